This design comes from an exercise in tuning for small area and few clock cycles per item on the open sky130 flow, not from production work.
RTL that was checked went through simulation tests only; none was proved equivalent to the original.
The runs stand in the order in which they began. Some may have run side by side, so a run need not build on the results above it, and the first need not be the original design.
The series may have gaps, and a smaller design here may also do less where the tests do not look.
The RTL of run 2 was laid out without a check of its function.
No activity file was given, so power comes from the tool's default toggle rates. The clock port is modelled as an ideal driver; clocking choices that lean on that would not hold on a real chip.

[design/flow/config.mk]
export PLATFORM = sky130hd
export DESIGN_NAME = core_top
export DESIGN_NICKNAME = core_top
export VERILOG_FILES = /design/flow/design.v
export SDC_FILE = /design/flow/constraint.sdc
export NUM_CORES = 4
export LEC_CHECK = 0
export CAP_MARGIN = 20
export CORE_MARGIN = 2
export CORE_UTILIZATION = 40
export SLEW_MARGIN = 20
[design/flow/constraint.sdc]
create_clock -name core_clock -period 4.5 [get_ports {clk_i}]
set_input_delay 0.9000 -clock core_clock [delete_from_list [all_inputs] [get_ports {clk_i}]]
set_output_delay 0.9000 -clock core_clock [all_outputs]
set_load 0.01 [all_outputs]
[design/flow/design.v]
`default_nettype none
package core_pkg;
  typedef logic [31:0] xlen_t;       
  typedef logic [31:0] instr_t;      
  typedef logic [4:0]  reg_addr_t;   
  typedef enum logic [6:0] {
    OPCODE_OP_IMM = 7'h13,
    OPCODE_OP     = 7'h33,
    OPCODE_LUI    = 7'h37
  } opcode_e;
  typedef enum logic [3:0] {
    ALU_ADD,
    ALU_SUB,
    ALU_SLL,
    ALU_SLT,
    ALU_SLTU,
    ALU_XOR,
    ALU_SRL,
    ALU_SRA,
    ALU_OR,
    ALU_AND
  } alu_op_e;
  typedef struct packed {
    logic   valid;   
    instr_t instr;
    xlen_t  pc;
  } if_id_t;
  typedef struct packed {
    logic      valid;
    alu_op_e   alu_op;
    xlen_t     op_a;
    xlen_t     op_b;
    reg_addr_t rd;
    logic      we;      
    xlen_t     pc;
  } id_ex_t;
  typedef struct packed {
    logic      valid;
    reg_addr_t rd;
    logic      we;
    xlen_t     result;
  } ex_wb_t;
  typedef struct packed {
    logic      we;
    reg_addr_t rd;
    xlen_t     value;
  } fwd_t;
endpackage
`default_nettype wire
`default_nettype none
module fetch_stage (
  input  wire logic            clk_i,
  input  wire logic            rst_i,
  input  wire core_pkg::xlen_t boot_addr_i,
  input  wire logic            fetch_enable_i,
  output logic                 instr_req_o,
  output core_pkg::xlen_t      instr_addr_o,
  input  wire logic            instr_gnt_i,
  input  wire logic            instr_rvalid_i,
  input  wire core_pkg::instr_t instr_rdata_i,
  output core_pkg::if_id_t     if_id_o,
  output logic                 if_busy_o
);
  typedef enum logic {
    IF_IDLE,        
    IF_WAIT_RESP    
  } if_state_e;
  if_state_e        state_q;
  core_pkg::xlen_t  pc_q;        
  core_pkg::xlen_t  resp_pc_q;   
  logic             req_hold_q;  
  logic             can_req;
  core_pkg::if_id_t if_id_q;
  assign can_req      = (state_q == IF_IDLE) || instr_rvalid_i;
  assign instr_req_o  = can_req && (fetch_enable_i || req_hold_q);  
  assign instr_addr_o = pc_q;
  assign if_busy_o    = instr_req_o || (state_q == IF_WAIT_RESP);
  always_ff @(posedge clk_i) begin
    if (rst_i) begin
      state_q    <= IF_IDLE;
      pc_q       <= boot_addr_i;   
      req_hold_q <= 1'b0;
    end else begin
      req_hold_q <= instr_req_o && !instr_gnt_i;
      if (instr_req_o && instr_gnt_i) begin
        state_q <= IF_WAIT_RESP;   
        pc_q    <= pc_q + 32'd4;
      end else if (instr_rvalid_i) begin
        state_q <= IF_IDLE;
      end
    end
  end
  always_ff @(posedge clk_i) begin
    if (instr_req_o && instr_gnt_i) begin
      resp_pc_q <= pc_q;
    end
  end
  always_ff @(posedge clk_i) begin
    if (rst_i) begin
      if_id_q.valid <= 1'b0;
    end else begin
      if_id_q.valid <= instr_rvalid_i;   
      if_id_q.instr <= instr_rdata_i;
      if_id_q.pc    <= resp_pc_q;
    end
  end
  assign if_id_o = if_id_q;
endmodule
`default_nettype wire
`default_nettype none
module decode_stage #(
  parameter bit RV32E = 1'b0
) (
  input  wire logic               clk_i,
  input  wire logic               rst_i,
  input  wire core_pkg::if_id_t   if_id_i,
  output core_pkg::reg_addr_t     rf_raddr_a_o,
  output core_pkg::reg_addr_t     rf_raddr_b_o,
  input  wire core_pkg::xlen_t    rf_rdata_a_i,
  input  wire core_pkg::xlen_t    rf_rdata_b_i,
  input  wire core_pkg::fwd_t     fwd_i,
  output core_pkg::id_ex_t        id_ex_o
);
  core_pkg::instr_t    instr;
  core_pkg::reg_addr_t rd;
  core_pkg::reg_addr_t rs1;
  core_pkg::reg_addr_t rs2;
  logic [2:0]          funct3;
  logic [6:0]          funct7;
  core_pkg::xlen_t     imm_i;
  core_pkg::xlen_t     imm_u;
  core_pkg::xlen_t     rs1_val;
  core_pkg::xlen_t     rs2_val;
  core_pkg::alu_op_e   base_op;
  core_pkg::alu_op_e   alu_op;
  core_pkg::xlen_t     op_a;
  core_pkg::xlen_t     op_b;
  logic                illegal;
  logic                uses_rs1;
  logic                uses_rs2;
  logic                rv32e_bad;
  core_pkg::id_ex_t    id_ex_q;
  assign instr  = if_id_i.instr;
  assign rd     = instr[11:7];
  assign funct3 = instr[14:12];
  assign rs1    = instr[19:15];
  assign rs2    = instr[24:20];
  assign funct7 = instr[31:25];
  assign imm_i  = {{20{instr[31]}}, instr[31:20]};   
  assign imm_u  = {instr[31:12], 12'b0};
  assign rf_raddr_a_o = rs1;
  assign rf_raddr_b_o = rs2;
  assign rs1_val = (fwd_i.we && fwd_i.rd == rs1) ? fwd_i.value : rf_rdata_a_i;
  assign rs2_val = (fwd_i.we && fwd_i.rd == rs2) ? fwd_i.value : rf_rdata_b_i;
  always_comb begin
    case (funct3)
      3'b000:  base_op = core_pkg::ALU_ADD;
      3'b001:  base_op = core_pkg::ALU_SLL;
      3'b010:  base_op = core_pkg::ALU_SLT;
      3'b011:  base_op = core_pkg::ALU_SLTU;
      3'b100:  base_op = core_pkg::ALU_XOR;
      3'b101:  base_op = core_pkg::ALU_SRL;
      3'b110:  base_op = core_pkg::ALU_OR;
      default: base_op = core_pkg::ALU_AND;
    endcase
  end
  always_comb begin
    alu_op   = base_op;
    illegal  = 1'b0;
    uses_rs1 = 1'b1;
    uses_rs2 = 1'b0;
    op_a     = rs1_val;
    op_b     = imm_i;
    case (instr[6:0])
      core_pkg::OPCODE_OP: begin
        uses_rs2 = 1'b1;
        op_b     = rs2_val;
        if (funct7 == 7'b0100000 && funct3 == 3'b000) alu_op = core_pkg::ALU_SUB;
        else if (funct7 == 7'b0100000 && funct3 == 3'b101) alu_op = core_pkg::ALU_SRA;
        else if (funct7 != 7'b0000000) illegal = 1'b1;
      end
      core_pkg::OPCODE_OP_IMM: begin
        if (funct3 == 3'b001 && funct7 != 7'b0000000) illegal = 1'b1;   
        if (funct3 == 3'b101) begin
          if (funct7 == 7'b0100000) alu_op = core_pkg::ALU_SRA;
          else if (funct7 != 7'b0000000) illegal = 1'b1;
        end
      end
      core_pkg::OPCODE_LUI: begin
        uses_rs1 = 1'b0;             
        alu_op   = core_pkg::ALU_ADD;
        op_a     = '0;
        op_b     = imm_u;
      end
      default: illegal = 1'b1;       
    endcase
  end
  assign rv32e_bad = RV32E && (rd[4] || (uses_rs1 && rs1[4]) || (uses_rs2 && rs2[4]));
  always_ff @(posedge clk_i) begin
    if (rst_i) begin
      id_ex_q.valid <= 1'b0;
      id_ex_q.we    <= 1'b0;
    end else begin
      id_ex_q.valid  <= if_id_i.valid;
      id_ex_q.we     <= if_id_i.valid && !illegal && !rv32e_bad && (rd != '0);
      id_ex_q.alu_op <= alu_op;
      id_ex_q.op_a   <= op_a;
      id_ex_q.op_b   <= op_b;
      id_ex_q.rd     <= rd;
      id_ex_q.pc     <= if_id_i.pc;
    end
  end
  assign id_ex_o = id_ex_q;
endmodule
`default_nettype wire
`default_nettype none
module register_file #(
  parameter bit RV32E = 1'b0
) (
  input  wire logic                clk_i,
  input  wire logic                rst_i,
  input  wire core_pkg::reg_addr_t raddr_a_i,
  input  wire core_pkg::reg_addr_t raddr_b_i,
  output core_pkg::xlen_t          rdata_a_o,
  output core_pkg::xlen_t          rdata_b_o,
  input  wire core_pkg::ex_wb_t    wb_i
);
  localparam int NUM_REGS = RV32E ? 16 : 32;
  localparam int ADDR_W   = RV32E ? 4 : 5;
  core_pkg::xlen_t     regs_q [NUM_REGS];
  core_pkg::reg_addr_t raddr  [2];
  core_pkg::xlen_t     rdata  [2];
  logic                wr_en;
  assign wr_en = wb_i.valid && wb_i.we && (wb_i.rd != '0) && !(RV32E && wb_i.rd[4]);
  always_ff @(posedge clk_i) begin
    if (rst_i) begin
      for (int i = 0; i < NUM_REGS; i++) begin
        regs_q[i] <= '0;
      end
    end else if (wr_en) begin
      regs_q[wb_i.rd[ADDR_W-1:0]] <= wb_i.result;
    end
  end
  assign raddr[0] = raddr_a_i;
  assign raddr[1] = raddr_b_i;
  for (genvar p = 0; p < 2; p++) begin : g_read
    always_comb begin
      if (raddr[p] == '0) rdata[p] = '0;                                    
      else if (wr_en && wb_i.rd == raddr[p]) rdata[p] = wb_i.result;        
      else if (RV32E && raddr[p][4]) rdata[p] = '0;
      else rdata[p] = regs_q[raddr[p][ADDR_W-1:0]];
    end
  end
  assign rdata_a_o = rdata[0];
  assign rdata_b_o = rdata[1];
endmodule
`default_nettype wire
`default_nettype none
module execute_stage (
  input  wire logic             clk_i,
  input  wire logic             rst_i,
  input  wire core_pkg::id_ex_t id_ex_i,
  output core_pkg::fwd_t        fwd_o,     
  output core_pkg::ex_wb_t      ex_wb_o
);
  core_pkg::xlen_t  op_a;
  core_pkg::xlen_t  op_b;
  logic [4:0]       shamt;
  core_pkg::xlen_t  alu_result;
  core_pkg::ex_wb_t ex_wb_q;
  assign op_a  = id_ex_i.op_a;
  assign op_b  = id_ex_i.op_b;
  assign shamt = op_b[4:0];   
  always_comb begin
    case (id_ex_i.alu_op)
      core_pkg::ALU_ADD:  alu_result = op_a + op_b;
      core_pkg::ALU_SUB:  alu_result = op_a - op_b;
      core_pkg::ALU_SLL:  alu_result = op_a << shamt;
      core_pkg::ALU_SLT:  alu_result = {31'b0, $signed(op_a) < $signed(op_b)};
      core_pkg::ALU_SLTU: alu_result = {31'b0, op_a < op_b};
      core_pkg::ALU_XOR:  alu_result = op_a ^ op_b;
      core_pkg::ALU_SRL:  alu_result = op_a >> shamt;
      core_pkg::ALU_SRA:  alu_result = $unsigned($signed(op_a) >>> shamt);   
      core_pkg::ALU_OR:   alu_result = op_a | op_b;
      default:            alu_result = op_a & op_b;
    endcase
  end
  assign fwd_o.we    = id_ex_i.valid && id_ex_i.we;
  assign fwd_o.rd    = id_ex_i.rd;
  assign fwd_o.value = alu_result;
  always_ff @(posedge clk_i) begin
    if (rst_i) begin
      ex_wb_q.valid <= 1'b0;
      ex_wb_q.we    <= 1'b0;
    end else begin
      ex_wb_q.valid  <= id_ex_i.valid;
      ex_wb_q.we     <= id_ex_i.valid && id_ex_i.we;
      ex_wb_q.rd     <= id_ex_i.rd;
      ex_wb_q.result <= alu_result;
    end
  end
  assign ex_wb_o = ex_wb_q;
endmodule
`default_nettype wire
`default_nettype none
module core_top #(
  parameter bit RV32E = 1'b0
) (
  input  wire logic                 clk_i,
  input  wire logic                 rst_i,
  input  wire core_pkg::xlen_t      boot_addr_i,
  input  wire logic                 fetch_enable_i,
  output logic                      instr_req_o,
  output core_pkg::xlen_t           instr_addr_o,
  input  wire logic                 instr_gnt_i,
  input  wire logic                 instr_rvalid_i,
  input  wire core_pkg::instr_t     instr_rdata_i,
  output logic                      rf_we_wb_o,
  output core_pkg::reg_addr_t       rf_waddr_wb_o,
  output core_pkg::xlen_t           rf_wdata_wb_o,
  output logic                      core_busy_o
);
  core_pkg::if_id_t    if_id;
  core_pkg::id_ex_t    id_ex;
  core_pkg::ex_wb_t    ex_wb;
  core_pkg::fwd_t      fwd;
  core_pkg::reg_addr_t rf_raddr_a;
  core_pkg::reg_addr_t rf_raddr_b;
  core_pkg::xlen_t     rf_rdata_a;
  core_pkg::xlen_t     rf_rdata_b;
  logic                if_busy;
  fetch_stage i_fetch_stage (
    .clk_i          (clk_i),
    .rst_i          (rst_i),
    .boot_addr_i    (boot_addr_i),
    .fetch_enable_i (fetch_enable_i),
    .instr_req_o    (instr_req_o),
    .instr_addr_o   (instr_addr_o),
    .instr_gnt_i    (instr_gnt_i),
    .instr_rvalid_i (instr_rvalid_i),
    .instr_rdata_i  (instr_rdata_i),
    .if_id_o        (if_id),
    .if_busy_o      (if_busy)
  );
  decode_stage #(.RV32E(RV32E)) i_decode_stage (
    .clk_i        (clk_i),
    .rst_i        (rst_i),
    .if_id_i      (if_id),
    .rf_raddr_a_o (rf_raddr_a),
    .rf_raddr_b_o (rf_raddr_b),
    .rf_rdata_a_i (rf_rdata_a),
    .rf_rdata_b_i (rf_rdata_b),
    .fwd_i        (fwd),        
    .id_ex_o      (id_ex)
  );
  register_file #(.RV32E(RV32E)) i_register_file (
    .clk_i     (clk_i),
    .rst_i     (rst_i),
    .raddr_a_i (rf_raddr_a),
    .raddr_b_i (rf_raddr_b),
    .rdata_a_o (rf_rdata_a),
    .rdata_b_o (rf_rdata_b),
    .wb_i      (ex_wb)         
  );
  execute_stage i_execute_stage (
    .clk_i   (clk_i),
    .rst_i   (rst_i),
    .id_ex_i (id_ex),
    .fwd_o   (fwd),
    .ex_wb_o (ex_wb)
  );
  assign rf_we_wb_o    = ex_wb.valid && ex_wb.we;
  assign rf_waddr_wb_o = ex_wb.rd;
  assign rf_wdata_wb_o = ex_wb.result;
  assign core_busy_o = if_busy || if_id.valid || id_ex.valid || ex_wb.valid;
endmodule
`default_nettype wire
[design/flow/run.sh]
#!/bin/bash
# synth_recipe.tcl (not shown) runs the flow's synth.tcl, then flattens the netlist and writes it again
# the make line also repeats each setting of config.mk as NAME=value (left out here)
make -C /OpenROAD-flow-scripts/flow DESIGN_CONFIG=/design/flow/config.mk WORK_HOME=/design/flow/orfs CLKGATE_MAP_FILE= SYNTH_SCRIPT=/design/flow/synth_recipe.tcl finish
==> out/qor.yml, run 1 <==
outcome:
  run_status: "finished clean"
sta:
  worst_pin_slew_ps: 1110
  post-route-min-period_ps: 4160
  finalSetupViolations: 0
  tns_ps: 0
  max_slew_headroom_at_the_worst_pin_pct: 26.2
  final_max_slew_viol_count: 0
  setup_repair_after_global_routing_missed_its_margin: "no"
  achievable-frequency_mhz: 241
  final.hold.worst_slack_ps: 450
  hold_violations: 0
  clock_skew_ps: 45.6
  final_critical_path_setup_slack_ps: 345
  final.period_utilization_pct: 92.3
cts:
  cts_made_buffers: 140
  ctsLongestPathBuffers: 3
  cts_num_sinks: 1215
  tritoncts: "done"
  ctsResizeCount: 0
  cts_hold_repair.buffers: 0
  worst_setup_hold_path_clk_slew_ps: 60
  setup_buffers_after_cts: 0
  htreeDepth: 4
  cts.root.buffer_cell: "clkbuf_16"
  clk_latency_ps: 810
global_route:
  overflow_left_after_global_routing: 0
  grt_pass1_wl_um: 382000
  largest_net_degree_at_the_start_of_global_routing: 113
  first_global_vias: 49500
  grt.total_usage_pct: 29.2
  antenna_found_initial: 27
floorplanning:
  initial_utilization_pct: 40.3
  fp.dieArea_um2: 184000
  num_io_pins: 141
  chipHeight_um: 429
  core_box_area_um2: 179000
  placementRows: 155
  dieWidth_um: 429
critical_path:
  max_stage_delay_ps: 870
  setup.worst_path.end_class: "flop"
  critPathLaunchType: "flop"
  worst_path_max_delay_cell: "or4b_1"
  worst-setup-path-type: "flop to flop"
  timing.critical_path.cells: "buf_4, or4b_1, nor2_1, o211ai_1, a22oi_1, or3_1, a211oi_1, o41ai_1"
  r2r_start: "i_decode_stage.id_ex_q[102]$_DFFE_PN_"
  ff2ff_setup_slack_ps: 340
  crit_path_end: "i_decode_stage.id_ex_q[59]$_DFFE_PN_"
  r2r-end: "i_decode_stage.id_ex_q[59]$_DFFE_PN_"
  highest_net_fanout_along_the_worst_path: 21
  r2r_cells: 8
  crit_required_ps: 5090
  worstPathArrival_ps: 4740
  crit_start: "i_decode_stage.id_ex_q[102]$_DFFE_PN_"
routing:
  firstDrtPassIters: 8
  routed_length_per_instance_um: 34.6
  drt_wl_total_um: 272000
  detailedRoute.firstIterationViolations: 7119
  drc_violations_left: 0
  detailroute.via_count: 50300
  drtAntennaViolNets: 0
  post_drt_via_cell_ratio: 6.41
place:
  gp_congestion: 0.983
  placed_wire_length_estimate_um: 182000
  dp_cells: 7593
  port-buffer-count: 140
  preCtsSetupSlack_ps: 536
  placement.cell_area_um2: 77900
yosys:
  synth-async-reset-ratio_pct: 0
  synth_edf_count: 1198
  synth_cell_type_count: 94
  ys.warnings.count: 6
  ys_seq_area_share_pct: 50.3
  synth.avg_cell_area_um2: 13.7
  synthCells: 5273
  synth-seq-cells: 1215
  syn_area_um2: 72100
  synth_flop_cell: "edfxtp_1"
cells_and_area:
  n_fill_cell: 15800
  mostFrequentLayoutCell: "edfxtp_1"
  syn_to_final_growth_pct: 14.0
  drive_above_1_share_pct: 24.5
  final_nets: 5559
  stdcell_count: 7853
  layout.cells.most_common_list: "edfxtp_1 (1198), and2_1 (1015), mux4_2 (700), buf_4 (294), nor2_1 (233)"
  design_area_um2: 82300
power:
  internal_power_w: 0.0221
  power.static_leakage_nw: 29.5
  max-vdd-ir-drop_mv: 0.460
  power_switching_share_pct: 30.6
  p_comb_share_pct: 22.9
  pwr-share-seq_pct: 42.7
  netSwitchingPower_w: 0.00976
  p_per_area_nw_per_um2: 388
  clockPowerShare_pct: 34.5
worst_hold_path:
  number_of_instances_on_the_worst_hold_path: 0
  timing.hold.worst.class: "flop to flop"
job:
  max_cap_viol_count: 0
## per-stage QoR
step	util (%)	power, W
6_report	46.0	0.0319
3_5_place_dp	43.6	0.0209
2_1_floorplan	-	0.0179
4_1_cts	46.0	0.0318
3_3_place_gp	43.6	0.0209
5_1_grt	46.0	0.0327
## power groups by stage
stage               Sequential (W)  Clock, W  Combinational, W
floorplan                   0.0136         0           0.00433
global placement            0.0138         0           0.00710
detailed placement          0.0138         0           0.00710
CTS                         0.0136    0.0111           0.00712
global route                0.0137    0.0115           0.00754
finish                      0.0136    0.0110           0.00729
## area by class of cell
cell class	instances	area (µm²)	area share, %
repair buffers	473	4390	5.34
diodes	8	20.0	0.0243
clock buffers	181	3670	4.46
well taps	2355	2950	3.58
multi-input cells	3438	33800	41.1
clock inverters	70	616	0.748
flip-flops and latches	1215	36300	44.2
inverters	113	432	0.525
## layer usage
layer / global-route usage (%) / share of wire (%)
met2: 45.9 / 46
met5: 0 / 0.016
met1: 38.6 / 38
met3: 6.17 / 10
met4: 14.3 / 5.6
## Yosys cell counts (32+ instances only)
| library cell | number | area (µm²) |
|---|---|---|
| edfxtp_1 | 1198 | 36000 |
| a21oi_1 | 171 | 856 |
| buf_2 | 32 | 160 |
| nor2_1 | 262 | 983 |
| o211ai_1 | 32 | 240 |
| mux4_2 | 700 | 15800 |
| inv_1 | 108 | 405 |
| buf_4 | 37 | 278 |
| xnor2_1 | 42 | 368 |
| o21ai_1 | 33 | 165 |
| ha_1 | 107 | 1340 |
| nand3_1 | 41 | 205 |
| buf_1 | 84 | 315 |
| clkbuf_1 | 379 | 1420 |
| o21ai_0 | 160 | 801 |
| nand2_1 | 181 | 679 |
| and2_1 | 1015 | 6350 |
| nor3_1 | 47 | 235 |
| mux2i_1 | 93 | 931 |
## flip-flops by register name, summed over array words and instances (netlist names), named ones only
signal and flops:
i_register_file.regs_q 1024, i_decode_stage.id_ex_q 75, i_execute_stage.ex_wb_q 39, i_fetch_stage.if_id_q 33, i_fetch_stage.pc_q 32, i_fetch_stage.req_hold_q 1, i_fetch_stage.state_q 1
## critical path, delay by kind of cell (launching register included)
kind            cells  cell delay (ps)
buf+inv             1              260
flops               1              420
simple gates        3             1780
compound gates      4             1480
## kinds of logic (layout without fill, tap and decap cells)
group                      Yosys count  after routing  synth area share, %
and+or+nand+nor                   1678           1678                 13.0
other                                1             40              0.00520
buffers and inverters              651            837                 3.72
adders and majority gates          109            109                 1.91
DFF                               1215           1215                 50.3
muxes                              827            827                 23.7
AOI/OAI and AO/OA                  722            722                 6.54
xor gates and xnor gates            70             70                0.850
## worst min path at each step
stage / from / end / slack, ps
2_1_floorplan: i_fetch_stage.if_id_q[43]$_DFFE_PN_ / i_decode_stage.id_ex_q[37]$_DFFE_PN_ / 420
3_3_place_gp: i_fetch_stage.if_id_q[42]$_DFFE_PN_ / i_decode_stage.id_ex_q[36]$_DFFE_PN_ / 440
3_5_place_dp: i_fetch_stage.if_id_q[42]$_DFFE_PN_ / i_decode_stage.id_ex_q[36]$_DFFE_PN_ / 440
4_1_cts: i_fetch_stage.if_id_q[42]$_DFFE_PN_ / i_decode_stage.id_ex_q[36]$_DFFE_PN_ / 450
5_1_grt: i_fetch_stage.if_id_q[41]$_DFFE_PN_ / i_decode_stage.id_ex_q[35]$_DFFE_PN_ / 460
6_report: i_fetch_stage.if_id_q[42]$_DFFE_PN_ / i_decode_stage.id_ex_q[36]$_DFFE_PN_ / 450
Testbench counts, summed over its fixed seeds: cycles 2,088, items 2,048.
==> inputs of run 2 (changes only) <==
==> design/flow/design.v (replaced) <==
`default_nettype none
package core_pkg;
  typedef logic [31:0] xlen_t;       
  typedef logic [31:0] instr_t;      
  typedef logic [4:0]  reg_addr_t;   
  typedef struct packed {
    logic        we;       
    logic        is_op;    
    logic        is_lui;
    logic        ren_a;    
    logic        ren_b;    
    logic        byp_a;    
    logic        byp_b;    
    logic [19:0] hi;       
    reg_addr_t   rd;
  } dec_t;
endpackage
`default_nettype wire
`default_nettype none
module fetch_stage (
  input  wire logic            clk_i,
  input  wire logic            rst_i,
  input  wire core_pkg::xlen_t boot_addr_i,
  input  wire logic            fetch_enable_i,
  output logic                 instr_req_o,
  output core_pkg::xlen_t      instr_addr_o,
  input  wire logic            instr_gnt_i,
  input  wire logic            instr_rvalid_i,
  output logic                 if_busy_o
);
  logic        wait_q;    
  logic        hold_q;    
  logic [29:0] pc_q;      
  logic        acc;
  assign instr_req_o  = (!wait_q || instr_rvalid_i) && (fetch_enable_i || hold_q);
  assign instr_addr_o = {pc_q, 2'b00};
  assign acc          = instr_req_o && instr_gnt_i;
  assign if_busy_o    = instr_req_o || wait_q;
  always_ff @(posedge clk_i) begin
    if (rst_i) begin
      wait_q <= 1'b0;
      hold_q <= 1'b0;
      pc_q   <= boot_addr_i[31:2];
    end else begin
      wait_q <= acc || (wait_q && !instr_rvalid_i);
      hold_q <= instr_req_o && !instr_gnt_i;
      pc_q   <= pc_q + {29'd0, acc};
    end
  end
endmodule
`default_nettype wire
`default_nettype none
module decode_stage (
  input  wire logic             clk_i,
  input  wire logic             rst_i,
  input  wire logic             rvalid_i,
  input  wire core_pkg::instr_t instr_i,
  input  wire logic             dec_we_i,
  input  wire core_pkg::reg_addr_t dec_rd_i,
  output core_pkg::dec_t        dec_o
);
  logic [6:0] opc;
  logic [2:0] f3;
  logic [6:0] f7;
  logic       is_op;
  logic       is_imm;
  logic       is_lui;
  logic       legal;
  logic       f7_zero;
  logic       f7_alt;
  logic       byp_a;
  logic       byp_b;
  core_pkg::dec_t dec_q;
  assign opc     = instr_i[6:0];
  assign f3      = instr_i[14:12];
  assign f7      = instr_i[31:25];
  assign is_op   = opc == 7'h33;
  assign is_imm  = opc == 7'h13;
  assign is_lui  = opc == 7'h37;
  assign f7_zero = f7 == 7'b0000000;
  assign f7_alt  = f7 == 7'b0100000;
  always_comb begin
    legal = is_lui;
    if (is_op)
      legal = f7_zero || (f7_alt && (f3 == 3'b000 || f3 == 3'b101));
    if (is_imm)
      legal = (f3 == 3'b001) ? f7_zero :
              (f3 == 3'b101) ? (f7_zero || f7_alt) : 1'b1;
  end
  assign byp_a = !is_lui && dec_we_i && dec_rd_i == instr_i[19:15];
  assign byp_b = is_op && dec_we_i && dec_rd_i == instr_i[24:20];
  always_ff @(posedge clk_i) begin
    if (rst_i) begin
      dec_q.we <= 1'b0;
    end else begin
      dec_q.we <= rvalid_i && legal && (instr_i[11:7] != 5'd0);
    end
    dec_q.is_op  <= is_op;
    dec_q.is_lui <= is_lui;
    dec_q.ren_a  <= !is_lui && !byp_a;
    dec_q.ren_b  <= is_op && !byp_b;
    dec_q.byp_a  <= byp_a;
    dec_q.byp_b  <= byp_b;
    dec_q.hi     <= instr_i[31:12];
    dec_q.rd     <= instr_i[11:7];
  end
  assign dec_o = dec_q;
endmodule
`default_nettype wire
`default_nettype none
module rf_bit (
  input  wire logic clk_i,
  input  wire logic we_i,
  input  wire logic keep_i,
  input  wire logic d_i,
  output logic      q_o
);
  always_ff @(posedge clk_i) begin
    q_o <= (we_i & d_i) | (keep_i & q_o);
  end
endmodule
module rf_ao3 (
  input  wire logic [2:0] s_i,
  input  wire logic [2:0] d_i,
  output logic            y_no
);
  assign y_no = !(|(s_i & d_i));
endmodule
module rf_ao2 (
  input  wire logic [1:0] s_i,
  input  wire logic [1:0] d_i,
  output logic            y_no
);
  assign y_no = !(|(s_i & d_i));
endmodule
module rf_or11 (
  input  wire logic [10:0] n_i,
  output logic             y_o
);
  assign y_o = !(&n_i);
endmodule
module rf_rd_bit (
  input  wire logic [31:0] sel_i,    
  input  wire logic [31:0] d_i,
  output logic             y_o
);
  logic [10:0] n;
  for (genvar g = 0; g < 10; g++) begin : g_ao
    rf_ao3 i_ao3 (
      .s_i  (sel_i[3*g+2:3*g]),
      .d_i  (d_i[3*g+2:3*g]),
      .y_no (n[g])
    );
  end
  rf_ao2 i_ao2 (
    .s_i  (sel_i[31:30]),
    .d_i  (d_i[31:30]),
    .y_no (n[10])
  );
  rf_or11 i_or (
    .n_i (n),
    .y_o (y_o)
  );
endmodule
module register_file (
  input  wire logic                clk_i,
  input  wire logic                rst_i,
  input  wire core_pkg::reg_addr_t raddr_a_i,
  input  wire logic                ren_a_i,
  input  wire logic                byp_a_i,
  input  wire core_pkg::reg_addr_t raddr_b_i,
  input  wire logic                ren_b_i,
  input  wire logic                byp_b_i,
  output core_pkg::xlen_t          rdata_a_o,
  output core_pkg::xlen_t          rdata_b_o,
  input  wire logic                we_i,
  input  wire core_pkg::reg_addr_t waddr_i,
  input  wire core_pkg::xlen_t     wdata_i
);
  logic [31:0]     q     [32];    
  logic [31:0]     col   [32];    
  core_pkg::xlen_t wd;
  logic [31:1]     row_we;
  logic [31:1]     row_keep;
  logic [31:0]     sel_a;
  logic [31:0]     sel_b;
  assign wd    = wdata_i & {32{!rst_i}};
  always_comb begin
    sel_a[0] = byp_a_i;
    sel_b[0] = byp_b_i;
    for (int r = 1; r < 32; r++) begin
      row_we[r]   = rst_i || (we_i && waddr_i == 5'(r));
      row_keep[r] = !row_we[r];
      sel_a[r]    = ren_a_i && raddr_a_i == 5'(r);
      sel_b[r]    = ren_b_i && raddr_b_i == 5'(r);
    end
  end
  for (genvar r = 1; r < 32; r++) begin : g_row
    for (genvar b = 0; b < 32; b++) begin : g_bit
      rf_bit i_bit (
        .clk_i  (clk_i),
        .we_i   (row_we[r]),
        .keep_i (row_keep[r]),
        .d_i    (wd[b]),
        .q_o    (q[r][b])
      );
      assign col[b][r] = q[r][b];
    end
  end
  for (genvar b = 0; b < 32; b++) begin : g_rd
    assign col[b][0] = wdata_i[b];
    rf_rd_bit i_rd_a (
      .sel_i (sel_a),
      .d_i   (col[b]),
      .y_o   (rdata_a_o[b])
    );
    rf_rd_bit i_rd_b (
      .sel_i (sel_b),
      .d_i   (col[b]),
      .y_o   (rdata_b_o[b])
    );
  end
endmodule
`default_nettype wire
`default_nettype none
module execute_stage (
  input  wire logic            clk_i,
  input  wire logic            rst_i,
  input  wire core_pkg::dec_t  dec_i,
  input  wire core_pkg::xlen_t rs1_i,    
  input  wire core_pkg::xlen_t rs2_i,    
  output logic                 wb_we_o,
  output core_pkg::reg_addr_t  wb_rd_o,
  output core_pkg::xlen_t      wb_data_o
);
  logic [2:0]      f3;
  logic            alt;
  core_pkg::xlen_t a;
  core_pkg::xlen_t b;
  core_pkg::xlen_t bx;
  core_pkg::xlen_t imm;
  logic            sub;
  logic [33:0]     sum;
  logic            lt;
  logic            ltu;
  logic            left;
  logic [4:0]      shamt;
  core_pkg::xlen_t sh_in;
  core_pkg::xlen_t sh_out;
  logic            fill;
  core_pkg::xlen_t p;
  core_pkg::xlen_t g;
  logic            s_add;
  logic            s_sll;
  logic            s_sr;
  logic            s_p;
  logic            s_g;
  core_pkg::xlen_t result;
  assign f3  = dec_i.is_lui ? 3'b000 : dec_i.hi[2:0];
  assign alt = dec_i.hi[18];   
  always_comb begin
    if (dec_i.is_lui)     imm = {dec_i.hi, 12'd0};
    else if (dec_i.is_op) imm = '0;
    else                  imm = {{20{dec_i.hi[19]}}, dec_i.hi[19:8]};
  end
  assign a = rs1_i;
  assign b = rs2_i | imm;
  assign sub = (f3 == 3'b000 && dec_i.is_op && alt) || f3 == 3'b010 || f3 == 3'b011;
  assign bx  = b ^ {32{sub}};
  assign sum = {1'b0, a, 1'b1} + {1'b0, bx, sub};
  assign ltu = !sum[33];
  assign lt  = (a[31] ^ b[31]) ? a[31] : sum[32];
  assign p = a ^ bx;
  assign g = a & bx;
  assign left  = !f3[2];
  assign shamt = b[4:0];
  assign fill  = alt && a[31] && f3[2];
  always_comb begin
    for (int i = 0; i < 32; i++) sh_in[i] = left ? a[31-i] : a[i];
  end
  assign sh_out = 32'($signed({fill, sh_in}) >>> shamt);
  assign s_add = f3 == 3'b000;
  assign s_sll = f3 == 3'b001;
  assign s_sr  = f3 == 3'b101;
  assign s_p   = f3 == 3'b100 || f3 == 3'b110;    
  assign s_g   = f3 == 3'b110 || f3 == 3'b111;    
  always_comb begin
    for (int i = 0; i < 32; i++) begin
      result[i] = (s_add && sum[i+1]) || (s_sll && sh_out[31-i]) || (s_sr && sh_out[i]) ||
                  (s_p && p[i]) || (s_g && g[i]);
    end
    result[0] = result[0] || (f3 == 3'b010 && lt) || (f3 == 3'b011 && ltu);
  end
  always_ff @(posedge clk_i) begin
    if (rst_i) begin
      wb_we_o <= 1'b0;
    end else begin
      wb_we_o <= dec_i.we;
    end
    wb_rd_o   <= dec_i.rd;
    wb_data_o <= result;
  end
endmodule
`default_nettype wire
`default_nettype none
module core_top (
  input  wire logic                 clk_i,
  input  wire logic                 rst_i,
  input  wire core_pkg::xlen_t      boot_addr_i,
  input  wire logic                 fetch_enable_i,
  output logic                      instr_req_o,
  output core_pkg::xlen_t           instr_addr_o,
  input  wire logic                 instr_gnt_i,
  input  wire logic                 instr_rvalid_i,
  input  wire core_pkg::instr_t     instr_rdata_i,
  output logic                      rf_we_wb_o,
  output core_pkg::reg_addr_t       rf_waddr_wb_o,
  output core_pkg::xlen_t           rf_wdata_wb_o,
  output logic                      core_busy_o
);
  core_pkg::dec_t      dec;
  core_pkg::xlen_t     rs1_val;
  core_pkg::xlen_t     rs2_val;
  logic                wb_we;
  core_pkg::reg_addr_t wb_rd;
  core_pkg::xlen_t     wb_data;
  logic                if_busy;
  fetch_stage i_fetch_stage (
    .clk_i          (clk_i),
    .rst_i          (rst_i),
    .boot_addr_i    (boot_addr_i),
    .fetch_enable_i (fetch_enable_i),
    .instr_req_o    (instr_req_o),
    .instr_addr_o   (instr_addr_o),
    .instr_gnt_i    (instr_gnt_i),
    .instr_rvalid_i (instr_rvalid_i),
    .if_busy_o      (if_busy)
  );
  decode_stage i_decode_stage (
    .clk_i    (clk_i),
    .rst_i    (rst_i),
    .rvalid_i (instr_rvalid_i),
    .instr_i  (instr_rdata_i),
    .dec_we_i (dec.we),
    .dec_rd_i (dec.rd),
    .dec_o    (dec)
  );
  register_file i_register_file (
    .clk_i     (clk_i),
    .rst_i     (rst_i),
    .raddr_a_i (dec.hi[7:3]),               
    .ren_a_i   (dec.ren_a),
    .byp_a_i   (dec.byp_a),
    .raddr_b_i (dec.hi[12:8]),              
    .ren_b_i   (dec.ren_b),
    .byp_b_i   (dec.byp_b),
    .rdata_a_o (rs1_val),
    .rdata_b_o (rs2_val),
    .we_i      (wb_we),
    .waddr_i   (wb_rd),
    .wdata_i   (wb_data)
  );
  execute_stage i_execute_stage (
    .clk_i     (clk_i),
    .rst_i     (rst_i),
    .dec_i     (dec),
    .rs1_i     (rs1_val),
    .rs2_i     (rs2_val),
    .wb_we_o   (wb_we),
    .wb_rd_o   (wb_rd),
    .wb_data_o (wb_data)
  );
  assign rf_we_wb_o    = wb_we;
  assign rf_waddr_wb_o = wb_rd;
  assign rf_wdata_wb_o = wb_data;
  assign core_busy_o   = if_busy || dec.we || wb_we;
endmodule
`default_nettype wire
--- a/design/flow/config.mk
+++ b/design/flow/config.mk
@@ -9,3 +9,5 @@
 export CORE_MARGIN = 2
 export CORE_UTILIZATION = 40
 export SLEW_MARGIN = 20
+export SYNTH_HIERARCHICAL = 1
+export SYNTH_MINIMUM_KEEP_SIZE = 0
==> run 2 against run 1 <==
Net effect: now fails the layout checks on negative setup slack; synthesized cell count down 20%; sequential share of layout area is 11 points lower; setup slack got worse by 780 ps; die area is 34% lower; design area shrank 19%; sequential power is 9% lower; clock power decreased by 5%; critical path depth is 15 higher; combinational power decreased by 13%; critical path type unchanged; largest power group unchanged.
==> out/qor.yml, run 2 <==
critical_path:
  critPathLaunchType: "flop"
  worstPathArrival_ps: 5570
  worst-setup-path-type: "flop to flop"
  crit_required_ps: 5130
  setup.worst_path.end_class: "flop"
  highest_net_fanout_along_the_worst_path: 9
cells_and_area:
  n_fill_cell: 9979
  top_register: "i_register_file.g_row.g_bit.i_bit.q_o"
  layout.cells.most_common_list: "dfxtp_1 (1082), a22o_1 (992), buf_4 (876), a222oi_1 (652), nand4_1 (148)"
  syn_to_final_growth_pct: 40.6
  stdcell_count: 7093
  largest_register_ffs: 992
  regArea_um2: 21900
  top_regs: "i_register_file.g_row.g_bit.i_bit.q_o x992, i_decode_stage.dec_q x32, i_execute_stage.wb_data_o x32"
  drive_above_1_share_pct: 32.4
  utilization_pct: 56.6
  mostFrequentLayoutCell: "dfxtp_1"
  final_nets: 5548
  multi_input_comb_area_um2: 28100
cts:
  cts_hold_repair.buffers: 0
  cts_made_buffers: 115
  ctsLongestPathBuffers: 3
  cts.root.buffer_cell: "clkbuf_16"
  clk_latency_ps: 770
  cts_num_sinks: 1094
  htreeDepth: 3
  tritoncts: "done"
  worst_setup_hold_path_clk_slew_ps: 80
yosys:
  synthCells: 4233
  synth_flop_cell: "dfxtp_1"
  synth.most_common_cell: "dfxtp_1"
  synth_edf_count: 0
  synth.avg_cell_area_um2: 11.2
  syn_area_um2: 47500
  ys_seq_area_share_pct: 46.1
  share_of_yosys_cell_area_claimed_by_the_top_area_cell_type_pct: 46.1
  synth-seq-cells: 1094
  synth_cell_type_count: 95
  post-synth-top-area-cell: "dfxtp_1"
  netlist_top_cells_count: "dfxtp_1 (1094), a22o_1 (992), a222oi_1 (652)"
  ys.warnings.count: 14
  yosys-top-cells-area: "dfxtp_1 (46%), a22o_1 (18%), a222oi_1 (14%), mux2i_1 (3.0%), nand4_1 (2.0%)"
  synth-async-reset-ratio_pct: 0
floorplanning:
  fp.dieArea_um2: 121000
  num_io_pins: 141
  initial_utilization_pct: 40.2
  core_box_area_um2: 118000
  chipHeight_um: 348
  placementRows: 126
  dieWidth_um: 348
sta:
  achievable-frequency_mhz: 203
  final_critical_path_setup_slack_ps: -436
  clock_skew_ps: 40.5
  final_max_slew_viol_count: 0
  max_slew_headroom_at_the_worst_pin_pct: 20.3
  worst_pin_slew_ps: 1190
  hold_violations: 0
  setup_repair_after_global_routing_missed_its_margin: "yes"
  finalSetupViolations: 32
  post-route-min-period_ps: 4940
  final.period_utilization_pct: 110
place:
  dp_cells: 6647
  placed_wire_length_estimate_um: 164000
  gp_congestion: 1.02
  port-buffer-count: 136
  preCtsSetupSlack_ps: -660
routing:
  firstDrtPassIters: 15
  dr_wl_met3_um: 40100
  detailedRoute.firstIterationViolations: 12400
  highest_layer: "met5"
  routed_length_per_instance_um: 36.7
  drt_wl_total_um: 260000
  met2RoutedLength_um: 104000
  post_drt_via_cell_ratio: 7.46
  drc_violations_left: 0
  detailroute.via_count: 52900
  drtAntennaViolNets: 0
  wl_met1_um: 93000
global_route:
  grt_pass1_wl_um: 359000
  overflow_left_after_global_routing: 0
  antenna_found_initial: 28
  largest_net_degree_at_the_start_of_global_routing: 55
  grt.total_usage_pct: 40.3
  first_global_vias: 48300
power:
  max-vdd-ir-drop_mv: 0.305
  power.static_leakage_nw: 26.3
  p_per_area_nw_per_um2: 437
outcome:
  check-failures: "negative setup slack"
  run_status: "complete, but fails checks"
job:
  max_cap_viol_count: 0
worst_hold_path:
  timing.hold.worst.class: "flop to flop"
-- run 2: cell count changes in the layout (fill, tap and decap cells not counted), sizes merged, moves of 693 or more --
cell	before	now
dfxtp	17	1094
mux4	700	7
edfxtp	1198	0
and2	1015	7
a22o	8	992
buf	334	1034
-- run 2: layer usage --
metal | GRT usage (%) | vias up
li1 | - | 21400
met1 | 50.8 | 25600
met2 | 57.0 | 4793
met3 | 14.9 | 1118
met4 | 27.3 | 22
met5 | 0.240 | -
-- run 2: worst paths after layout --
path                                                  startpoint                                    end  slack [ps]  cells after the start
worst max-delay path            i_decode_stage.dec_q[15]$_DFF_P_  i_execute_stage.wb_data_o[29]$_DFF_P_        -440                     23
worst min register to register   i_decode_stage.dec_q[1]$_DFF_P_     i_execute_stage.wb_rd_o[1]$_DFF_P_         430                      0
worst max register to register  i_decode_stage.dec_q[15]$_DFF_P_  i_execute_stage.wb_data_o[29]$_DFF_P_        -440                     23
worst min-delay path             i_decode_stage.dec_q[1]$_DFF_P_     i_execute_stage.wb_rd_o[1]$_DFF_P_         430                      0
-- run 2: per-module statistics from Yosys (local to each module, per instance), a selection --
module | area (µm²) | times used
execute_stage | 6400 | 1
decode_stage | 897 | 1
rf_ao2 | 12.5 | 64
rf_ao3 | 10.0 | 640
core_top | 6.26 | 1
rf_or11 | 23.8 | 64
register_file | 1250 | 1
fetch_stage | 1630 | 1
rf_bit | 28.8 | 992
-- run 2: report_power, final --
part	switching, W	internal, W	total, W
clock network	0.00430	0.00609	0.0104
logic	0.00345	0.00289	0.00633
registers	0.00132	0.0111	0.0124
total	0.00906	0.0201	0.0291
-- run 2: cell type report --
class / count / share of cell area [%]
clock buffer: 167 / 5.20
multi-input combinational: 3049 / 42.1
tap: 1536 / 2.88
inverter: 11 / 0.0619
sequential: 1094 / 32.9
clock inverter: 49 / 1.01
timing repair buffer: 1173 / 15.9
antenna: 14 / 0.0525
-- run 2: metrics by stage --
step / hold WS [ps] / TNS [ps] / area (µm²) / power [W]
after floorplan: 373 / -1.36 / 47700 / 0.0150
after global placement: 390 / -15000 / 58400 / 0.0178
final: 432 / -8720 / 66700 / 0.0291
after detailed placement: 391 / -14530 / 58400 / 0.0179
after global routing: 430 / -9860 / 66700 / 0.0299
after CTS: 428 / -3650 / 64500 / 0.0284
-- run 2: worst max-delay path: stages (launching register included) --
cell and delay [ps]:
dfxtp_2 340, buf_6 130, nand4b_1 150, buf_12 180, nor2_4 120, buf_4 170, buf_4 130, a222oi_1 490
nand4_1 390, or3_4 490, a211oi_2 170, buf_4 190, xnor2_4 150, ha_4 250, a21oi_2 170, buf_4 120
o21bai_1 50, a21o_1 190, a21o_1 180, a21o_1 200, a31oi_4 160, o31ai_4 100, xnor2_1 160, o211ai_1 100
-- run 2: repair_timing --
item	4_1_cts	5_1_grt
setup buffers	94	100
setup endpoints to repair	32	32
pin swaps	187	200
gates resized for setup	227	257
gates cloned	27	7
-- run 2: kinds of logic (layout without fill, tap and decap cells) --
kind of cell | after synthesis | in the layout | share of synthesized area (%)
adder cells (fa/ha/maj) | 35 | 35 | 0.923
buffers and inverters | 120 | 1400 | 1.18
flip-flops | 1094 | 1094 | 46.1
multiplexers | 158 | 158 | 3.57
XOR/XNOR | 86 | 86 | 1.59
AND/OR/NAND/NOR | 683 | 712 | 8.04
AO/OA/AOI/OAI | 2056 | 2056 | 38.5
other | 1 | 16 | 0.00790
==> inputs of run 3 (changes only) <==
--- a/design/flow/design.v
+++ b/design/flow/design.v
@@ -4,16 +4,16 @@
   typedef logic [31:0] instr_t;      
   typedef logic [4:0]  reg_addr_t;   
   typedef struct packed {
-    logic        we;       
-    logic        is_op;    
-    logic        is_lui;
-    logic        ren_a;    
-    logic        ren_b;    
-    logic        byp_a;    
-    logic        byp_b;    
-    logic [19:0] hi;       
-    reg_addr_t   rd;
-  } dec_t;
+    logic       we;        
+    reg_addr_t  rd;
+    logic [2:0] f3;        
+    logic       sub;       
+    logic       arith;     
+    logic       fwd_a;     
+    logic       fwd_b;     
+    xlen_t      op_a;
+    xlen_t      op_b;
+  } ex_t;
 endpackage
 `default_nettype wire
 `default_nettype none
@@ -51,28 +51,39 @@
 `default_nettype wire
 `default_nettype none
 module decode_stage (
-  input  wire logic             clk_i,
-  input  wire logic             rst_i,
-  input  wire logic             rvalid_i,
-  input  wire core_pkg::instr_t instr_i,
-  input  wire logic             dec_we_i,
-  input  wire core_pkg::reg_addr_t dec_rd_i,
-  output core_pkg::dec_t        dec_o
+  input  wire logic                clk_i,
+  input  wire logic                rst_i,
+  input  wire logic                rvalid_i,
+  input  wire core_pkg::instr_t    instr_i,
+  output core_pkg::reg_addr_t      raddr_a_o,
+  output logic                     ren_a_o,
+  output core_pkg::reg_addr_t      raddr_b_o,
+  output logic                     ren_b_o,
+  input  wire core_pkg::xlen_t     rdata_a_i,
+  input  wire core_pkg::xlen_t     rdata_b_i,
+  input  wire logic                ex_we_i,
+  input  wire core_pkg::reg_addr_t ex_rd_i,
+  output core_pkg::ex_t            ex_o
 );
-  logic [6:0] opc;
-  logic [2:0] f3;
-  logic [6:0] f7;
-  logic       is_op;
-  logic       is_imm;
-  logic       is_lui;
-  logic       legal;
-  logic       f7_zero;
-  logic       f7_alt;
-  logic       byp_a;
-  logic       byp_b;
-  core_pkg::dec_t dec_q;
+  logic [6:0]          opc;
+  logic [2:0]          f3;
+  logic [6:0]          f7;
+  core_pkg::reg_addr_t rd;
+  core_pkg::reg_addr_t rs1;
+  core_pkg::reg_addr_t rs2;
+  logic                is_op;
+  logic                is_imm;
+  logic                is_lui;
+  logic                legal;
+  logic                f7_zero;
+  logic                f7_alt;
+  core_pkg::xlen_t     imm;
+  core_pkg::ex_t       ex_q;
   assign opc     = instr_i[6:0];
+  assign rd      = instr_i[11:7];
   assign f3      = instr_i[14:12];
+  assign rs1     = instr_i[19:15];
+  assign rs2     = instr_i[24:20];
   assign f7      = instr_i[31:25];
   assign is_op   = opc == 7'h33;
   assign is_imm  = opc == 7'h13;
@@ -87,24 +98,31 @@
       legal = (f3 == 3'b001) ? f7_zero :
               (f3 == 3'b101) ? (f7_zero || f7_alt) : 1'b1;
   end
-  assign byp_a = !is_lui && dec_we_i && dec_rd_i == instr_i[19:15];
-  assign byp_b = is_op && dec_we_i && dec_rd_i == instr_i[24:20];
+  always_comb begin
+    if (is_lui)     imm = {instr_i[31:12], 12'd0};
+    else if (is_op) imm = '0;
+    else            imm = {{20{instr_i[31]}}, instr_i[31:20]};
+  end
+  assign raddr_a_o = rs1;
+  assign ren_a_o   = !is_lui;
+  assign raddr_b_o = rs2;
+  assign ren_b_o   = is_op;
   always_ff @(posedge clk_i) begin
     if (rst_i) begin
-      dec_q.we <= 1'b0;
+      ex_q.we <= 1'b0;
     end else begin
-      dec_q.we <= rvalid_i && legal && (instr_i[11:7] != 5'd0);
+      ex_q.we <= rvalid_i && legal && (rd != 5'd0);
     end
-    dec_q.is_op  <= is_op;
-    dec_q.is_lui <= is_lui;
-    dec_q.ren_a  <= !is_lui && !byp_a;
-    dec_q.ren_b  <= is_op && !byp_b;
-    dec_q.byp_a  <= byp_a;
-    dec_q.byp_b  <= byp_b;
-    dec_q.hi     <= instr_i[31:12];
-    dec_q.rd     <= instr_i[11:7];
+    ex_q.rd    <= rd;
+    ex_q.f3    <= is_lui ? 3'b000 : f3;
+    ex_q.sub   <= (is_op && f3 == 3'b000 && instr_i[30]) || (!is_lui && (f3 == 3'b010 || f3 == 3'b011));
+    ex_q.arith <= instr_i[30];
+    ex_q.fwd_a <= !is_lui && ex_we_i && ex_rd_i == rs1;
+    ex_q.fwd_b <= is_op && ex_we_i && ex_rd_i == rs2;
+    ex_q.op_a  <= rdata_a_i;
+    ex_q.op_b  <= rdata_b_i | imm;
   end
-  assign dec_o = dec_q;
+  assign ex_o = ex_q;
 endmodule
 `default_nettype wire
 `default_nettype none
@@ -167,10 +185,8 @@
   input  wire logic                rst_i,
   input  wire core_pkg::reg_addr_t raddr_a_i,
   input  wire logic                ren_a_i,
-  input  wire logic                byp_a_i,
   input  wire core_pkg::reg_addr_t raddr_b_i,
   input  wire logic                ren_b_i,
-  input  wire logic                byp_b_i,
   output core_pkg::xlen_t          rdata_a_o,
   output core_pkg::xlen_t          rdata_b_o,
   input  wire logic                we_i,
@@ -184,15 +200,19 @@
   logic [31:1]     row_keep;
   logic [31:0]     sel_a;
   logic [31:0]     sel_b;
+  logic            byp_a;
+  logic            byp_b;
   assign wd    = wdata_i & {32{!rst_i}};
+  assign byp_a = we_i && waddr_i == raddr_a_i;    
+  assign byp_b = we_i && waddr_i == raddr_b_i;
   always_comb begin
-    sel_a[0] = byp_a_i;
-    sel_b[0] = byp_b_i;
+    sel_a[0] = ren_a_i && byp_a;
+    sel_b[0] = ren_b_i && byp_b;
     for (int r = 1; r < 32; r++) begin
       row_we[r]   = rst_i || (we_i && waddr_i == 5'(r));
       row_keep[r] = !row_we[r];
-      sel_a[r]    = ren_a_i && raddr_a_i == 5'(r);
-      sel_b[r]    = ren_b_i && raddr_b_i == 5'(r);
+      sel_a[r]    = ren_a_i && !byp_a && raddr_a_i == 5'(r);
+      sel_b[r]    = ren_b_i && !byp_b && raddr_b_i == 5'(r);
     end
   end
   for (genvar r = 1; r < 32; r++) begin : g_row
@@ -226,20 +246,15 @@
 module execute_stage (
   input  wire logic            clk_i,
   input  wire logic            rst_i,
-  input  wire core_pkg::dec_t  dec_i,
-  input  wire core_pkg::xlen_t rs1_i,    
-  input  wire core_pkg::xlen_t rs2_i,    
+  input  wire core_pkg::ex_t   ex_i,
   output logic                 wb_we_o,
   output core_pkg::reg_addr_t  wb_rd_o,
   output core_pkg::xlen_t      wb_data_o
 );
   logic [2:0]      f3;
-  logic            alt;
   core_pkg::xlen_t a;
   core_pkg::xlen_t b;
   core_pkg::xlen_t bx;
-  core_pkg::xlen_t imm;
-  logic            sub;
   logic [33:0]     sum;
   logic            lt;
   logic            ltu;
@@ -256,25 +271,18 @@
   logic            s_p;
   logic            s_g;
   core_pkg::xlen_t result;
-  assign f3  = dec_i.is_lui ? 3'b000 : dec_i.hi[2:0];
-  assign alt = dec_i.hi[18];   
-  always_comb begin
-    if (dec_i.is_lui)     imm = {dec_i.hi, 12'd0};
-    else if (dec_i.is_op) imm = '0;
-    else                  imm = {{20{dec_i.hi[19]}}, dec_i.hi[19:8]};
-  end
-  assign a = rs1_i;
-  assign b = rs2_i | imm;
-  assign sub = (f3 == 3'b000 && dec_i.is_op && alt) || f3 == 3'b010 || f3 == 3'b011;
-  assign bx  = b ^ {32{sub}};
-  assign sum = {1'b0, a, 1'b1} + {1'b0, bx, sub};
+  assign f3 = ex_i.f3;
+  assign a = ex_i.fwd_a ? wb_data_o : ex_i.op_a;
+  assign b = ex_i.fwd_b ? wb_data_o : ex_i.op_b;
+  assign bx  = b ^ {32{ex_i.sub}};
+  assign sum = {1'b0, a, 1'b1} + {1'b0, bx, ex_i.sub};
   assign ltu = !sum[33];
   assign lt  = (a[31] ^ b[31]) ? a[31] : sum[32];
   assign p = a ^ bx;
   assign g = a & bx;
   assign left  = !f3[2];
   assign shamt = b[4:0];
-  assign fill  = alt && a[31] && f3[2];
+  assign fill  = ex_i.arith && a[31] && f3[2];
   always_comb begin
     for (int i = 0; i < 32; i++) sh_in[i] = left ? a[31-i] : a[i];
   end
@@ -295,9 +303,9 @@
     if (rst_i) begin
       wb_we_o <= 1'b0;
     end else begin
-      wb_we_o <= dec_i.we;
+      wb_we_o <= ex_i.we;
     end
-    wb_rd_o   <= dec_i.rd;
+    wb_rd_o   <= ex_i.rd;
     wb_data_o <= result;
   end
 endmodule
@@ -318,9 +326,13 @@
   output core_pkg::xlen_t           rf_wdata_wb_o,
   output logic                      core_busy_o
 );
-  core_pkg::dec_t      dec;
-  core_pkg::xlen_t     rs1_val;
-  core_pkg::xlen_t     rs2_val;
+  core_pkg::reg_addr_t raddr_a;
+  core_pkg::reg_addr_t raddr_b;
+  logic                ren_a;
+  logic                ren_b;
+  core_pkg::xlen_t     rdata_a;
+  core_pkg::xlen_t     rdata_b;
+  core_pkg::ex_t       ex;
   logic                wb_we;
   core_pkg::reg_addr_t wb_rd;
   core_pkg::xlen_t     wb_data;
@@ -337,25 +349,29 @@
     .if_busy_o      (if_busy)
   );
   decode_stage i_decode_stage (
-    .clk_i    (clk_i),
-    .rst_i    (rst_i),
-    .rvalid_i (instr_rvalid_i),
-    .instr_i  (instr_rdata_i),
-    .dec_we_i (dec.we),
-    .dec_rd_i (dec.rd),
-    .dec_o    (dec)
+    .clk_i     (clk_i),
+    .rst_i     (rst_i),
+    .rvalid_i  (instr_rvalid_i),
+    .instr_i   (instr_rdata_i),
+    .raddr_a_o (raddr_a),
+    .ren_a_o   (ren_a),
+    .raddr_b_o (raddr_b),
+    .ren_b_o   (ren_b),
+    .rdata_a_i (rdata_a),
+    .rdata_b_i (rdata_b),
+    .ex_we_i   (ex.we),
+    .ex_rd_i   (ex.rd),
+    .ex_o      (ex)
   );
   register_file i_register_file (
     .clk_i     (clk_i),
     .rst_i     (rst_i),
-    .raddr_a_i (dec.hi[7:3]),               
-    .ren_a_i   (dec.ren_a),
-    .byp_a_i   (dec.byp_a),
-    .raddr_b_i (dec.hi[12:8]),              
-    .ren_b_i   (dec.ren_b),
-    .byp_b_i   (dec.byp_b),
-    .rdata_a_o (rs1_val),
-    .rdata_b_o (rs2_val),
+    .raddr_a_i (raddr_a),
+    .ren_a_i   (ren_a),
+    .raddr_b_i (raddr_b),
+    .ren_b_i   (ren_b),
+    .rdata_a_o (rdata_a),
+    .rdata_b_o (rdata_b),
     .we_i      (wb_we),
     .waddr_i   (wb_rd),
     .wdata_i   (wb_data)
@@ -363,9 +379,7 @@
   execute_stage i_execute_stage (
     .clk_i     (clk_i),
     .rst_i     (rst_i),
-    .dec_i     (dec),
-    .rs1_i     (rs1_val),
-    .rs2_i     (rs2_val),
+    .ex_i      (ex),
     .wb_we_o   (wb_we),
     .wb_rd_o   (wb_rd),
     .wb_data_o (wb_data)
@@ -373,6 +387,6 @@
   assign rf_we_wb_o    = wb_we;
   assign rf_waddr_wb_o = wb_rd;
   assign rf_wdata_wb_o = wb_data;
-  assign core_busy_o   = if_busy || dec.we || wb_we;
+  assign core_busy_o   = if_busy || ex.we || wb_we;
 endmodule
 `default_nettype wire
==> run 3 against run 2 <==
Net effect: now clean on timing, DRC and antenna; wire length decreased by 4.5%; via count decreased by 3.0%; power decreased by 4.9%; register-to-register slack improved by 700 ps; clock skew decreased by 3.1 ps; setup slack improved by 700 ps; die area increased by 5.9%; hold slack got worse by 35 ps; critical path type unchanged; critical endpoint is now i_execute_stage.wb_data_o[0]$_DFF_P_; largest power group unchanged.
==> out/qor.yml, run 3 <==
power:
  power.static_leakage_nw: 23.5
  max-vdd-ir-drop_mv: 0.361
  p_comb_share_pct: 17.4
  p_per_area_nw_per_um2: 445
  design_power_total_w: 0.0277
  power_switching_share_pct: 30.4
  netSwitchingPower_w: 0.00844
  clockPowerShare_pct: 37.1
  internal_power_w: 0.0193
  pwr-share-seq_pct: 45.5
sta:
  final_max_slew_viol_count: 0
  final.hold.worst_slack_ps: 397
  clock_skew_ps: 37.4
  achievable-frequency_mhz: 236
  hold_violations: 0
  worst_pin_slew_ps: 1230
  finalSetupViolations: 0
  post-route-min-period_ps: 4240
  setup_repair_after_global_routing_missed_its_margin: "no"
  max_slew_headroom_at_the_worst_pin_pct: 17.5
  final.period_utilization_pct: 94.2
global_route:
  antenna_found_initial: 16
  grt.total_usage_pct: 37.1
  first_global_vias: 47900
  grt_pass1_wl_um: 350000
  largest_net_degree_at_the_start_of_global_routing: 73
  overflow_left_after_global_routing: 0
worst_hold_path:
  timing.hold.worst.class: "flop to flop"
  hp-start: "i_decode_stage.ex_q[72]$_DFF_P_"
yosys:
  netlist_top_cells_count: "dfxtp_1 (1139), a22o_1 (993), a222oi_1 (646)"
  syn_area_um2: 50300
  synth_flop_cell: "dfxtp_1"
  synth-async-reset-ratio_pct: 0
  synth.most_common_cell: "dfxtp_1"
  yosys-top-cells-area: "dfxtp_1 (45%), a22o_1 (17%), a222oi_1 (13%), nand4_1 (1.8%), a22oi_2 (1.6%)"
  post-synth-top-area-cell: "dfxtp_1"
  ys_seq_area_share_pct: 45.3
  synth-seq-cells: 1139
  synthCells: 4544
  synth_cell_type_count: 103
  ys.warnings.count: 14
  synth_edf_count: 0
  share_of_yosys_cell_area_claimed_by_the_top_area_cell_type_pct: 45.3
  synth.avg_cell_area_um2: 11.1
cells_and_area:
  multi_input_comb_area_um2: 27800
  top_register: "i_register_file.g_row.g_bit.i_bit.q_o"
  mostFrequentLayoutCell: "dfxtp_1"
  top_regs: "i_register_file.g_row.g_bit.i_bit.q_o x992, i_decode_stage.ex_q x77, i_execute_stage.wb_data_o x32"
  syn_to_final_growth_pct: 23.9
  drive_above_1_share_pct: 18.4
  layout.cells.most_common_list: "dfxtp_1 (1135), a22o_1 (993), a222oi_1 (646), buf_4 (358), nand2_1 (185)"
  largest_register_ffs: 992
  n_fill_cell: 11300
  final_nets: 5191
  regArea_um2: 22800
cts:
  cts_made_buffers: 119
  setup_buffers_after_cts: 0
  htreeDepth: 3
  clk_latency_ps: 790
  cts_num_sinks: 1139
  ctsLongestPathBuffers: 3
  tritoncts: "done"
  worst_setup_hold_path_clk_slew_ps: 60
  cts.root.buffer_cell: "clkbuf_16"
critical_path:
  highest_net_fanout_along_the_worst_path: 17
  setup.worst_path.end_class: "flop"
  worst_path_max_delay_cell: "dfxtp_2"
  crit_required_ps: 5160
  worstPathArrival_ps: 4900
  critPathLaunchType: "flop"
  timing.critical_path.cells: "buf_4, xnor2_1, ha_1, nand3_1, and4b_1, nor2_1, a221oi_2, buf_4, o21ai_1, a31o_2, nand3_1, a31oi_1, a221oi_1, or3_1"
  worst-setup-path-type: "flop to flop"
  crit_start: "i_decode_stage.ex_q[67]$_DFF_P_"
  r2r_start: "i_decode_stage.ex_q[67]$_DFF_P_"
  max_stage_delay_ps: 800
routing:
  routed_length_per_instance_um: 36.3
  detailroute.via_count: 51300
  post_drt_via_cell_ratio: 7.50
  firstDrtPassIters: 14
  drc_violations_left: 0
  detailedRoute.firstIterationViolations: 10800
  drt_wl_total_um: 248000
  drtAntennaViolNets: 0
job:
  max_cap_viol_count: 0
place:
  gp_congestion: 1.02
  placed_wire_length_estimate_um: 162000
  port-buffer-count: 136
floorplanning:
  core_box_area_um2: 125000
  num_io_pins: 141
  chipHeight_um: 359
  placementRows: 130
  fp.dieArea_um2: 129000
  initial_utilization_pct: 40.2
  dieWidth_um: 359
outcome:
  run_status: "finished clean"
## run 3: path summary, 6_finish.rpt
check,to,slack (ps),cells past startpoint
max,i_execute_stage.wb_data_o[0]$_DFF_P_,260,14
min,i_execute_stage.wb_rd_o[1]$_DFF_P_,400,0
min reg2reg,i_execute_stage.wb_rd_o[1]$_DFF_P_,400,0
max reg2reg,i_execute_stage.wb_data_o[0]$_DFF_P_,260,14
## run 3: metrics by stage
stage | area (µm²) | setup TNS, ps | utilization [%] | std cells | setup WS [ps]
3_5_place_dp | 58200 | -93.0 | 46.5 | 6611 | -93.0
2_1_floorplan | 50300 | 0 | - | 4545 | 217
6_report | 62300 | 0 | 49.8 | 6846 | 262
4_1_cts | 62200 | 0 | 49.7 | 6832 | 304
3_3_place_gp | 58100 | -25.2 | 46.4 | 6604 | -25.2
5_1_grt | 62300 | 0 | 49.7 | 6839 | 95.7
## run 3: Yosys stat by module (local to each module, per instance), a selection
module	cells inside	copies in the design	flip-flops and latches	cell area, µm²
rf_or11	4	64	0	23.8
fetch_stage	191	1	32	1630
rf_ao2	1	64	0	12.5
rf_bit	2	992	1	28.8
decode_stage	170	1	77	2210
core_top	1	1	0	6.26
register_file	300	1	0	1940
execute_stage	938	1	38	7250
rf_ao3	1	640	0	10.0
## run 3: critical path: cells and delay by family (launching register included)
family | cells | cell delay [ps]
adders and majority gates | 1 | 340
DFF | 1 | 800
and+or+nand+nor | 5 | 1080
buffers and inverters | 2 | 570
AOI/OAI and AO/OA | 5 | 1200
xor gates and xnor gates | 1 | 110
## run 3: power by group through the flow
stage | logic, W | registers (W) | clock network (W)
final | 0.00483 | 0.0126 | 0.0103
after global routing | 0.00503 | 0.0127 | 0.0108
after CTS | 0.00464 | 0.0125 | 0.0103
after detailed placement | 0.00462 | 0.0127 | 0
after global placement | 0.00456 | 0.0127 | 0
after floorplan | 0.00268 | 0.0124 | 0
## run 3: logic make-up after synthesis
| family | synth area share (%) |
|---|---|
| AO/OA/AOI/OAI | 38.2 |
| multiplexers | 4.08 |
| adder cells (fa/ha/maj) | 0.870 |
| other | 0.00745 |
| buffers and inverters | 1.76 |
| XOR/XNOR | 1.62 |
| AND/OR/NAND/NOR | 8.14 |
| flip-flops | 45.3 |
## run 3: timing repair
| action | 4_1_cts | 5_1_grt |
|---|---|---|
| resized for setup | 0 | 1 |
| endpoints found under the hold margin | 0 | 0 |
| hold buffers | 0 | 0 |
| setup endpoints to repair | 0 | 1 |
## run 3: per-layer routing
layer / vias to the layer above / global-route usage (%) / part of all wire (%)
met1: 25200 / 47.4 / 37
met4: 8 / 23.6 / 7.2
met3: 895 / 12.9 / 15
met2: 4215 / 53.1 / 41
met5: - / 0.0370 / 0.025
li1: 21100 / - / -
## run 3: cell type report
| class | count | share of cell area (%) |
|---|---|---|
| multi-input combinational | 3240 | 44.6 |
| sequential | 1139 | 36.6 |
| timing repair buffer | 570 | 8.85 |
| clock buffer | 167 | 5.47 |
| tap | 1650 | 3.31 |
| clock inverter | 54 | 0.982 |
| inverter | 17 | 0.102 |
| antenna | 9 | 0.0361 |
Testbench counts for the RTL of run 3, summed over its fixed seeds: cycles 2,080, items 2,048.
==> inputs of run 4 (changes only) <==
--- a/design/flow/design.v
+++ b/design/flow/design.v
@@ -243,6 +243,96 @@
 endmodule
 `default_nettype wire
 `default_nettype none
+module sh_mux2i (
+  input  wire logic a0_i,
+  input  wire logic a1_i,
+  input  wire logic s_i,
+  output logic      y_no
+);
+  assign y_no = !(s_i ? a1_i : a0_i);
+endmodule
+module shifter (
+  input  wire core_pkg::xlen_t a_i,
+  input  wire logic            left_i,
+  input  wire logic [4:0]      shamt_i,
+  input  wire logic            fill_i,
+  output core_pkg::xlen_t      y_o
+);
+  logic [31:0] x [7];
+  logic [5:1]  f;
+  assign x[0] = a_i;
+  for (genvar k = 1; k < 6; k++) begin : g_fill
+    assign f[k] = (k % 2 == 0) ? fill_i : !fill_i;
+  end
+  for (genvar i = 0; i < 32; i++) begin : g_rev
+    sh_mux2i i_mux (
+      .a0_i (x[0][i]),
+      .a1_i (x[0][31-i]),
+      .s_i  (left_i),
+      .y_no (x[1][i])
+    );
+  end
+  for (genvar k = 0; k < 5; k++) begin : g_lvl
+    for (genvar i = 0; i < 32; i++) begin : g_bit
+      if (i + (1 << k) < 32) begin : g_in
+        sh_mux2i i_mux (
+          .a0_i (x[k+1][i]),
+          .a1_i (x[k+1][i + (1 << k)]),
+          .s_i  (shamt_i[k]),
+          .y_no (x[k+2][i])
+        );
+      end else begin : g_fill
+        sh_mux2i i_mux (
+          .a0_i (x[k+1][i]),
+          .a1_i (f[k+1]),
+          .s_i  (shamt_i[k]),
+          .y_no (x[k+2][i])
+        );
+      end
+    end
+  end
+  assign y_o = x[6];
+endmodule
+module adder (
+  input  wire core_pkg::xlen_t a_i,
+  input  wire core_pkg::xlen_t b_i,
+  input  wire logic            cin_i,
+  output core_pkg::xlen_t      p_o,      
+  output core_pkg::xlen_t      g_o,      
+  output logic [33:0]          s_o
+);
+  logic [32:0] p;
+  logic [32:0] g;
+  logic [32:0] gg;
+  logic [32:0] pp;
+  always_comb begin
+    p  = {a_i ^ b_i, 1'b0};
+    g  = {a_i & b_i, cin_i};
+    gg = g;
+    pp = p;
+    for (int l = 0; l < 6; l++) begin
+      for (int i = 0; i < 33; i++) begin
+        if ((i + 1) % (2 << l) == 0 && i >= (1 << l)) begin
+          gg[i] = gg[i] | (pp[i] & gg[i - (1 << l)]);
+          pp[i] = pp[i] & pp[i - (1 << l)];
+        end
+      end
+    end
+    for (int l = 4; l >= 0; l--) begin
+      for (int i = 0; i < 33; i++) begin
+        if ((i + 1) % (2 << l) == (1 << l) && i >= (2 << l)) begin
+          gg[i] = gg[i] | (pp[i] & gg[i - (1 << l)]);
+          pp[i] = pp[i] & pp[i - (1 << l)];
+        end
+      end
+    end
+    s_o[0] = 1'b1;
+    for (int i = 1; i < 33; i++) s_o[i] = p[i] ^ gg[i-1];
+    s_o[33] = gg[32];
+  end
+  assign p_o = p[32:1];
+  assign g_o = g[32:1];
+endmodule
 module execute_stage (
   input  wire logic            clk_i,
   input  wire logic            rst_i,
@@ -260,7 +350,6 @@
   logic            ltu;
   logic            left;
   logic [4:0]      shamt;
-  core_pkg::xlen_t sh_in;
   core_pkg::xlen_t sh_out;
   logic            fill;
   core_pkg::xlen_t p;
@@ -275,18 +364,26 @@
   assign a = ex_i.fwd_a ? wb_data_o : ex_i.op_a;
   assign b = ex_i.fwd_b ? wb_data_o : ex_i.op_b;
   assign bx  = b ^ {32{ex_i.sub}};
-  assign sum = {1'b0, a, 1'b1} + {1'b0, bx, ex_i.sub};
+  adder i_adder (
+    .a_i   (a),
+    .b_i   (bx),
+    .cin_i (ex_i.sub),
+    .p_o   (p),
+    .g_o   (g),
+    .s_o   (sum)
+  );
   assign ltu = !sum[33];
   assign lt  = (a[31] ^ b[31]) ? a[31] : sum[32];
-  assign p = a ^ bx;
-  assign g = a & bx;
   assign left  = !f3[2];
   assign shamt = b[4:0];
   assign fill  = ex_i.arith && a[31] && f3[2];
-  always_comb begin
-    for (int i = 0; i < 32; i++) sh_in[i] = left ? a[31-i] : a[i];
-  end
-  assign sh_out = 32'($signed({fill, sh_in}) >>> shamt);
+  shifter i_shifter (
+    .a_i     (a),
+    .left_i  (left),
+    .shamt_i (shamt),
+    .fill_i  (fill),
+    .y_o     (sh_out)
+  );
   assign s_add = f3 == 3'b000;
   assign s_sll = f3 == 3'b001;
   assign s_sr  = f3 == 3'b101;
==> design/flow/flow/run.sh (new file) <==
#!/bin/bash
# The standard layout (standard.sh, with the standard synthesis), with three
# changes to how it is made:
#  - clock tree: clkbuf_8 buffers over clusters of at most 16 sinks, and no
#    dummy loads;
#  - ports buffered with buf_2 cells;
#  - after global-route timing repair, cells on paths with positive slack
#    are downsized (ORFS's RECOVER_POWER).
# make's full output goes to make.log here; each ORFS step also keeps its
# own log under orfs/logs/.
set -euo pipefail
bash standard.sh \
  "CTS_ARGS=-sink_clustering_enable -repair_clock_nets -dont_use_dummy_load -buf_list sky130_fd_sc_hd__clkbuf_8 -sink_clustering_size 16 -sink_clustering_max_diameter 50" \
  "BUFFER_PORTS_ARGS=-buffer_cell sky130_fd_sc_hd__buf_2" \
  RECOVER_POWER=100 \
  finish > make.log 2>&1
==> design/flow/standard.sh (new file) <==
#!/bin/bash
# synth_recipe.tcl (not shown) runs the flow's synth.tcl, then flattens the netlist and writes it again
# the make line also repeats each setting of config.mk as NAME=value (left out here)
make -C /OpenROAD-flow-scripts/flow DESIGN_CONFIG=/design/flow/config.mk WORK_HOME=/design/flow/orfs CLKGATE_MAP_FILE= SYNTH_SCRIPT=/design/flow/synth_recipe.tcl "${@:-finish}"
==> design/flow/config.mk (replaced) <==
export PLATFORM = sky130hd
export DESIGN_NAME = core_top
export DESIGN_NICKNAME = core_top
export VERILOG_FILES = /design/flow/design.v
export SDC_FILE = /design/flow/constraint.sdc
export NUM_CORES = 4
export LEC_CHECK = 0
export CAP_MARGIN = 10
export CORE_MARGIN = 2
export CORE_UTILIZATION = 55
export SLEW_MARGIN = 10
export SYNTH_HIERARCHICAL = 1
export SYNTH_MINIMUM_KEEP_SIZE = 0
removed: design/flow/run.sh
==> run 4 against run 3 <==
Net effect: now fails the layout checks on max-capacitance violations, max-slew violations, negative setup slack; via count fell by 5.9%; clock skew rose by 75 ps; synthesized area fell by 1.8%; setup slack got worse by 290 ps; global-route usage rose by 9.0 points; clock-buffer cell count fell by 52; design area fell by 11%; critical endpoint is now i_register_file.g_row[4].g_bit[13].i_bit.q_o$_DFF_P_; highest routed layer unchanged.
==> out/qor.yml, run 4 <==
floorplanning:
  placementRows: 109
  chipHeight_um: 304
  num_io_pins: 141
  fp.dieArea_um2: 92300
  dieWidth_um: 304
  initial_utilization_pct: 55.7
  core_box_area_um2: 88800
global_route:
  grt_pass1_wl_um: 317000
  antenna_found_initial: 24
  overflow_left_after_global_routing: 0
  first_global_vias: 44700
  largest_net_degree_at_the_start_of_global_routing: 72
  grt.total_usage_pct: 46.2
place:
  placement.cell_area_um2: 54600
  placed_wire_length_estimate_um: 145000
  port-buffer-count: 136
  gp_congestion: 0.993
cells_and_area:
  utilization_pct: 62.8
  largest_register_ffs: 992
  final_nets: 4830
  top_register: "i_register_file.g_row.g_bit.i_bit.q_o"
  mostFrequentLayoutCell: "dfxtp_1"
  layout.cells.most_common_list: "dfxtp_1 (1134), a22o_1 (992), a222oi_1 (640), mux2i_1 (235), buf_4 (199)"
  syn_to_final_growth_pct: 12.7
  drive_above_1_share_pct: 14.9
  top_regs: "i_register_file.g_row.g_bit.i_bit.q_o x992, i_decode_stage.ex_q x77, i_execute_stage.wb_data_o x32"
  design_area_um2: 55700
power:
  p_per_area_nw_per_um2: 393
  power.static_leakage_nw: 21.2
  design_power_total_w: 0.0219
  max-vdd-ir-drop_mv: 0.338
cts:
  cts_made_buffers: 115
  worst_setup_hold_path_clk_slew_ps: 100
  cts.root.buffer_cell: "clkbuf_8"
  clk_latency_ps: 860
  ctsLongestPathBuffers: 3
  cts_hold_repair.buffers: 0
  tritoncts: "done"
  htreeDepth: 3
  cts_num_sinks: 1139
routing:
  wl_met1_um: 82100
  firstDrtPassIters: 15
  post_drt_via_cell_ratio: 8.22
  drt_wl_total_um: 225000
  drtAntennaViolNets: 0
  drc_violations_left: 0
  met2RoutedLength_um: 87900
  dr_wl_met3_um: 37500
  detailroute.via_count: 48300
  routed_length_per_instance_um: 38.2
  detailedRoute.firstIterationViolations: 10800
  highest_layer: "met5"
sta:
  final.period_utilization_pct: 101
  post-route-min-period_ps: 4530
  clock_skew_ps: 113
  final_critical_path_setup_slack_ps: -31.8
  final_max_slew_viol_count: 1255
  finalSetupViolations: 3
  worst_pin_slew_ps: 2360
  hold_violations: 0
  achievable-frequency_mhz: 221
  setup_repair_after_global_routing_missed_its_margin: "no"
  max_slew_headroom_at_the_worst_pin_pct: -57.2
  tns_ps: -61.8
outcome:
  check-failures: "max-capacitance violations, max-slew violations, negative setup slack"
  run_status: "complete, but fails checks"
critical_path:
  worst-setup-path-type: "flop to flop"
  crit_required_ps: 5220
  highest_net_fanout_along_the_worst_path: 17
  setup.worst_path.end_class: "flop"
  worstPathArrival_ps: 5260
  critPathLaunchType: "flop"
  r2r_cells: 6
yosys:
  ys.warnings.count: 18
  synthCells: 4267
  syn_area_um2: 49400
  synth.avg_cell_area_um2: 11.6
worst_hold_path:
  timing.hold.worst.class: "primary input to flop"
  number_of_instances_on_the_worst_hold_path: 1
job:
  max_cap_viol_count: 40
==> run 4: timing repair <==
action / CTS / global route
endpoints found under the hold margin: 0 / 0
setup buffers: 0 / 0
endpoints found under the setup margin: 0 / 1
gates resized for setup: 0 / 1
==> run 4: worst paths after layout <==
check / end / start / slack, ps
min reg2reg: i_execute_stage.wb_rd_o[1]$_DFF_P_ / i_decode_stage.ex_q[72]$_DFF_P_ / 490
max: i_register_file.g_row[4].g_bit[13].i_bit.q_o$_DFF_P_ / i_execute_stage.wb_rd_o[2]$_DFF_P_ / -30
min: i_decode_stage.ex_q[74]$_DFF_P_ / instr_rdata_i[10] / 200
max reg2reg: i_register_file.g_row[4].g_bit[13].i_bit.q_o$_DFF_P_ / i_execute_stage.wb_rd_o[2]$_DFF_P_ / -30
==> run 4: layout make-up <==
cell class / count / area [µm²]
sequential: 1139 / 22800
fill: 7372 / 33100
multi-input combinational: 2992 / 26900
inverter: 30 / 113
antenna: 9 / 22.5
timing repair buffer: 431 / 2860
tap: 1165 / 1460
clock buffer: 115 / 1580
==> run 4: worst max-delay path, stage by stage, from the launching register on <==
cell,delay (ps)
dfxtp_1,470
clkbuf_1,970
nor2b_1,250
clkbuf_1,500
a21o_1,860
clkbuf_1,1100
a22o_1,280
==> run 4: routing by layer <==
layer	global-route usage, %	up-vias
li1	-	19700
met5	0	-
met2	63.2	4288
met1	60.1	23400
met3	19.1	931
met4	28.3	8
==> run 4: power by group <==
part | total, W | internal, W | switching, W
logic | 0.00376 | 0.00153 | 0.00223
registers | 0.0124 | 0.0113 | 0.00113
clock network | 0.00575 | 0.00225 | 0.00350
total | 0.0219 | 0.0150 | 0.00686
==> run 4: per-stage QoR <==
stage | hold WS (ps) | setup slack [ps] | std cells
after global placement | 468 | 208 | 5757
after floorplan | 375 | 217 | 4268
after CTS | 186 | 229 | 5872
after detailed placement | 468 | 135 | 5757
after global routing | 191 | 24.1 | 5875
final | 205 | -31.8 | 5881
Testbench counts for the RTL of run 4, summed over its fixed seeds: cycles 2,080, items 2,048.
==> inputs of run 5 (changes only) <==
==> design/flow/flow/run.sh (replaced) <==
#!/bin/bash
# The standard layout (standard.sh, with the standard synthesis), with two
# changes to how it is made:
#  - clock tree: clkbuf_8 buffers over clusters of at most 16 sinks, and no
#    dummy loads;
#  - ports buffered with buf_2 cells.
# make's full output goes to make.log here; each ORFS step also keeps its
# own log under orfs/logs/.
set -euo pipefail
bash standard.sh \
  "CTS_ARGS=-sink_clustering_enable -repair_clock_nets -dont_use_dummy_load -buf_list sky130_fd_sc_hd__clkbuf_8 -sink_clustering_size 16 -sink_clustering_max_diameter 50" \
  "BUFFER_PORTS_ARGS=-buffer_cell sky130_fd_sc_hd__buf_2" \
  finish > make.log 2>&1
==> run 5 against run 4 <==
Net effect: the run now finishes clean; first-iteration DRC count is 1.2% higher; largest power group unchanged; clock-buffer cell count unchanged; critical path type unchanged; cell count about the same; clock power is essentially flat; hold slack improved by 3.3 ps.
==> out/qor.yml, run 5 <==
global_route:
  grt_pass1_wl_um: 317000
  first_global_vias: 44700
  overflow_left_after_global_routing: 0
  grt.total_usage_pct: 46.2
  largest_net_degree_at_the_start_of_global_routing: 72
  antenna_found_initial: 24
power:
  max-vdd-ir-drop_mv: 0.335
  internal_power_w: 0.0151
  netSwitchingPower_w: 0.00686
  p_per_area_nw_per_um2: 390
  power.static_leakage_nw: 21.7
  clockPowerShare_pct: 26.2
  power_switching_share_pct: 31.3
  pwr-share-seq_pct: 56.5
  p_comb_share_pct: 17.3
outcome:
  run_status: "finished clean"
cts:
  cts_made_buffers: 115
  htreeDepth: 3
  cts_num_sinks: 1139
  ctsLongestPathBuffers: 3
  tritoncts: "done"
  cts.root.buffer_cell: "clkbuf_8"
  clk_latency_ps: 860
  worst_setup_hold_path_clk_slew_ps: 100
  ctsResizeCount: 0
  setup_buffers_after_cts: 0
  cts_hold_repair.buffers: 0
cells_and_area:
  final_nets: 4830
  top_regs: "i_register_file.g_row.g_bit.i_bit.q_o x992, i_decode_stage.ex_q x77, i_execute_stage.wb_data_o x32"
  mostFrequentLayoutCell: "dfxtp_1"
  largest_register_ffs: 992
  layout.cells.most_common_list: "dfxtp_1 (1134), a22o_1 (992), a222oi_1 (640), buf_4 (270), mux2i_1 (235)"
  top_register: "i_register_file.g_row.g_bit.i_bit.q_o"
  syn_to_final_growth_pct: 13.7
  drive_above_1_share_pct: 17.8
routing:
  detailroute.via_count: 48300
  post_drt_via_cell_ratio: 8.22
  detailedRoute.firstIterationViolations: 11000
  routed_length_per_instance_um: 38.3
  drtAntennaViolNets: 0
  drc_violations_left: 0
  drt_wl_total_um: 225000
  firstDrtPassIters: 13
critical_path:
  worst-setup-path-type: "flop to flop"
  worstPathArrival_ps: 5130
  r2r_start: "i_decode_stage.ex_q[65]$_DFF_P_"
  crit_required_ps: 5260
  timing.critical_path.cells: "buf_4, mux2_2, ha_1, o211ai_2, a21oi_2, o2111ai_2, o22ai_2, a21o_4, a221oi_2, fa_1, inv_1, o211ai_1, o32ai_1, buf_4"
  max_stage_delay_ps: 600
  crit_path_end: "i_execute_stage.wb_data_o[0]$_DFF_P_"
  r2r-end: "i_execute_stage.wb_data_o[0]$_DFF_P_"
  path_delay_family: "compound AO/OA/AOI/OAI gates"
  ff2ff_setup_slack_ps: 130
  crit_path_frequent_cell: "buf_4"
  crit_cells: 14
  highest_net_fanout_along_the_worst_path: 14
  setup.worst_path.end_class: "flop"
  critPathLaunchType: "flop"
  crit_start: "i_decode_stage.ex_q[65]$_DFF_P_"
  r2r_cells: 14
  worst_path_max_delay_cell: "dfxtp_2"
  crit_buf_inv: 3
place:
  placed_wire_length_estimate_um: 145000
  gp_congestion: 0.993
  port-buffer-count: 136
sta:
  finalSetupViolations: 0
  final_max_slew_viol_count: 0
  clock_skew_ps: 118
  achievable-frequency_mhz: 229
  hold_violations: 0
  tns_ps: 0
  post-route-min-period_ps: 4370
  worst_pin_slew_ps: 1390
  max_slew_headroom_at_the_worst_pin_pct: 6.88
  setup_repair_after_global_routing_missed_its_margin: "no"
  final.hold.worst_slack_ps: 208
  final.period_utilization_pct: 97.0
floorplanning:
  initial_utilization_pct: 55.7
  placementRows: 109
  num_io_pins: 141
  chipHeight_um: 304
  core_box_area_um2: 88800
  fp.dieArea_um2: 92300
  dieWidth_um: 304
yosys:
  synthCells: 4267
  ys.warnings.count: 18
  synth.avg_cell_area_um2: 11.6
  syn_area_um2: 49400
worst_hold_path:
  timing.hold.worst.class: "primary input to flop"
job:
  max_cap_viol_count: 0
==> run 5: changes by cell type in the layout (fill, tap and decap cells not counted), moves of 7 or more <==
cell and change:
clkbuf_1 -117, buf_4 +71, buf_2 +64, clkbuf_2 -20, o21ai_0 -12, o21ai_1 +11, a21oi_4 +8, a21oi_2 -7
nor2b_1 -7, nor2b_2 +7
==> run 5: final cells by class <==
class,instances,area [µm²]
Fill cell,7259,32600
Multi-Input combinational cell,2992,27000
Sequential cell,1139,22800
Timing Repair Buffer,431,3220
Clock buffer,115,1580
Tap cell,1165,1460
Inverter,30,113
Antenna cell,8,20.0
==> run 5: worst min path at each step <==
stage                                          from  cells after the start  slack (ps)                                 end
finish                             instr_rdata_i[7]                      1         210     i_decode_stage.ex_q[71]$_DFF_P_
global route                      instr_rdata_i[10]                      1         190     i_decode_stage.ex_q[74]$_DFF_P_
CTS                                instr_rdata_i[7]                      1         190     i_decode_stage.ex_q[71]$_DFF_P_
detailed placement  i_decode_stage.ex_q[73]$_DFF_P_                      0         470  i_execute_stage.wb_rd_o[2]$_DFF_P_
global placement    i_decode_stage.ex_q[73]$_DFF_P_                      0         470  i_execute_stage.wb_rd_o[2]$_DFF_P_
floorplan           i_decode_stage.ex_q[71]$_DFF_P_                      0         370  i_execute_stage.wb_rd_o[0]$_DFF_P_
==> run 5: power by group through the flow <==
stage / registers [W] / clock network (W) / logic [W]
after global routing: 0.0125 / 0.00611 / 0.00397
final: 0.0124 / 0.00575 / 0.00380
after floorplan: 0.0122 / 0 / 0.00236
after global placement: 0.0125 / 0 / 0.00358
after CTS: 0.0123 / 0.00572 / 0.00366
after detailed placement: 0.0125 / 0 / 0.00365
==> run 5: through the flow <==
stage               util (%)  total power (W)  setup slack [ps]  instances  area (µm²)
floorplan                  -           0.0146               217       4268       49400
global placement        61.5           0.0161               208       5757       54600
detailed placement      61.5           0.0162               135       5757       54600
CTS                     63.3           0.0217               229       5872       56200
global route            63.3           0.0226              43.6       5875       56200
finish                  63.3           0.0219               134       5880       56200
==> run 5: layer usage <==
layer  part of all wire (%)  up-vias  wire [µm]  GRT usage, %
met3                     17      890      37600          19.1
met4                    7.5       10      17000          28.3
met5                  0.031        -         70             0
met1                     37    23500      82200          60.1
met2                     39     4279      88200          63.2
li1                       -    19700          -             -
==> inputs of run 6 (changes only) <==
==> design/flow/flow/run.sh (replaced) <==
#!/bin/bash
# The standard layout (standard.sh, with the standard synthesis), with two
# changes to how it is made:
#  - clock tree: clkbuf_16 buffers over clusters of at most 24 sinks, and no
#    dummy loads;
#  - ports buffered with buf_2 cells.
# make's full output goes to make.log here; each ORFS step also keeps its
# own log under orfs/logs/.
set -euo pipefail
bash standard.sh \
  "CTS_ARGS=-sink_clustering_enable -repair_clock_nets -dont_use_dummy_load -buf_list sky130_fd_sc_hd__clkbuf_16 -sink_clustering_size 24 -sink_clustering_max_diameter 80" \
  "BUFFER_PORTS_ARGS=-buffer_cell sky130_fd_sc_hd__buf_2" \
  finish > make.log 2>&1
==> run 6 against run 5 <==
Net effect: utilization is 0.17 points lower; synthesized area stayed put; clock-buffer cell count is 58 lower; clock power is 2% lower; combinational power hardly changed; wire length is 0.50% lower; critical path type unchanged; flip-flop and latch count stayed put.
==> out/qor.yml, run 6 <==
cells_and_area:
  utilization_pct: 63.1
  layout.cells.most_common_list: "dfxtp_1 (1134), a22o_1 (992), a222oi_1 (640), buf_4 (270), mux2i_1 (235)"
  top_regs: "i_register_file.g_row.g_bit.i_bit.q_o x992, i_decode_stage.ex_q x77, i_execute_stage.wb_data_o x32"
  top_register: "i_register_file.g_row.g_bit.i_bit.q_o"
  final_nets: 4772
  syn_to_final_growth_pct: 13.4
  drive_above_1_share_pct: 16.7
  mostFrequentLayoutCell: "dfxtp_1"
  largest_register_ffs: 992
  n_fill_cell: 7264
  design_area_um2: 56100
yosys:
  syn_area_um2: 49400
  ys.warnings.count: 18
  synth.avg_cell_area_um2: 11.6
  synthCells: 4267
sta:
  hold_violations: 0
  post-route-min-period_ps: 4340
  clock_skew_ps: 74.1
  final_max_slew_viol_count: 0
  achievable-frequency_mhz: 230
  worst_pin_slew_ps: 1380
  final.period_utilization_pct: 96.6
  tns_ps: 0
  max_slew_headroom_at_the_worst_pin_pct: 7.85
  finalSetupViolations: 0
  setup_repair_after_global_routing_missed_its_margin: "no"
place:
  gp_congestion: 0.993
  port-buffer-count: 136
  placed_wire_length_estimate_um: 145000
  placement.cell_area_um2: 54600
cts:
  tritoncts: "done"
  cts.root.buffer_cell: "clkbuf_16"
  ctsLongestPathBuffers: 3
  clk_latency_ps: 740
  cts_made_buffers: 57
  htreeDepth: 2
  cts_hold_repair.buffers: 0
  worst_setup_hold_path_clk_slew_ps: 90
  cts_num_sinks: 1139
power:
  clockPowerShare_pct: 25.8
  internal_power_w: 0.0151
  netSwitchingPower_w: 0.00673
  p_per_area_nw_per_um2: 389
  pwr-share-seq_pct: 56.8
  p_comb_share_pct: 17.4
  max-vdd-ir-drop_mv: 0.320
  power_switching_share_pct: 30.9
  power.static_leakage_nw: 21.6
worst_hold_path:
  holdPathEnd: "i_decode_stage.ex_q[73]$_DFF_P_"
  timing.hold.worst.class: "primary input to flop"
  hp-start: "instr_rdata_i[9]"
  number_of_instances_on_the_worst_hold_path: 1
routing:
  drc_violations_left: 0
  routed_length_per_instance_um: 38.4
  drtAntennaViolNets: 0
  detailedRoute.firstIterationViolations: 10700
  post_drt_via_cell_ratio: 8.24
  detailroute.via_count: 48000
  drt_wl_total_um: 224000
  firstDrtPassIters: 15
floorplanning:
  num_io_pins: 141
  placementRows: 109
  fp.dieArea_um2: 92300
  core_box_area_um2: 88800
  initial_utilization_pct: 55.7
  chipHeight_um: 304
  dieWidth_um: 304
critical_path:
  path_delay_family: "compound AO/OA/AOI/OAI gates"
  critPathLaunchType: "flop"
  max_stage_delay_ps: 490
  r2r_cells: 15
  crit_required_ps: 5150
  crit_path_frequent_cell: "a21oi_1"
  highest_net_fanout_along_the_worst_path: 23
  crit_buf_inv: 3
  r2r-end: "i_execute_stage.wb_data_o[0]$_DFF_P_"
  r2r_start: "i_decode_stage.ex_q[64]$_DFF_P_"
  setup.worst_path.end_class: "flop"
  worstPathArrival_ps: 4990
  crit_cells: 15
  worst_path_max_delay_cell: "fa_1"
  ff2ff_setup_slack_ps: 160
  worst-setup-path-type: "flop to flop"
  timing.critical_path.cells: "buf_12, mux2_2, xor2_1, ha_1, a21oi_1, nand2_1, o2111ai_2, o22ai_2, a21o_4, a221oi_2, fa_1, inv_1, a21oi_1, o32ai_1, buf_4"
outcome:
  run_status: "finished clean"
job:
  max_cap_viol_count: 0
global_route:
  largest_net_degree_at_the_start_of_global_routing: 72
  grt_pass1_wl_um: 316000
  overflow_left_after_global_routing: 0
  first_global_vias: 44200
  antenna_found_initial: 24
  grt.total_usage_pct: 46.1
-- run 6: power groups by stage --
stage	sequential, W	combinational, W	clock (W)
floorplan	0.0122	0.00236	0
global placement	0.0125	0.00358	0
detailed placement	0.0125	0.00365	0
CTS	0.0123	0.00366	0.00561
global route	0.0125	0.00397	0.00594
finish	0.0124	0.00380	0.00561
-- run 6: how the worst max path moves through the flow --
stage,from,to
final,i_decode_stage.ex_q[64]$_DFF_P_,i_execute_stage.wb_data_o[0]$_DFF_P_
after global routing,i_decode_stage.ex_q[64]$_DFF_P_,i_execute_stage.wb_data_o[0]$_DFF_P_
after CTS,i_decode_stage.ex_q[65]$_DFF_P_,i_execute_stage.wb_data_o[0]$_DFF_P_
after detailed placement,instr_rdata_i[24],i_decode_stage.ex_q[14]$_DFF_P_
after global placement,instr_rdata_i[24],i_decode_stage.ex_q[0]$_DFF_P_
after floorplan,instr_rdata_i[3],i_decode_stage.ex_q[32]$_DFF_P_
-- run 6: worst register-to-register path, delay by kind of cell, from the launching register on --
family                     cells  cell delay, ps
DFF                            1             360
xor gates and xnor gates       1             160
muxes                          1             440
and+or+nand+nor                1             100
AOI/OAI and AO/OA              7            1880
buffers and inverters          3             500
adders and majority gates      2             860
-- run 6: area by class of cell --
class	count	area, µm²	area share, %
sequential	1139	22800	40.7
tap	1165	1460	2.60
antenna	11	27.5	0.0491
inverter	30	113	0.201
clock buffer	57	1430	2.54
timing repair buffer	431	3220	5.74
multi-input combinational	2992	27000	48.2
-- run 6: metal layers --
layer	vias up	share of wire (%)	wire [µm]	global-route usage [%]
li1	19600	-	-	-
met1	23400	36	81700	60.0
met2	4220	40	88500	63.1
met3	818	17	37600	19.4
met4	14	7.2	16100	27.8
met5	-	0.047	105	0
-- run 6: stage by stage --
stage / setup slack (ps) / total power, W / hold slack, ps / std cells
2_1_floorplan: 217 / 0.0146 / 375 / 4268
3_3_place_gp: 208 / 0.0161 / 468 / 5757
3_5_place_dp: 135 / 0.0162 / 468 / 5757
4_1_cts: 229 / 0.0216 / 296 / 5814
5_1_grt: 37.7 / 0.0224 / 301 / 5818
6_report: 155 / 0.0218 / 309 / 5825
-- run 6: what timing repair did --
item,4_1_cts,5_1_grt
setup endpoints to repair,0,1
setup buffers,0,0
resized for setup,0,1
==> inputs of run 7 (changes only) <==
--- a/design/flow/config.mk
+++ b/design/flow/config.mk
@@ -7,7 +7,7 @@
 export LEC_CHECK = 0
 export CAP_MARGIN = 10
 export CORE_MARGIN = 2
-export CORE_UTILIZATION = 55
+export CORE_UTILIZATION = 62
 export SLEW_MARGIN = 10
 export SYNTH_HIERARCHICAL = 1
 export SYNTH_MINIMUM_KEEP_SIZE = 0
==> run 7 against run 6 <==
Net effect: clock skew grew 1.4 ps; wire length shrank 3.6%; combinational power is essentially flat; largest cell class unchanged; power shrank 0.72%; still clean; synthesized cell count is the same.
==> out/qor.yml, run 7 <==
outcome:
  run_status: "finished clean"
sta:
  clock_skew_ps: 75.4
  finalSetupViolations: 0
  tns_ps: 0
  post-route-min-period_ps: 4220
  final_max_slew_viol_count: 0
  final_critical_path_setup_slack_ps: 275
  achievable-frequency_mhz: 237
  max_slew_headroom_at_the_worst_pin_pct: 3.70
  hold_violations: 0
  worst_pin_slew_ps: 1440
  final.period_utilization_pct: 93.9
  setup_repair_after_global_routing_missed_its_margin: "no"
yosys:
  synthCells: 4267
  synth.avg_cell_area_um2: 11.6
  ys.warnings.count: 18
  syn_area_um2: 49400
cells_and_area:
  syn_to_final_growth_pct: 13.3
  layout.cells.most_common_list: "dfxtp_1 (1134), a22o_1 (992), a222oi_1 (640), buf_4 (250), mux2i_1 (235)"
  mostFrequentLayoutCell: "dfxtp_1"
  top_regs: "i_register_file.g_row.g_bit.i_bit.q_o x992, i_decode_stage.ex_q x77, i_execute_stage.wb_data_o x32"
  regArea_um2: 22800
  utilization_pct: 70.9
  n_fill_cell: 5952
  final_nets: 4764
  largest_register_ffs: 992
  top_register: "i_register_file.g_row.g_bit.i_bit.q_o"
  multi_input_comb_area_um2: 27000
  drive_above_1_share_pct: 16.6
worst_hold_path:
  number_of_instances_on_the_worst_hold_path: 1
  timing.hold.worst.class: "primary input to flop"
routing:
  detailroute.via_count: 48500
  drtAntennaViolNets: 0
  firstDrtPassIters: 12
  drc_violations_left: 0
  routed_length_per_instance_um: 37.9
  drt_wl_total_um: 216000
  detailedRoute.firstIterationViolations: 11400
  post_drt_via_cell_ratio: 8.51
critical_path:
  crit_required_ps: 5070
  highest_net_fanout_along_the_worst_path: 25
  worst-setup-path-type: "flop to flop"
  ff2ff_setup_slack_ps: 280
  setup.worst_path.end_class: "flop"
  r2r_cells: 15
  critPathLaunchType: "flop"
  worstPathArrival_ps: 4800
cts:
  cts_hold_repair.buffers: 0
  htreeDepth: 2
  cts_num_sinks: 1139
  setup_buffers_after_cts: 0
  cts_made_buffers: 55
  tritoncts: "done"
  worst_setup_hold_path_clk_slew_ps: 90
  clk_latency_ps: 680
  ctsLongestPathBuffers: 3
  ctsResizeCount: 0
  cts.root.buffer_cell: "clkbuf_16"
global_route:
  antenna_found_initial: 22
  first_global_vias: 45100
  overflow_left_after_global_routing: 0
  largest_net_degree_at_the_start_of_global_routing: 77
  grt.total_usage_pct: 50.2
  grt_pass1_wl_um: 307000
floorplanning:
  num_io_pins: 141
  initial_utilization_pct: 62.6
  chipHeight_um: 286
  core_box_area_um2: 79000
  placementRows: 103
  dieWidth_um: 286
  fp.dieArea_um2: 82000
power:
  p_per_area_nw_per_um2: 387
  max-vdd-ir-drop_mv: 0.456
  design_power_total_w: 0.0216
  power.static_leakage_nw: 21.6
place:
  placed_wire_length_estimate_um: 138000
  gp_congestion: 1.00
  preCtsSetupSlack_ps: 268
  port-buffer-count: 136
job:
  max_cap_viol_count: 0
-- run 7: stage by stage --
step | hold WS (ps) | std cells | cell area, µm²
2_1_floorplan | 375 | 4268 | 49400
4_1_cts | 338 | 5691 | 56000
3_3_place_gp | 398 | 5636 | 54600
5_1_grt | 343 | 5695 | 56000
6_report | 348 | 5699 | 56000
3_5_place_dp | 390 | 5636 | 54600
-- run 7: layout make-up --
cell class / instances / share of cell area (%)
clock buffer: 55 / 2.46
sequential: 1139 / 40.7
multi-input combinational: 2992 / 48.2
antenna: 8 / 0.0358
tap: 1050 / 2.35
timing repair buffer: 425 / 5.98
inverter: 30 / 0.201
-- run 7: where the power goes --
group          leakage [nW]  internal [W]  switching (W)  total, W
logic                  11.5       0.00157        0.00226   0.00382
clock network         0.678       0.00218        0.00329   0.00547
registers              9.34        0.0113        0.00110    0.0124
-- run 7: final timing paths --
kind                              startpoint                                    to
max          i_decode_stage.ex_q[64]$_DFF_P_  i_execute_stage.wb_data_o[0]$_DFF_P_
min reg2reg  i_decode_stage.ex_q[74]$_DFF_P_    i_execute_stage.wb_rd_o[3]$_DFF_P_
min                         instr_rdata_i[8]       i_decode_stage.ex_q[72]$_DFF_P_
max reg2reg  i_decode_stage.ex_q[64]$_DFF_P_  i_execute_stage.wb_data_o[0]$_DFF_P_
-- run 7: layer usage --
metal  GRT usage (%)  share of wire [%]  vias to the layer above
met1            63.1                 35                    23400
met5            1.86               0.16                        -
met2            69.3                 39                     4569
li1                -                  -                    19600
met4            30.4                7.6                       26
met3            23.8                 18                      961
-- run 7: worst max-delay path, stage by stage, from the launching register on --
cell and delay (ps):
dfxtp_2 410, buf_12 220, mux2_2 380, xor2_1 140, ha_1 350, a21oi_1 250, nand2_1 110, o2111ai_2 310
o22ai_2 210, a21o_4 270, a221oi_2 310, buf_4 210, fa_1 410, inv_1 140, a21oi_1 90, o32ai_1 290
==> inputs of run 8 (changes only) <==
==> design/flow/flow/run.sh (replaced) <==
#!/bin/bash
# The standard layout (standard.sh, with the standard synthesis), with two
# changes to how it is made:
#  - clock tree: clkbuf_16 buffers over clusters of at most 26 sinks, and no
#    dummy loads;
#  - ports buffered with buf_2 cells.
# make's full output goes to make.log here; each ORFS step also keeps its
# own log under orfs/logs/.
set -euo pipefail
bash standard.sh \
  "CTS_ARGS=-sink_clustering_enable -repair_clock_nets -dont_use_dummy_load -buf_list sky130_fd_sc_hd__clkbuf_16 -sink_clustering_size 26 -sink_clustering_max_diameter 110" \
  "BUFFER_PORTS_ARGS=-buffer_cell sky130_fd_sc_hd__buf_2" \
  finish > make.log 2>&1
--- a/design/flow/config.mk
+++ b/design/flow/config.mk
@@ -7,7 +7,7 @@
 export LEC_CHECK = 0
 export CAP_MARGIN = 10
 export CORE_MARGIN = 2
-export CORE_UTILIZATION = 62
+export CORE_UTILIZATION = 55
 export SLEW_MARGIN = 10
 export SYNTH_HIERARCHICAL = 1
 export SYNTH_MINIMUM_KEEP_SIZE = 0
==> run 8 against run 7 <==
Net effect: first-iteration DRC count shrank 2.3%; power shrank 0.48%; clock power shrank 2%; clock-buffer cell count shrank 4; die area rose by 13%; fmax decreased by 3.5%; synthesized cell count stayed put; hold slack got worse by 24 ps; largest cell class unchanged; sequential power hardly changed; clock skew rose by 43 ps; largest power group unchanged; cell count increased by 2.1%.
==> out/qor.yml, run 8 <==
cells_and_area:
  multi_input_comb_area_um2: 27000
  largest_register_ffs: 992
  utilization_pct: 63.0
  drive_above_1_share_pct: 16.6
  mostFrequentLayoutCell: "dfxtp_1"
  layout.cells.most_common_list: "dfxtp_1 (1134), a22o_1 (992), a222oi_1 (640), buf_4 (270), mux2i_1 (235)"
  regArea_um2: 22800
  top_register: "i_register_file.g_row.g_bit.i_bit.q_o"
  n_fill_cell: 7272
  syn_to_final_growth_pct: 13.1
  top_regs: "i_register_file.g_row.g_bit.i_bit.q_o x992, i_decode_stage.ex_q x77, i_execute_stage.wb_data_o x32"
  final_nets: 4766
critical_path:
  crit_start: "i_decode_stage.ex_q[64]$_DFF_P_"
  r2r_start: "i_decode_stage.ex_q[64]$_DFF_P_"
  critPathLaunchType: "flop"
  setup.worst_path.end_class: "flop"
  highest_net_fanout_along_the_worst_path: 23
  ff2ff_setup_slack_ps: 120
  r2r_cells: 15
  crit_required_ps: 5120
  worstPathArrival_ps: 5000
  r2r-end: "i_execute_stage.wb_data_o[0]$_DFF_P_"
  worst-setup-path-type: "flop to flop"
  crit_path_end: "i_execute_stage.wb_data_o[0]$_DFF_P_"
cts:
  tritoncts: "done"
  worst_setup_hold_path_clk_slew_ps: 100
  htreeDepth: 2
  cts_made_buffers: 51
  setup_buffers_after_cts: 0
  clk_latency_ps: 720
  cts_num_sinks: 1139
  ctsLongestPathBuffers: 3
  cts.root.buffer_cell: "clkbuf_16"
job:
  max_cap_viol_count: 0
global_route:
  overflow_left_after_global_routing: 0
  grt_pass1_wl_um: 315000
  grt.total_usage_pct: 45.8
  antenna_found_initial: 22
  first_global_vias: 44000
  largest_net_degree_at_the_start_of_global_routing: 72
place:
  placed_wire_length_estimate_um: 145000
  port-buffer-count: 136
  gp_congestion: 0.993
sta:
  tns_ps: 0
  max_slew_headroom_at_the_worst_pin_pct: 6.15
  hold_violations: 0
  final.period_utilization_pct: 97.3
  final_max_slew_viol_count: 0
  finalSetupViolations: 0
  achievable-frequency_mhz: 228
  post-route-min-period_ps: 4380
  worst_pin_slew_ps: 1400
  clock_skew_ps: 118
  setup_repair_after_global_routing_missed_its_margin: "no"
power:
  p_per_area_nw_per_um2: 385
  max-vdd-ir-drop_mv: 0.274
  power.static_leakage_nw: 21.5
routing:
  detailroute.via_count: 47900
  drt_wl_total_um: 224000
  firstDrtPassIters: 14
  post_drt_via_cell_ratio: 8.23
  routed_length_per_instance_um: 38.4
  drc_violations_left: 0
  drtAntennaViolNets: 0
  detailedRoute.firstIterationViolations: 11200
outcome:
  run_status: "finished clean"
yosys:
  synthCells: 4267
  synth.avg_cell_area_um2: 11.6
  ys.warnings.count: 18
  syn_area_um2: 49400
floorplanning:
  num_io_pins: 141
  fp.dieArea_um2: 92300
  dieWidth_um: 304
  core_box_area_um2: 88800
  chipHeight_um: 304
  placementRows: 109
  initial_utilization_pct: 55.7
worst_hold_path:
  timing.hold.worst.class: "primary input to flop"
==> run 8: what timing repair did <==
item                                    in CTS  in global routing
resized for setup                            0                  1
endpoints found under the setup margin       0                  1
hold buffers                                 0                  0
==> run 8: metal layers <==
metal	GRT usage (%)	up-vias	part of all wire, %
li1	-	19600	-
met1	60.1	23300	36
met2	63.1	4199	39
met3	18.2	852	17
met4	27.4	8	7.3
met5	0.155	-	0.021
==> run 8: cell type report <==
cell class,instances,share of cell area [%]
multi-input cells,2992,48.3
repair buffers,431,5.75
inverters,30,0.201
flip-flops and latches,1139,40.8
clock buffers,51,2.28
diodes,12,0.0537
well taps,1165,2.61
==> run 8: stage by stage <==
stage	std cells	setup slack [ps]	hold WS, ps	total power (W)	cell area (µm²)
2_1_floorplan	4268	217	375	0.0146	49400
3_3_place_gp	5757	208	468	0.0161	54600
3_5_place_dp	5757	135	468	0.0162	54600
4_1_cts	5808	223	311	0.0213	55900
5_1_grt	5811	32.7	326	0.0221	55900
6_report	5820	122	324	0.0215	55900
==> run 8: worst min-delay path by stage <==
stage | start | to | slack (ps) | cells past startpoint
after floorplan | i_decode_stage.ex_q[71]$_DFF_P_ | i_execute_stage.wb_rd_o[0]$_DFF_P_ | 370 | 0
after global placement | i_decode_stage.ex_q[73]$_DFF_P_ | i_execute_stage.wb_rd_o[2]$_DFF_P_ | 470 | 0
after detailed placement | i_decode_stage.ex_q[73]$_DFF_P_ | i_execute_stage.wb_rd_o[2]$_DFF_P_ | 470 | 0
after CTS | instr_rdata_i[11] | i_decode_stage.ex_q[75]$_DFF_P_ | 310 | 1
after global routing | instr_rdata_i[11] | i_decode_stage.ex_q[75]$_DFF_P_ | 330 | 1
final | instr_rdata_i[9] | i_decode_stage.ex_q[73]$_DFF_P_ | 320 | 1
==> run 8: power by group <==
group          internal [W]  leakage [nW]  switching [W]  total, W
Clock               0.00203         0.629        0.00332   0.00535
Combinational       0.00156          11.5        0.00223   0.00379
Sequential           0.0113          9.34        0.00114    0.0124
Total                0.0149          21.5        0.00669    0.0215
==> run 8: critical path, cell delays in order (launching register included) <==
cell and delay (ps):
dfxtp_2 360, buf_12 200, mux2_2 400, xor2_1 150, ha_1 370, a21oi_1 230
nand2_1 100, o2111ai_2 350, o22ai_2 210, a21o_4 270, a221oi_2 430, fa_1 490
inv_1 120, o211ai_1 110, o32ai_1 300, buf_4 180
==> inputs of run 9 (changes only) <==
==> design/flow/flow/run.sh (replaced) <==
#!/bin/bash
# The standard layout (standard.sh, with the standard synthesis), with two
# changes to how it is made:
#  - clock tree: clkbuf_16 buffers over clusters of at most 28 sinks, and no
#    dummy loads;
#  - ports buffered with buf_2 cells.
# make's full output goes to make.log here; each ORFS step also keeps its
# own log under orfs/logs/.
set -euo pipefail
bash standard.sh \
  "CTS_ARGS=-sink_clustering_enable -repair_clock_nets -dont_use_dummy_load -buf_list sky130_fd_sc_hd__clkbuf_16 -sink_clustering_size 28 -sink_clustering_max_diameter 100" \
  "BUFFER_PORTS_ARGS=-buffer_cell sky130_fd_sc_hd__buf_2" \
  finish > make.log 2>&1
--- a/design/flow/config.mk
+++ b/design/flow/config.mk
@@ -5,9 +5,9 @@
 export SDC_FILE = /design/flow/constraint.sdc
 export NUM_CORES = 4
 export LEC_CHECK = 0
-export CAP_MARGIN = 10
+export CAP_MARGIN = 5
 export CORE_MARGIN = 2
 export CORE_UTILIZATION = 55
-export SLEW_MARGIN = 10
+export SLEW_MARGIN = 5
 export SYNTH_HIERARCHICAL = 1
 export SYNTH_MINIMUM_KEEP_SIZE = 0
==> run 9 against run 8 <==
Net effect: global-route usage barely moved; critical path depth unchanged; fmax decreased by 0.15%; clock skew shrank 40 ps; largest cell class unchanged.
==> out/qor.yml, run 9 <==
cts:
  worst_setup_hold_path_clk_slew_ps: 110
  cts_num_sinks: 1139
  tritoncts: "done"
  ctsLongestPathBuffers: 3
  ctsResizeCount: 0
  cts_hold_repair.buffers: 0
  htreeDepth: 2
  setup_buffers_after_cts: 0
  cts_made_buffers: 49
  cts.root.buffer_cell: "clkbuf_16"
  clk_latency_ps: 680
outcome:
  run_status: "finished clean"
floorplanning:
  dieWidth_um: 304
  chipHeight_um: 304
  core_box_area_um2: 88800
  num_io_pins: 141
  fp.dieArea_um2: 92300
  initial_utilization_pct: 55.7
  placementRows: 109
cells_and_area:
  top_register: "i_register_file.g_row.g_bit.i_bit.q_o"
  drive_above_1_share_pct: 16.6
  final_nets: 4764
  design_area_um2: 55900
  syn_to_final_growth_pct: 13.0
  top_regs: "i_register_file.g_row.g_bit.i_bit.q_o x992, i_decode_stage.ex_q x77, i_execute_stage.wb_data_o x32"
  multi_input_comb_area_um2: 27000
  regArea_um2: 22800
  n_fill_cell: 7268
  mostFrequentLayoutCell: "dfxtp_1"
  stdcell_count: 5815
  largest_register_ffs: 992
  layout.cells.most_common_list: "dfxtp_1 (1134), a22o_1 (992), a222oi_1 (640), buf_4 (270), mux2i_1 (235)"
routing:
  drc_violations_left: 0
  detailedRoute.firstIterationViolations: 10900
  drtAntennaViolNets: 0
  detailroute.via_count: 48000
  post_drt_via_cell_ratio: 8.26
  drt_wl_total_um: 224000
  firstDrtPassIters: 14
  routed_length_per_instance_um: 38.5
sta:
  tns_ps: 0
  max_slew_headroom_at_the_worst_pin_pct: 5.48
  finalSetupViolations: 0
  hold_violations: 0
  post-route-min-period_ps: 4380
  final_max_slew_viol_count: 0
  final.hold.worst_slack_ps: 339
  worst_pin_slew_ps: 1410
  final.period_utilization_pct: 97.4
  clock_skew_ps: 78.0
  achievable-frequency_mhz: 228
  setup_repair_after_global_routing_missed_its_margin: "no"
critical_path:
  setup.worst_path.end_class: "flop"
  critPathLaunchType: "flop"
  worstPathArrival_ps: 5000
  highest_net_fanout_along_the_worst_path: 23
  worst-setup-path-type: "flop to flop"
  crit_required_ps: 5110
yosys:
  synth.avg_cell_area_um2: 11.6
  ys.warnings.count: 18
  syn_area_um2: 49400
  synthCells: 4267
global_route:
  overflow_left_after_global_routing: 0
  grt.total_usage_pct: 45.9
  antenna_found_initial: 22
  grt_pass1_wl_um: 316000
  first_global_vias: 44100
  largest_net_degree_at_the_start_of_global_routing: 72
power:
  max-vdd-ir-drop_mv: 0.373
  power.static_leakage_nw: 21.5
  p_per_area_nw_per_um2: 384
job:
  max_cap_viol_count: 0
place:
  port-buffer-count: 136
  placed_wire_length_estimate_um: 145000
  dp_cells: 5757
  gp_congestion: 0.993
  placement.cell_area_um2: 54600
worst_hold_path:
  timing.hold.worst.class: "primary input to flop"
-- run 9: worst max-delay path: stages (launching register included) --
cell and delay [ps]:
dfxtp_2 370, buf_12 200, mux2_2 400, xor2_1 160, ha_1 370, a21oi_1 250, nand2_1 100, o2111ai_2 340
o22ai_2 210, a21o_4 270, a221oi_2 410, fa_1 490, inv_1 120, o211ai_1 100, o32ai_1 310, buf_4 180
-- run 9: layout make-up --
| cell class | instances | area share, % |
|---|---|---|
| timing repair buffer | 431 | 5.76 |
| sequential | 1139 | 40.8 |
| inverter | 30 | 0.202 |
| multi-input combinational | 2992 | 48.4 |
| antenna | 9 | 0.0403 |
| tap | 1165 | 2.61 |
| clock buffer | 49 | 2.20 |
-- run 9: worst paths after layout --
path / cells after the start / endpoint / start / slack, ps
worst max register to register: 15 / i_execute_stage.wb_data_o[0]$_DFF_P_ / i_decode_stage.ex_q[64]$_DFF_P_ / 120
worst max-delay path: 15 / i_execute_stage.wb_data_o[0]$_DFF_P_ / i_decode_stage.ex_q[64]$_DFF_P_ / 120
worst min-delay path: 1 / i_decode_stage.ex_q[73]$_DFF_P_ / instr_rdata_i[9] / 340
worst min register to register: 0 / i_execute_stage.wb_rd_o[1]$_DFF_P_ / i_decode_stage.ex_q[72]$_DFF_P_ / 500
-- run 9: layer usage --
metal / GRT usage [%] / part of all wire (%) / vias up
li1: - / - / 19600
met1: 60.3 / 36 / 23400
met2: 63.5 / 40 / 4190
met5: 0.103 / 0.023 / -
met3: 18.0 / 17 / 843
met4: 26.9 / 7.0 / 8
-- run 9: per-stage QoR --
step / power (W) / utilization, % / worst slack (ps)
2_1_floorplan: 0.0146 / - / 217
3_3_place_gp: 0.0161 / 61.5 / 208
3_5_place_dp: 0.0162 / 61.5 / 135
4_1_cts: 0.0212 / 62.9 / 222
5_1_grt: 0.0220 / 62.9 / 31.5
6_report: 0.0214 / 62.9 / 115
-- run 9: power breakdown --
group / total (W) / switching, W / internal [W]
clock network: 0.00524 / 0.00328 / 0.00196
logic: 0.00380 / 0.00224 / 0.00156
registers: 0.0124 / 0.00113 / 0.0113
==> inputs of run 10 (changes only) <==
--- a/design/flow/design.v
+++ b/design/flow/design.v
@@ -299,7 +299,8 @@
   input  wire logic            cin_i,
   output core_pkg::xlen_t      p_o,      
   output core_pkg::xlen_t      g_o,      
-  output logic [33:0]          s_o
+  output logic [33:0]          s_o,
+  output logic                 c31_o
 );
   logic [32:0] p;
   logic [32:0] g;
@@ -330,8 +331,9 @@
     for (int i = 1; i < 33; i++) s_o[i] = p[i] ^ gg[i-1];
     s_o[33] = gg[32];
   end
-  assign p_o = p[32:1];
-  assign g_o = g[32:1];
+  assign p_o   = p[32:1];
+  assign g_o   = g[32:1];
+  assign c31_o = gg[31];
 endmodule
 module execute_stage (
   input  wire logic            clk_i,
@@ -346,6 +348,7 @@
   core_pkg::xlen_t b;
   core_pkg::xlen_t bx;
   logic [33:0]     sum;
+  logic            c31;
   logic            lt;
   logic            ltu;
   logic            left;
@@ -370,10 +373,11 @@
     .cin_i (ex_i.sub),
     .p_o   (p),
     .g_o   (g),
-    .s_o   (sum)
+    .s_o   (sum),
+    .c31_o (c31)
   );
   assign ltu = !sum[33];
-  assign lt  = (a[31] ^ b[31]) ? a[31] : sum[32];
+  assign lt  = (a[31] ^ b[31]) ? a[31] : !c31;
   assign left  = !f3[2];
   assign shamt = b[4:0];
   assign fill  = ex_i.arith && a[31] && f3[2];
--- a/design/flow/config.mk
+++ b/design/flow/config.mk
@@ -5,9 +5,10 @@
 export SDC_FILE = /design/flow/constraint.sdc
 export NUM_CORES = 4
 export LEC_CHECK = 0
-export CAP_MARGIN = 5
+export CAP_MARGIN = 10
 export CORE_MARGIN = 2
 export CORE_UTILIZATION = 55
-export SLEW_MARGIN = 5
+export GPL_ROUTABILITY_DRIVEN = 0
+export SLEW_MARGIN = 10
 export SYNTH_HIERARCHICAL = 1
 export SYNTH_MINIMUM_KEEP_SIZE = 0
==> run 10 against run 9 <==
Net effect: register-to-register slack improved by 270 ps; still clean; synthesized area fell by 0.27%; global-route usage rose by 0.11 points; highest routed layer unchanged; critical endpoint is now i_execute_stage.wb_data_o[31]$_DFF_P_; first-iteration DRC count fell by 10%; utilization fell by 0.34 points; largest cell class unchanged.
==> out/qor.yml, run 10 <==
routing:
  drtAntennaViolNets: 0
  drc_violations_left: 0
  post_drt_via_cell_ratio: 8.21
  firstDrtPassIters: 12
  detailedRoute.firstIterationViolations: 9756
  routed_length_per_instance_um: 38.3
  detailroute.via_count: 47500
  drt_wl_total_um: 221000
yosys:
  ys.warnings.count: 18
  synthCells: 4267
  synth.avg_cell_area_um2: 11.6
  syn_area_um2: 49300
sta:
  achievable-frequency_mhz: 243
  finalSetupViolations: 0
  setup_repair_after_global_routing_missed_its_margin: "no"
  final_max_slew_viol_count: 0
  final.period_utilization_pct: 91.4
  worst_pin_slew_ps: 1380
  final_critical_path_setup_slack_ps: 385
  post-route-min-period_ps: 4110
  clock_skew_ps: 77.5
  max_slew_headroom_at_the_worst_pin_pct: 7.69
  tns_ps: 0
  hold_violations: 0
cts:
  clk_latency_ps: 680
  ctsResizeCount: 0
  setup_buffers_after_cts: 0
  cts_hold_repair.buffers: 0
  worst_setup_hold_path_clk_slew_ps: 110
  ctsLongestPathBuffers: 3
  cts.root.buffer_cell: "clkbuf_16"
  cts_made_buffers: 48
  cts_num_sinks: 1139
  tritoncts: "done"
  htreeDepth: 2
critical_path:
  setup.worst_path.end_class: "flop"
  worst-setup-path-type: "flop to flop"
  worstPathArrival_ps: 4590
  timing.critical_path.cells: "buf_4, buf_4, mux2i_1, xnor2_1, ha_1, nand2_1, o21ai_1, a21oi_2, a21oi_4, a21oi_2, o21a_1, fa_1, inv_1, mux2_2, a21oi_1, o22ai_1"
  r2r-end: "i_execute_stage.wb_data_o[31]$_DFF_P_"
  highest_net_fanout_along_the_worst_path: 29
  crit_buf_inv: 3
  path_delay_family: "compound AO/OA/AOI/OAI gates"
  critPathLaunchType: "flop"
  ff2ff_setup_slack_ps: 390
  r2r_cells: 16
  crit_required_ps: 4980
  worst_path_max_delay_cell: "fa_1"
  max_stage_delay_ps: 510
  r2r_start: "i_decode_stage.ex_q[64]$_DFF_P_"
global_route:
  antenna_found_initial: 21
  largest_net_degree_at_the_start_of_global_routing: 70
  overflow_left_after_global_routing: 0
  first_global_vias: 44000
  grt_pass1_wl_um: 310000
  grt.total_usage_pct: 46.0
worst_hold_path:
  holdPathEnd: "i_decode_stage.ex_q[74]$_DFF_P_"
  timing.hold.worst.class: "primary input to flop"
  number_of_instances_on_the_worst_hold_path: 1
  hp-start: "instr_rdata_i[10]"
place:
  placement.cell_area_um2: 54200
  placed_wire_length_estimate_um: 141000
  preCtsSetupSlack_ps: 193
  port-buffer-count: 136
cells_and_area:
  regArea_um2: 22800
  design_area_um2: 55500
  top_regs: "i_register_file.g_row.g_bit.i_bit.q_o x992, i_decode_stage.ex_q x77, i_execute_stage.wb_data_o x32"
  final_nets: 4728
  drive_above_1_share_pct: 15.7
  largest_register_ffs: 992
  syn_to_final_growth_pct: 12.5
  layout.cells.most_common_list: "dfxtp_1 (1136), a22o_1 (992), a222oi_1 (640), buf_4 (235), mux2i_1 (225)"
  n_fill_cell: 7484
  mostFrequentLayoutCell: "dfxtp_1"
  top_register: "i_register_file.g_row.g_bit.i_bit.q_o"
  multi_input_comb_area_um2: 26900
  utilization_pct: 62.6
floorplanning:
  num_io_pins: 141
  initial_utilization_pct: 55.6
  placementRows: 109
  core_box_area_um2: 88600
  dieWidth_um: 303
  chipHeight_um: 303
  fp.dieArea_um2: 92000
power:
  power.static_leakage_nw: 21.2
  design_power_total_w: 0.0213
  p_per_area_nw_per_um2: 384
  max-vdd-ir-drop_mv: 0.436
outcome:
  run_status: "finished clean"
job:
  max_cap_viol_count: 0
-- run 10: cell types whose count changed in the layout (fill, tap and decap cells not counted), moves of 3 or more --
cell      delta
buf_4       -35
o211ai_1    +24
a22oi_1     +22
nand2_1     +17
o22ai_1     -12
mux2i_1     -10
o221ai_1    -10
a221oi_1     -8
diode_2      +7
nor2b_1      -7
a21oi_1      -6
mux2_2       -4
and3_1       -3
nor2_1       +3
-- run 10: how the worst max path moves through the flow --
stage	from	end	slack, ps	depth (start not counted)
2_1_floorplan	instr_rdata_i[3]	i_decode_stage.ex_q[32]$_DFF_P_	220	10
3_3_place_gp	instr_rdata_i[3]	i_decode_stage.ex_q[29]$_DFF_P_	200	12
3_5_place_dp	instr_rdata_i[3]	i_decode_stage.ex_q[6]$_DFF_P_	190	12
4_1_cts	i_decode_stage.ex_q[64]$_DFF_P_	i_execute_stage.wb_data_o[31]$_DFF_P_	420	16
5_1_grt	i_decode_stage.ex_q[64]$_DFF_P_	i_execute_stage.wb_data_o[31]$_DFF_P_	190	16
6_report	i_decode_stage.ex_q[64]$_DFF_P_	i_execute_stage.wb_data_o[31]$_DFF_P_	390	16
-- run 10: layout make-up --
class / count / area share, %
diodes: 16 / 0.0722
flip-flops and latches: 1139 / 41.1
inverters: 31 / 0.210
repair buffers: 395 / 5.29
clock buffers: 48 / 2.17
multi-input cells: 2992 / 48.5
well taps: 1165 / 2.63
-- run 10: where the power goes --
| group | internal [W] | total (W) | switching [W] | leakage [nW] |
|---|---|---|---|---|
| clock network | 0.00192 | 0.00517 | 0.00324 | 0.592 |
| registers | 0.0113 | 0.0124 | 0.00111 | 9.34 |
| logic | 0.00153 | 0.00374 | 0.00222 | 11.2 |
| total | 0.0147 | 0.0213 | 0.00657 | 21.2 |
-- run 10: metal layers --
metal / global-route usage, % / wire length (µm)
met4: 28.6 / 16500
met2: 63.7 / 88400
met5: 1.66 / 300
met3: 19.6 / 35500
met1: 58.6 / 80700
-- run 10: stage by stage --
| stage | hold WS, ps | instances |
|---|---|---|
| floorplan | 375 | 4268 |
| finish | 341 | 5786 |
| global placement | 406 | 5722 |
| CTS | 332 | 5770 |
| global route | 338 | 5776 |
| detailed placement | 410 | 5722 |
Testbench counts for the RTL of run 10, summed over its fixed seeds: cycles 2,080, items 2,048.
==> inputs of run 11 (changes only) <==
==> design/flow/config.mk (replaced) <==
export PLATFORM = sky130hd
export DESIGN_NAME = core_top
export DESIGN_NICKNAME = core_top
export VERILOG_FILES = /design/flow/design.v
export SDC_FILE = /design/flow/constraint.sdc
export NUM_CORES = 4
export LEC_CHECK = 0
export CAP_MARGIN = 20
export CORE_MARGIN = 2
export CORE_UTILIZATION = 55
export SLEW_MARGIN = 20
export SYNTH_HIERARCHICAL = 1
export SYNTH_MINIMUM_KEEP_SIZE = 0
==> run 11 against run 10 <==
Net effect: wire length barely moved; setup slack worse by 160 ps; non-clock buffer count decreased by 3; first-iteration DRC count grew 4.6%; critical path depth shrank 7; critical path type unchanged; largest cell class unchanged.
==> out/qor.yml, run 11 <==
routing:
  met2RoutedLength_um: 88500
  post_drt_via_cell_ratio: 8.20
  routed_length_per_instance_um: 38.3
  wl_met1_um: 81000
  detailroute.via_count: 47400
  drtAntennaViolNets: 0
  highest_layer: "met5"
  dr_wl_met3_um: 36300
  drt_wl_total_um: 222000
  firstDrtPassIters: 12
  drc_violations_left: 0
  detailedRoute.firstIterationViolations: 10200
power:
  clockPowerShare_pct: 24.2
  internal_power_w: 0.0147
  netSwitchingPower_w: 0.00656
  power.static_leakage_nw: 21.2
  p_comb_share_pct: 17.5
  power_switching_share_pct: 30.8
  max-vdd-ir-drop_mv: 0.254
  pwr-share-seq_pct: 58.2
  p_per_area_nw_per_um2: 383
critical_path:
  path_delay_family: "simple AND/OR/NAND/NOR gates"
  worstPathArrival_ps: 4800
  worst-setup-path-type: "flop to flop"
  crit_path_frequent_cell: "buf_4"
  timing.critical_path.cells: "buf_4, xnor2_1, and2_4, a211oi_4, buf_6, buf_4, a222oi_1, nand4_1, or3_1"
  setup.worst_path.end_class: "flop"
  crit_buf_inv: 3
  crit_required_ps: 5020
  worst_path_max_delay_cell: "and2_4"
  critPathLaunchType: "flop"
  max_stage_delay_ps: 780
  highest_net_fanout_along_the_worst_path: 32
cts:
  cts_made_buffers: 48
  ctsLongestPathBuffers: 3
  tritoncts: "done"
  cts.root.buffer_cell: "clkbuf_16"
  clk_latency_ps: 670
  worst_setup_hold_path_clk_slew_ps: 110
  setup_buffers_after_cts: 0
  ctsResizeCount: 0
  cts_num_sinks: 1139
  htreeDepth: 2
  cts_hold_repair.buffers: 0
sta:
  finalSetupViolations: 0
  final_max_slew_viol_count: 0
  max_slew_headroom_at_the_worst_pin_pct: 10.2
  worst_pin_slew_ps: 1350
  post-route-min-period_ps: 4270
  final.hold.worst_slack_ps: 350
  final.period_utilization_pct: 95.0
  clock_skew_ps: 101
  hold_violations: 0
  tns_ps: 0
  achievable-frequency_mhz: 234
  setup_repair_after_global_routing_missed_its_margin: "no"
global_route:
  antenna_found_initial: 23
  overflow_left_after_global_routing: 0
  largest_net_degree_at_the_start_of_global_routing: 68
  grt_pass1_wl_um: 311000
  grt.total_usage_pct: 46.1
  first_global_vias: 44000
place:
  placed_wire_length_estimate_um: 141000
  port-buffer-count: 136
  gp_congestion: 0.987
  placement.cell_area_um2: 54200
floorplanning:
  initial_utilization_pct: 55.6
  num_io_pins: 141
  core_box_area_um2: 88600
  fp.dieArea_um2: 92000
  placementRows: 109
  dieWidth_um: 303
  chipHeight_um: 303
outcome:
  run_status: "finished clean"
cells_and_area:
  syn_to_final_growth_pct: 12.6
  final_nets: 4725
  top_register: "i_register_file.g_row.g_bit.i_bit.q_o"
  top_regs: "i_register_file.g_row.g_bit.i_bit.q_o x992, i_decode_stage.ex_q x77, i_execute_stage.wb_data_o x32"
  drive_above_1_share_pct: 15.6
  layout.cells.most_common_list: "dfxtp_1 (1136), a22o_1 (992), a222oi_1 (640), buf_4 (229), mux2i_1 (225)"
  largest_register_ffs: 992
  mostFrequentLayoutCell: "dfxtp_1"
  design_area_um2: 55500
worst_hold_path:
  timing.hold.worst.class: "primary input to flop"
yosys:
  syn_area_um2: 49300
  synthCells: 4267
  synth.avg_cell_area_um2: 11.6
  ys.warnings.count: 18
job:
  max_cap_viol_count: 0
-- run 11: path summary, 6_finish.rpt --
kind,startpoint,slack [ps],cells past startpoint,endpoint
worst max-delay path,i_execute_stage.wb_rd_o[2]$_DFF_P_,230,9,i_decode_stage.ex_q[58]$_DFF_P_
worst min-delay path,instr_rdata_i[7],350,1,i_decode_stage.ex_q[71]$_DFF_P_
worst max register to register,i_execute_stage.wb_rd_o[2]$_DFF_P_,230,9,i_decode_stage.ex_q[58]$_DFF_P_
worst min register to register,i_decode_stage.ex_q[72]$_DFF_P_,450,0,i_execute_stage.wb_rd_o[1]$_DFF_P_
-- run 11: layout make-up --
class	count	area, µm²
Fill cell	7282	33100
Multi-Input combinational cell	2992	26900
Sequential cell	1139	22800
Timing Repair Buffer	392	2970
Tap cell	1165	1460
Clock buffer	48	1200
Inverter	31	116
Antenna cell	15	37.5
-- run 11: layer usage --
| layer | global-route usage, % | vias up |
|---|---|---|
| met2 | 63.2 | 4046 |
| met3 | 18.6 | 820 |
| met5 | 0 | - |
| li1 | - | 19500 |
| met1 | 60.0 | 23100 |
| met4 | 28.8 | 10 |
-- run 11: power by group through the flow --
stage	combinational, W	sequential (W)	clock, W
finish	0.00373	0.0124	0.00516
global route	0.00391	0.0125	0.00545
CTS	0.00361	0.0123	0.00513
detailed placement	0.00360	0.0125	0
global placement	0.00352	0.0125	0
floorplan	0.00232	0.0122	0
-- run 11: per-stage QoR --
step	power (W)	utilization [%]	setup slack, ps	std cells
5_1_grt	0.0219	62.6	190	5774
6_report	0.0213	62.6	227	5782
2_1_floorplan	0.0145	-	217	4268
4_1_cts	0.0211	62.5	444	5763
3_5_place_dp	0.0161	61.1	130	5715
3_3_place_gp	0.0160	61.0	203	5712
==> inputs of run 12 (changes only) <==
==> design/flow/flow/run.sh (replaced) <==
#!/bin/bash
# The standard layout (standard.sh, with the standard synthesis), with two
# changes to how it is made:
#  - clock tree: clkbuf_16 buffers over clusters of at most 30 sinks, and no
#    dummy loads;
#  - ports buffered with buf_2 cells.
# make's full output goes to make.log here; each ORFS step also keeps its
# own log under orfs/logs/.
set -euo pipefail
bash standard.sh \
  "CTS_ARGS=-sink_clustering_enable -repair_clock_nets -dont_use_dummy_load -buf_list sky130_fd_sc_hd__clkbuf_16 -sink_clustering_size 30 -sink_clustering_max_diameter 110" \
  "BUFFER_PORTS_ARGS=-buffer_cell sky130_fd_sc_hd__buf_2" \
  finish > make.log 2>&1
--- a/design/flow/config.mk
+++ b/design/flow/config.mk
@@ -5,9 +5,10 @@
 export SDC_FILE = /design/flow/constraint.sdc
 export NUM_CORES = 4
 export LEC_CHECK = 0
-export CAP_MARGIN = 20
+export CAP_MARGIN = 10
 export CORE_MARGIN = 2
 export CORE_UTILIZATION = 55
-export SLEW_MARGIN = 20
+export GPL_ROUTABILITY_DRIVEN = 0
+export SLEW_MARGIN = 10
 export SYNTH_HIERARCHICAL = 1
 export SYNTH_MINIMUM_KEEP_SIZE = 0
==> run 12 against run 11 <==
Net effect: clock-buffer cell count down 3; first-iteration DRC count down 3.7%; register-to-register slack better by 110 ps; critical path depth down 1; via count about the same; design area down 0.25%; clock power down 3%.
==> out/qor.yml, run 12 <==
global_route:
  grt_pass1_wl_um: 309000
  largest_net_degree_at_the_start_of_global_routing: 70
  antenna_found_initial: 21
  grt.total_usage_pct: 45.9
  overflow_left_after_global_routing: 0
  first_global_vias: 44000
power:
  power.static_leakage_nw: 21.1
  p_per_area_nw_per_um2: 381
  pwr-share-seq_pct: 58.5
  clockPowerShare_pct: 23.7
  power_switching_share_pct: 30.9
  p_comb_share_pct: 17.7
  netSwitchingPower_w: 0.00652
  max-vdd-ir-drop_mv: 0.337
  internal_power_w: 0.0146
routing:
  detailroute.via_count: 47500
  drtAntennaViolNets: 0
  detailedRoute.firstIterationViolations: 9826
  firstDrtPassIters: 11
  routed_length_per_instance_um: 38.3
  drc_violations_left: 0
  drt_wl_total_um: 221000
  post_drt_via_cell_ratio: 8.21
place:
  port-buffer-count: 136
  placed_wire_length_estimate_um: 141000
cells_and_area:
  mostFrequentLayoutCell: "dfxtp_1"
  largest_register_ffs: 992
  n_fill_cell: 7495
  drive_above_1_share_pct: 15.6
  utilization_pct: 62.5
  top_register: "i_register_file.g_row.g_bit.i_bit.q_o"
  layout.cells.most_common_list: "dfxtp_1 (1136), a22o_1 (992), a222oi_1 (640), buf_4 (235), mux2i_1 (225)"
  final_nets: 4725
  multi_input_comb_area_um2: 26900
  syn_to_final_growth_pct: 12.3
  top_regs: "i_register_file.g_row.g_bit.i_bit.q_o x992, i_decode_stage.ex_q x77, i_execute_stage.wb_data_o x32"
  regArea_um2: 22800
sta:
  clock_skew_ps: 90.4
  post-route-min-period_ps: 4160
  achievable-frequency_mhz: 240
  final_max_slew_viol_count: 0
  hold_violations: 0
  max_slew_headroom_at_the_worst_pin_pct: 6.47
  setup_repair_after_global_routing_missed_its_margin: "no"
  worst_pin_slew_ps: 1400
  finalSetupViolations: 0
  tns_ps: 0
  final.hold.worst_slack_ps: 344
  final.period_utilization_pct: 92.4
floorplanning:
  initial_utilization_pct: 55.6
  placementRows: 109
  fp.dieArea_um2: 92000
  core_box_area_um2: 88600
  dieWidth_um: 303
  chipHeight_um: 303
  num_io_pins: 141
critical_path:
  setup.worst_path.end_class: "flop"
  worstPathArrival_ps: 4660
  highest_net_fanout_along_the_worst_path: 20
  critPathLaunchType: "flop"
  crit_required_ps: 5010
  worst-setup-path-type: "flop to flop"
cts:
  htreeDepth: 2
  setup_buffers_after_cts: 0
  cts_hold_repair.buffers: 0
  cts.root.buffer_cell: "clkbuf_16"
  cts_num_sinks: 1139
  tritoncts: "done"
  cts_made_buffers: 45
  clk_latency_ps: 670
  worst_setup_hold_path_clk_slew_ps: 120
  ctsResizeCount: 0
  ctsLongestPathBuffers: 3
outcome:
  run_status: "finished clean"
yosys:
  synth.avg_cell_area_um2: 11.6
  syn_area_um2: 49300
  ys.warnings.count: 18
  synthCells: 4267
worst_hold_path:
  timing.hold.worst.class: "primary input to flop"
job:
  max_cap_viol_count: 0
run 12: cell types whose count changed in the layout (fill, tap and decap cells not counted), sizes merged:
cell / delta
diode: -3
clkbuf: -3
buf: +3
run 12: critical path, stage by stage (launching register included):
cell and delay, ps:
dfxtp_1 780, buf_4 390, xnor2_1 150, and2_4 550, a211oi_4 300, buf_4 370, a222oi_1 320, nand4_1 520
or3_1 580
run 12: cell type report:
type	instances	area share, %
Clock buffer	45	2.03
Tap cell	1165	2.63
Inverter	31	0.210
Sequential cell	1139	41.2
Multi-Input combinational cell	2992	48.6
Antenna cell	12	0.0542
Timing Repair Buffer	395	5.30
run 12: through the flow:
step / area (µm²) / instances / total power, W / setup slack, ps
6_report: 55400 / 5779 / 0.0211 / 341
3_3_place_gp: 54200 / 5722 / 0.0160 / 205
3_5_place_dp: 54200 / 5722 / 0.0161 / 193
2_1_floorplan: 49300 / 4268 / 0.0145 / 217
5_1_grt: 55400 / 5771 / 0.0217 / 180
4_1_cts: 55300 / 5767 / 0.0209 / 412
run 12: power by group through the flow:
| stage | registers, W | clock network [W] | logic, W |
|---|---|---|---|
| final | 0.0124 | 0.00501 | 0.00374 |
| after global routing | 0.0125 | 0.00533 | 0.00391 |
| after CTS | 0.0123 | 0.00499 | 0.00362 |
| after detailed placement | 0.0125 | 0 | 0.00360 |
| after global placement | 0.0125 | 0 | 0.00354 |
| after floorplan | 0.0122 | 0 | 0.00232 |
run 12: final timing paths:
| path | start | to | slack, ps | depth (start not counted) |
|---|---|---|---|---|
| worst min register to register | i_decode_stage.ex_q[72]$_DFF_P_ | i_execute_stage.wb_rd_o[1]$_DFF_P_ | 440 | 0 |
| worst max register to register | i_execute_stage.wb_rd_o[2]$_DFF_P_ | i_decode_stage.ex_q[52]$_DFF_P_ | 340 | 8 |
| worst max-delay path | i_execute_stage.wb_rd_o[2]$_DFF_P_ | i_decode_stage.ex_q[52]$_DFF_P_ | 340 | 8 |
| worst min-delay path | instr_rdata_i[10] | i_decode_stage.ex_q[74]$_DFF_P_ | 340 | 1 |
run 12: per-layer routing:
| metal | share of wire (%) | global-route usage [%] | up-vias |
|---|---|---|---|
| li1 | - | - | 19500 |
| met1 | 36 | 59.2 | 23000 |
| met2 | 40 | 63.8 | 4059 |
| met3 | 16 | 18.3 | 871 |
| met4 | 7.4 | 28.0 | 20 |
| met5 | 0.14 | 1.81 | - |

separate check: timing with driven ports:
In the flow no input, the clock included, has a driving cell. The finished layouts below were timed again as built, in two steps.
Step 1 assumes that a clkbuf_16 drives the clock port and a buf_2 every other input.
Step 2 adds t to the input delays and takes it off the output delays; t is the mean of the earliest and latest rising clock arrival at the registers after step 1. Input paths then give back, and output paths get back, about the clock's delay inside the block.
a / b / c = ideal / step 1 / step 2; a / b = the first two.
run | shift t [ns] | setup slack, ns | worst register clock-pin slew, ns
run 1 | 0.869 | 0.345 / 0.345 / 0.345 | 0.06 / 0.06
run 2 | 0.832 | -0.436 / -0.436 / -0.436 | 0.08 / 0.08
run 3 | 0.851 | 0.262 / 0.262 / -0.224 | 0.07 / 0.07
run 4 | 0.874 | -0.032 / -0.032 / -0.577 | 0.11 / 0.11
run 5 | 0.876 | 0.134 / 0.134 / -0.097 | 0.11 / 0.11
run 6 | 0.779 | 0.155 / 0.155 / -0.164 | 0.10 / 0.10
run 7 | 0.724 | 0.275 / 0.275 / -0.133 | 0.11 / 0.11
run 8 | 0.732 | 0.122 / 0.122 / -0.130 | 0.11 / 0.11
run 9 | 0.707 | 0.115 / 0.115 / -0.081 | 0.12 / 0.12
run 10 | 0.713 | 0.385 / 0.385 / -0.115 | 0.12 / 0.12
run 11 | 0.686 | 0.227 / 0.227 / -0.088 | 0.12 / 0.12
run 12 | 0.691 | 0.341 / 0.341 / -0.127 | 0.12 / 0.12
With both steps, setup timing fails in 9 of these runs, where it was met with ideal ports. For run 4, which loses most, drivers alone change the setup slack by 0.000 ns; drivers and shift together by -0.545 ns.
